This is an optimization exercise on Yosys and OpenROAD, whose aim is small area, not a production implementation. The RTL was checked by simulation tests, not by an equivalence proof against the original design. The runs stand in the order in which they began. Some may have run side by side, so a run need not build on the results above it, and the first need not be the original design. Some runs may be left out. An edit can pass the tests and still lose a function that they never use. Power and IR drop assume default switching activity.

$ cat design.v
package pool_pkg;
  localparam logic MODE_MAX = 1'b0;
  localparam logic MODE_AVG = 1'b1;
  typedef enum logic [1:0] {
    ST_IDLE,
    ST_RUN,
    ST_FLUSH
  } state_t;
endpackage
module pool_lane_alu
#(
  parameter int unsigned DATA_WIDTH = 16,
  parameter int unsigned ACC_W      = 18,
  parameter int unsigned SHIFT      = 2
) (
  input  logic                  MODE,
  input  logic                  SEED,     
  input  logic                  FINAL,    
  input  logic [ACC_W-1:0]      ACC,      
  input  logic [DATA_WIDTH-1:0] PIX,
  output logic [ACC_W-1:0]      NEXT,     
  output logic [ACC_W-2:0]      PAIR      
);
  logic [ACC_W-1:0] pix_ext, opb, sum, comb;
  logic             take_pix;
  assign pix_ext  = ACC_W'($signed(PIX));
  assign opb      = (MODE == pool_pkg::MODE_AVG) ? pix_ext : ~pix_ext;
  assign sum      = ACC + opb + ACC_W'(MODE != pool_pkg::MODE_AVG);
  assign take_pix = sum[ACC_W-1] | SEED;
  assign comb     = (MODE == pool_pkg::MODE_AVG) ? sum : (take_pix ? pix_ext : ACC);
  assign NEXT[ACC_W-1:DATA_WIDTH] = comb[ACC_W-1:DATA_WIDTH];
  assign NEXT[DATA_WIDTH-1:0]     = (MODE == pool_pkg::MODE_AVG && FINAL) ? sum[SHIFT +: DATA_WIDTH]
                                                                          : comb[DATA_WIDTH-1:0];
  assign PAIR = comb[ACC_W-2:0];
endmodule
module pool_engine
#(
  parameter int unsigned DATA_WIDTH = 16,
  parameter int unsigned NUM_PE     = 4,
  parameter int unsigned POOL_X     = 2,
  parameter int unsigned POOL_Y     = 2,
  parameter int unsigned MAX_OUT_W  = 32,
  parameter int unsigned DIM_WIDTH  = 10
) (
  input  logic                 CLK,
  input  logic                 RESET,
  input  logic                 START,
  input  logic [DIM_WIDTH-1:0] CFG_ROW_W,
  input  logic [DIM_WIDTH-1:0] CFG_ROWS,
  input  logic                 CFG_MODE,
  input  logic                 IN_VALID,
  output logic                 IN_READY,
  input  logic [DATA_WIDTH*NUM_PE-1:0] DATA_IN,
  output logic                 OUT_VALID,
  input  logic                 OUT_READY,
  output logic [DATA_WIDTH*NUM_PE-1:0] DATA_OUT,
  output logic                 BUSY,
  output logic                 DONE
);
  localparam int unsigned ACC_W = DATA_WIDTH + 2;    
  localparam int unsigned BUF_W = DATA_WIDTH + 1;    
  localparam int unsigned OXW   = $clog2(MAX_OUT_W);
  logic                 run, flush, out_valid, done;
  logic                 mode, py;
  logic [DIM_WIDTH-1:0] x, x_inc, row_w, rows_left;
  logic                 out_free, accept, px, in_range, last_x, last_y;
  logic [OXW-1:0]       ox;
  logic                 win_done, buf_we;
  logic [BUF_W-1:0] rbuf [MAX_OUT_W][NUM_PE];
  logic [ACC_W-1:0] acc  [NUM_PE];
  logic [ACC_W-1:0] opa  [NUM_PE];
  logic [ACC_W-1:0] nxt  [NUM_PE];
  logic [BUF_W-1:0] pair [NUM_PE];
  logic [BUF_W-1:0] rd   [NUM_PE];
  logic [MAX_OUT_W-1:0] rsel, wsel;
  assign out_free = !out_valid || OUT_READY;
  assign IN_READY = run && out_free;
  assign accept   = IN_VALID && run && out_free;
  assign px       = x[0];
  assign ox       = x[OXW:1];
  assign in_range = (x[DIM_WIDTH-1:OXW+1] == '0);
  assign x_inc    = x + 1'b1;
  assign last_x   = (x_inc == row_w);
  assign last_y   = (rows_left == DIM_WIDTH'(1));
  assign win_done = accept && px && py && in_range;
  assign buf_we   = accept && px && !py && in_range;
  for (genvar k = 0; k < MAX_OUT_W; k++) begin : g_sel
    assign rsel[k] = py && !px && (ox == OXW'(k));
    assign wsel[k] = buf_we && (ox == OXW'(k));
  end
  always_comb begin
    for (int l = 0; l < NUM_PE; l++) begin
      rd[l] = '0;
      for (int k = 0; k < MAX_OUT_W; k++) rd[l] = rd[l] | ({BUF_W{rsel[k]}} & rbuf[k][l]);
    end
  end
  for (genvar l = 0; l < NUM_PE; l++) begin : g_lane
    assign opa[l] = px ? acc[l] : ACC_W'($signed(rd[l]));
    pool_lane_alu #(
      .DATA_WIDTH (DATA_WIDTH),
      .ACC_W      (ACC_W),
      .SHIFT      (2)
    ) u_alu (
      .MODE  (mode),
      .SEED  (!px && !py),
      .FINAL (px && py),
      .ACC   (opa[l]),
      .PIX   (DATA_IN[l*DATA_WIDTH +: DATA_WIDTH]),
      .NEXT  (nxt[l]),
      .PAIR  (pair[l])
    );
    assign DATA_OUT[l*DATA_WIDTH +: DATA_WIDTH] = acc[l][DATA_WIDTH-1:0];
  end
  assign OUT_VALID = out_valid;
  assign BUSY      = run || flush;
  assign DONE      = done;
  always_ff @(posedge CLK) begin
    if (accept) begin
      for (int l = 0; l < NUM_PE; l++) acc[l] <= nxt[l];
    end
    for (int k = 0; k < MAX_OUT_W; k++) begin
      if (wsel[k]) begin
        for (int l = 0; l < NUM_PE; l++) rbuf[k][l] <= pair[l];
      end
    end
  end
  always_ff @(posedge CLK) begin
    if (!run && !flush && START) begin
      row_w     <= CFG_ROW_W;
      rows_left <= CFG_ROWS;
      mode      <= CFG_MODE;
      x         <= '0;
      py        <= 1'b0;
    end else if (accept) begin
      if (last_x) begin
        x         <= '0;
        py        <= !py;
        rows_left <= rows_left - 1'b1;
      end else begin
        x <= x_inc;
      end
    end
  end
  always_ff @(posedge CLK or posedge RESET) begin
    if (RESET) begin
      run       <= 1'b0;
      flush     <= 1'b0;
      out_valid <= 1'b0;
      done      <= 1'b0;
    end else begin
      done <= flush && out_free;
      if (win_done)       out_valid <= 1'b1;
      else if (OUT_READY) out_valid <= 1'b0;
      if (!run && !flush) begin
        if (START) run <= 1'b1;
      end else if (run) begin
        if (accept && last_x && last_y) begin
          run   <= 1'b0;
          flush <= 1'b1;
        end
      end else if (out_free) begin
        flush <= 1'b0;
      end
    end
  end
endmodule
$ cat run.sh
#!/bin/bash
# synth_recipe.tcl (not shown) runs the flow's synth.tcl, then flattens the netlist and writes it again
# the make line also repeats each setting of config.mk as NAME=value (left out here)
make -C /OpenROAD-flow-scripts/flow DESIGN_CONFIG=/design/flow/config.mk WORK_HOME=/design/flow/orfs CLKGATE_MAP_FILE= SYNTH_SCRIPT=/design/flow/synth_recipe.tcl finish
$ cat config.mk
export PLATFORM = sky130hd
export DESIGN_NAME = pool_engine
export DESIGN_NICKNAME = pool_engine
export VERILOG_FILES = /design/flow/design.v
export SDC_FILE = /design/flow/constraint.sdc
export NUM_CORES = 4
export LEC_CHECK = 0
export CAP_MARGIN = 20
export CORE_MARGIN = 2
export CORE_UTILIZATION = 40
export SLEW_MARGIN = 20
$ cat constraint.sdc
create_clock -name core_clock -period 10.0 [get_ports {CLK}]
set_input_delay 2.0000 -clock core_clock [delete_from_list [all_inputs] [get_ports {CLK}]]
set_output_delay 2.0000 -clock core_clock [all_outputs]
set_load 0.01 [all_outputs]
==> impl_results.md, run 1 <==
- Fin cells: 8968
- Slew Limit Fails: 0
- Count of cell types in the netlist: 92
- YS warnings: 11
- CTS tree: done
- Setup TNS: 0 ns
- Routability Congestion: 0.956
- Max-cap violations: 0
- CTS sink cnt: 2284
- Sequential cell area fraction in the yosys report: 75.9%
- Die extent in x: 479 µm
- Fin crit period: 8.54 ns
- Clk buf depth: 3
- Max FO, Critical Path: 33
- Achievable Freq: 0.117 GHz
- Crit path DAT: 9.18 ns
- Initial antenna violation count: 7
- Port Buffers: 157
- Drt first-iter violations: 11725
- Max-slew headroom: 16.8%
- Post-synth EDFFs: 2269
- GRT Util Overall: 30.6%
- Worst Setup Path Type: reg -> reg
- Post-CTS sizing: 0
- Pre-CTS setup slack: 1.72 ns
- # H-tree levels: 4
- Highest-count cells in the layout ignoring fill and taps: 2269 x edfxtp_1, 840 x a22oi_1, 254 x buf_4
- Ys flop type: edfxtp_1
- Seq cells post-synth: 2284
- Worst-Margin Slew: 1.25 ns
- Required @ worst endpoint: 10.64 ns
- VDD IR max: 0.211 mV
- Post-CTS Setup Inserts: 0
- Share of cells above drive strength 1: 12.5%
- Setup ws final: 1.46 ns
- CTS root buf: clkbuf_16
- Syn Inst Count: 5537
- Final Setup Violations: 0
- Via density: 6.78
- Crit. End Element: register
- Average wire per standard cell: 40.3 µm
- Period utilization: 85.4%
- Global route overflow: 0
- Most common cell after layout, fill and taps aside: edfxtp_1
- Hold_buf cts: 0
- Area Growth Syn to Fin: 15.3%
- Row cnt: 174
- Status: timing/DRC/antenna clean
- Pwr dens: 298 mW/mm²
- Avg Cell Area, Syn: 16.3 µm²
- Skew-Pair Late Insertion Delay: 0.90 ns
- Clock skew: 0.0585 ns
- RSZ-0062 raised after global routing: false
- HPWL after DPL: 203 mm
- Total CTS buffers: 220
- DR DRC count: 0
- Core area: 0.224 mm²
- Final hold violations: 0
- Hold WS: 0.503 ns
- Vias in the first global route: 56486
- DR vias: 60800
- Initial Util: 40.2%
- Detail Route Antenna Nets: 0
- Async SR Flop Fraction: 0.175%
- Dpl cells: 8561
- Worst Hold Class: reg -> reg
- Largest net degree at the start of global routing: 101
- Full die area: 0.229 mm²
- DRT Pass-1 Iters: 8
- Lkg Pwr: 32.5 nW
- Synthesized area: 0.0902 mm²
- IO Count: 158
- Die height: 479 µm
- Type of origin of the critical path: register
- First-pass GRT wire length: 484 mm
- Worst-path clk slew: 0.06 ns
- Final #Nets: 5953
- Routed WL: 362 mm
kinds of logic after synthesis:
family / synth area share [%]
compound gates: 12.7
flops: 75.9
buf+inv: 2.25
fa+ha+maj: 1.02
simple gates: 5.41
xor+xnor: 1.58
mux: 1.20
per-stage QoR:
stage          util [%]  power (mW)  area (µm²)
2_1_floorplan         -        18.8       90200
3_3_place_gp       43.1        22.3       96800
3_5_place_dp       43.1        22.5       96800
4_1_cts            46.3        30.8      104000
5_1_grt            46.4        31.9      104000
6_report           46.4        31.1      104000
routing by layer:
metal	track usage, %	up-vias	routed length (µm)
li1	-	23198	-
met1	40.3	31210	128000
met2	47.2	5329	162000
met3	6.69	1057	47700
met4	17.2	6	23900
met5	0	-	47
critical path: stages (launching register included):
cell and delay [ns]:
dfxtp_1 0.50, buf_4 0.23, nor3b_4 0.79, nand2_1 0.65, nor2_4 0.76, buf_4 0.74, a22oi_1 0.20, nand4_1 0.12
nor2_1 0.07, a2bb2oi_1 0.43, ha_1 0.40, a21o_1 0.20, a21oi_1 0.23, o21bai_1 0.09, a21oi_1 0.31, o21ai_0 0.33
a21oi_1 0.43, o21ai_0 0.17, a2111oi_0 0.40, or3_1 0.21, xor2_1 0.30, mux2i_2 0.12, buf_4 0.26, mux2_2 0.30
final timing paths:
check | from | endpoint | slack [ns] | cells after the start
worst max-delay path | py | acc[0][14] | 1.46 | 23
worst min-delay path | flush | done | 0.50 | 1
worst max register to register | py | acc[0][14] | 1.46 | 23
worst min register to register | flush | done | 0.50 | 1
max in group asynchronous | RESET | out_valid | 8.55 | 2
min in group asynchronous | RESET | run | 1.29 | 2
synthesized netlist by cell type, types with 14 or more instances:
cell type | n | area, µm²
o21bai_1 | 15 | 113
nor3_1 | 77 | 385
nand4_1 | 200 | 1250
a2bb2oi_1 | 25 | 219
a22oi_1 | 840 | 6310
a32oi_1 | 19 | 166
clkbuf_1 | 232 | 871
ha_1 | 67 | 838
a221oi_1 | 83 | 727
o32a_1 | 27 | 270
nor2_1 | 215 | 807
edfxtp_1 | 2269 | 68100
a22o_1 | 44 | 385
and3_1 | 27 | 169
nand2_1 | 170 | 638
xor2_1 | 34 | 298
nand4b_1 | 20 | 175
buf_2 | 26 | 130
a21boi_0 | 24 | 180
a31oi_1 | 15 | 93.8
buf_4 | 68 | 510
inv_1 | 46 | 173
a221o_1 | 19 | 190
a21oi_1 | 134 | 671
mux2i_1 | 82 | 821
nand3_1 | 97 | 485
nand2b_1 | 16 | 100
buf_1 | 71 | 267
and4_1 | 20 | 175
xnor2_1 | 116 | 1020
nor2b_1 | 15 | 93.8
o21ai_0 | 103 | 515
a21o_1 | 41 | 308
a222oi_1 | 14 | 140
mux2_2 | 15 | 169
layout make-up:
cell class	instances	area, µm²
clock buffers	274	5810
repair buffers	437	3990
fillers	19085	120000
well taps	2992	3740
inverters	46	183
diodes	5	12.5
clock inverters	127	1370
multi-input cells	2803	20500
flip-flops and latches	2284	68500
flip-flops by register name, indices dropped and copies added (netlist names):
| signal | cells |
|---|---|
| done | 1 |
| mode | 1 |
| run | 1 |
| x | 10 |
| rbuf | 2176 |
| acc | 72 |
| out_valid | 1 |
| py | 1 |
| flush | 1 |
| rows_left | 10 |
| row_w | 10 |
where the power goes:
group	internal, mW	switching [mW]	leakage (nW)
clock network	4.76	3.67	3.48
logic	2.25	6.29	8.42
registers	13.6	0.462	20.6
total	20.6	10.4	32.5
==> run 2, diff against run 1 <==
--- a/design.v
+++ b/design.v
@@ -21,17 +21,41 @@
   output logic [ACC_W-1:0]      NEXT,     
   output logic [ACC_W-2:0]      PAIR      
 );
+  localparam int unsigned LO = ACC_W / 2;
+  localparam int unsigned HI = ACC_W - LO;
   logic [ACC_W-1:0] pix_ext, opb, sum, comb;
-  logic             take_pix;
-  assign pix_ext  = ACC_W'($signed(PIX));
-  assign opb      = (MODE == pool_pkg::MODE_AVG) ? pix_ext : ~pix_ext;
-  assign sum      = ACC + opb + ACC_W'(MODE != pool_pkg::MODE_AVG);
+  logic [HI-1:0]    sum_hi0, sum_hi1;
+  logic             sub, take_pix, c_lo;
+  assign sub     = (MODE != pool_pkg::MODE_AVG);
+  assign pix_ext = ACC_W'($signed(PIX));
+  assign opb     = pix_ext ^ {ACC_W{sub}};
+  pool_rca #(.W(LO)) u_lo  (.A(ACC[LO-1:0]),     .B(opb[LO-1:0]),     .CI(sub),  .S(sum[LO-1:0]), .CO(c_lo));
+  pool_rca #(.W(HI)) u_hi0 (.A(ACC[ACC_W-1:LO]), .B(opb[ACC_W-1:LO]), .CI(1'b0), .S(sum_hi0),     .CO());
+  pool_rca #(.W(HI)) u_hi1 (.A(ACC[ACC_W-1:LO]), .B(opb[ACC_W-1:LO]), .CI(1'b1), .S(sum_hi1),     .CO());
+  assign sum[ACC_W-1:LO] = c_lo ? sum_hi1 : sum_hi0;
   assign take_pix = sum[ACC_W-1] | SEED;
-  assign comb     = (MODE == pool_pkg::MODE_AVG) ? sum : (take_pix ? pix_ext : ACC);
+  assign comb     = sub ? (take_pix ? pix_ext : ACC) : sum;
   assign NEXT[ACC_W-1:DATA_WIDTH] = comb[ACC_W-1:DATA_WIDTH];
-  assign NEXT[DATA_WIDTH-1:0]     = (MODE == pool_pkg::MODE_AVG && FINAL) ? sum[SHIFT +: DATA_WIDTH]
-                                                                          : comb[DATA_WIDTH-1:0];
+  assign NEXT[DATA_WIDTH-1:0]     = (!sub && FINAL) ? sum[SHIFT +: DATA_WIDTH] : comb[DATA_WIDTH-1:0];
   assign PAIR = comb[ACC_W-2:0];
+endmodule
+module pool_rca
+#(
+  parameter int unsigned W = 9
+) (
+  input  logic [W-1:0] A,
+  input  logic [W-1:0] B,
+  input  logic         CI,
+  output logic [W-1:0] S,
+  output logic         CO
+);
+  logic [W:0] c;
+  assign c[0] = CI;
+  for (genvar i = 0; i < W; i++) begin : g_bit
+    assign S[i]   = A[i] ^ B[i] ^ c[i];
+    assign c[i+1] = (A[i] & B[i]) | (c[i] & (A[i] ^ B[i]));
+  end
+  assign CO = c[W];
 endmodule
 module pool_engine
 #(
@@ -59,43 +83,53 @@
 );
   localparam int unsigned ACC_W = DATA_WIDTH + 2;    
   localparam int unsigned BUF_W = DATA_WIDTH + 1;    
-  localparam int unsigned OXW   = $clog2(MAX_OUT_W);
+  localparam int unsigned ROW_W = BUF_W * NUM_PE;
   logic                 run, flush, out_valid, done;
   logic                 mode, py;
-  logic [DIM_WIDTH-1:0] x, x_inc, row_w, rows_left;
-  logic                 out_free, accept, px, in_range, last_x, last_y;
-  logic [OXW-1:0]       ox;
+  logic [DIM_WIDTH-1:0] x, x_inc, row_w, rows_left, rows_dec;
+  logic [DIM_WIDTH:0]   xc, rc;
+  logic                 out_free, accept, px, last_x, last_y;
   logic                 win_done, buf_we;
-  logic [BUF_W-1:0] rbuf [MAX_OUT_W][NUM_PE];
-  logic [ACC_W-1:0] acc  [NUM_PE];
-  logic [ACC_W-1:0] opa  [NUM_PE];
-  logic [ACC_W-1:0] nxt  [NUM_PE];
-  logic [BUF_W-1:0] pair [NUM_PE];
-  logic [BUF_W-1:0] rd   [NUM_PE];
-  logic [MAX_OUT_W-1:0] rsel, wsel;
+  logic [MAX_OUT_W-1:0] col;
+  logic [ROW_W-1:0]     wr_bus, rd_raw, rd_row;
+  logic [MAX_OUT_W-1:0] prep, rsel;
+  logic                 phase;
+  logic [ACC_W-1:0]     acc  [NUM_PE];
+  logic [ACC_W-1:0]     opa  [NUM_PE];
+  logic [ACC_W-1:0]     nxt  [NUM_PE];
+  logic [BUF_W-1:0]     pair [NUM_PE];
   assign out_free = !out_valid || OUT_READY;
   assign IN_READY = run && out_free;
   assign accept   = IN_VALID && run && out_free;
+  assign xc[0] = 1'b1;
+  assign rc[0] = 1'b1;
+  for (genvar i = 0; i < DIM_WIDTH; i++) begin : g_cnt
+    assign x_inc[i]    = x[i] ^ xc[i];
+    assign xc[i+1]     = x[i] & xc[i];
+    assign rows_dec[i] = rows_left[i] ^ rc[i];
+    assign rc[i+1]     = !rows_left[i] & rc[i];
+  end
   assign px       = x[0];
-  assign ox       = x[OXW:1];
-  assign in_range = (x[DIM_WIDTH-1:OXW+1] == '0);
-  assign x_inc    = x + 1'b1;
   assign last_x   = (x_inc == row_w);
   assign last_y   = (rows_left == DIM_WIDTH'(1));
-  assign win_done = accept && px && py && in_range;
-  assign buf_we   = accept && px && !py && in_range;
-  for (genvar k = 0; k < MAX_OUT_W; k++) begin : g_sel
-    assign rsel[k] = py && !px && (ox == OXW'(k));
-    assign wsel[k] = buf_we && (ox == OXW'(k));
-  end
-  always_comb begin
-    for (int l = 0; l < NUM_PE; l++) begin
-      rd[l] = '0;
-      for (int k = 0; k < MAX_OUT_W; k++) rd[l] = rd[l] | ({BUF_W{rsel[k]}} & rbuf[k][l]);
-    end
-  end
+  assign win_done = accept && px && py && (col != '0);
+  assign buf_we   = accept && px && !py;
+  assign prep = py ? '0 : col;
+  assign rsel = py ? col : '0;
+  pool_row_buf #(
+    .ENTRIES (MAX_OUT_W),
+    .WIDTH   (ROW_W)
+  ) u_rbuf (
+    .CLK    (CLK),
+    .PREP   (prep),
+    .WR_BUS (wr_bus),
+    .RSEL   (rsel),
+    .RD     (rd_raw)
+  );
+  assign rd_row = rd_raw ^ {ROW_W{phase && py}};    
   for (genvar l = 0; l < NUM_PE; l++) begin : g_lane
-    assign opa[l] = px ? acc[l] : ACC_W'($signed(rd[l]));
+    assign opa[l] = px ? acc[l] : ACC_W'($signed(rd_row[l*BUF_W +: BUF_W]));
+    assign wr_bus[l*BUF_W +: BUF_W] = buf_we ? (pair[l] ^ {BUF_W{phase}}) : '1;
     pool_lane_alu #(
       .DATA_WIDTH (DATA_WIDTH),
       .ACC_W      (ACC_W),
@@ -118,11 +152,7 @@
     if (accept) begin
       for (int l = 0; l < NUM_PE; l++) acc[l] <= nxt[l];
     end
-    for (int k = 0; k < MAX_OUT_W; k++) begin
-      if (wsel[k]) begin
-        for (int l = 0; l < NUM_PE; l++) rbuf[k][l] <= pair[l];
-      end
-    end
+    phase <= !phase;
   end
   always_ff @(posedge CLK) begin
     if (!run && !flush && START) begin
@@ -130,14 +160,17 @@
       rows_left <= CFG_ROWS;
       mode      <= CFG_MODE;
       x         <= '0;
+      col       <= MAX_OUT_W'(1);
       py        <= 1'b0;
     end else if (accept) begin
       if (last_x) begin
         x         <= '0;
+        col       <= MAX_OUT_W'(1);
         py        <= !py;
-        rows_left <= rows_left - 1'b1;
+        rows_left <= rows_dec;
       end else begin
         x <= x_inc;
+        if (px) col <= col << 1;
       end
     end
   end
@@ -164,3 +197,23 @@
     end
   end
 endmodule
+module pool_row_buf
+#(
+  parameter int unsigned ENTRIES = 32,
+  parameter int unsigned WIDTH   = 68
+) (
+  input  logic               CLK,
+  input  logic [ENTRIES-1:0] PREP,
+  input  logic [WIDTH-1:0]   WR_BUS,
+  input  logic [ENTRIES-1:0] RSEL,
+  output logic [WIDTH-1:0]   RD
+);
+  logic [WIDTH-1:0] mem [ENTRIES];
+  always_ff @(posedge CLK) begin
+    for (int k = 0; k < ENTRIES; k++) mem[k] <= ~(({WIDTH{PREP[k]}} & WR_BUS) | mem[k]);
+  end
+  always_comb begin
+    RD = '0;
+    for (int k = 0; k < ENTRIES; k++) RD = RD | ({WIDTH{RSEL[k]}} & mem[k]);
+  end
+endmodule
--- a/config.mk
+++ b/config.mk
@@ -7,5 +7,8 @@
 export LEC_CHECK = 0
 export CAP_MARGIN = 20
 export CORE_MARGIN = 2
-export CORE_UTILIZATION = 40
+export CORE_UTILIZATION = 60
+export CTS_CLUSTER_DIAMETER = 100
+export CTS_CLUSTER_SIZE = 30
 export SLEW_MARGIN = 20
+export SYNTH_HIERARCHICAL = 1
==> impl_results.md, run 2 <==
- Highest-count cells in the layout ignoring fill and taps: 2247 x a21oi_1, 2217 x dfxtp_1, 1088 x a22oi_1
- # H-tree levels: 3 (-1)
- Most common cell after layout, fill and taps aside: a21oi_1
- Area Growth Syn to Fin: 5.34%
- Worst Hold Class: reg -> reg
- Row cnt: 136 (-22%)
- RSZ-0062 raised after global routing: false
- Pwr dens: 236 mW/mm² (-21%)
- Routability Congestion: 0.854 (-11%)
- Max-slew headroom: 17.9% (+1.1 points)
- Lkg Pwr: 32.3 nW (-0.65%)
- DR vias: 66096 (+8.7%)
- Total CTS buffers: 88 (-60%)
- Clk buf depth: 3 (unchanged)
- Tot Pwr: 20.6 mW (-34%)
- Initial antenna violation count: 4 (-3)
- Full die area: 0.142 mm² (-38%)
- Die height: 376 µm (-21%)
- Hold Path Origin: u_rbuf.mem[29][59]
- Drt first-iter violations: 9032 (-23%)
- Avg Cell Area, Syn: 10.2 µm² (-37%)
- Crit path DAT: 9.97 ns (+0.79 ns)
- Status: timing/DRC/antenna clean
- Max-cap violations: 0 (unchanged)
- Required @ worst endpoint: 10.67 ns (+0.03 ns)
- Fin crit period: 9.30 ns (+0.761 ns)
- Achievable Freq: 0.108 GHz (-8.2%)
- Die extent in x: 376 µm (-21%)
- Worst Setup Path Type: reg -> reg
- Largest net degree at the start of global routing: 72 (-29%)
- Syn Inst Count: 8122 (+47%)
- Critical Path Start: py
- Crit. End Element: register
- Final hold violations: 0 (unchanged)
- Fin cells: 9535 (+6.3%)
- Final Setup Violations: 0 (unchanged)
- HPWL after DPL: 171 mm (-15%)
- Worst reg2reg startpoint: py
- Hold_buf cts: 0 (unchanged)
- DR DRC count: 0 (unchanged)
- Initial Util: 60.5% (+20 points)
- GRT Util Overall: 39.0% (+8.4 points)
- Slew Limit Fails: 0 (unchanged)
- Largest register FFs: 2176 (unchanged)
- Average wire per standard cell: 29.9 µm (-26%)
- Dpl cells: 9414 (+10%)
- Vias in the first global route: 62906 (+11%)
- Synthesized area: 0.0832 mm² (-7.8%)
- Type of origin of the critical path: register
- IO Count: 158 (unchanged)
- First-pass GRT wire length: 415 mm (-14%)
- Worst-path clk slew: 0.11 ns (+0.05 ns)
- Post-CTS sizing: 0 (unchanged)
- Skew-Pair Late Insertion Delay: 0.76 ns (-0.14 ns)
- Global route overflow: 0 (unchanged)
- Setup TNS: 0 ns (unchanged)
- Clock skew: 0.0268 ns (-0.0317 ns)
- Via density: 6.93 (+2.2%)
- Port Buffers: 157 (unchanged)
- CTS root buf: clkbuf_16
- Core area: 0.137 mm² (-39%)
- Share of cells above drive strength 1: 6.73% (-5.8 points)
- Post-CTS Setup Inserts: 0 (unchanged)
- CTS tree: done
- Reg with most FFs: u_rbuf.mem
- Max FO, Critical Path: 44 (+33%)
- Fillcell total: 11134 (-42%)
- Period utilization: 93.0% (+7.6 points)
- DRT Pass-1 Iters: 8 (unchanged)
- YS warnings: 15 (+4)
- Routed WL: 285 mm (-21%)
- Final #Nets: 7930 (+33%)
- Detail Route Antenna Nets: 0 (unchanged)
- Largest regs: u_rbuf.mem: 2176 flops, acc: 72 flops, col: 32 flops
- VDD IR max: 0.203 mV (-3.6%)
- Worst-Margin Slew: 1.23 ns (-0.0172 ns)
- CTS sink cnt: 2317 (+1.4%)
==> run 2: area by class of cell <==
cell class                      count  area, µm²  area share (%)
Antenna cell                        1       2.50         0.00286
Multi-Input combinational cell   4768      31500            35.9
Sequential cell                  2317      47300            54.0
Inverter                          140        528           0.603
Clock buffer                      109       2400            2.74
Clock inverter                      6       83.8          0.0957
Tap cell                         1794       2240            2.56
Timing Repair Buffer              400       3540            4.04
==> run 2: final timing paths <==
path                                 endpoint  slack (ns)  cells past startpoint
min reg2reg                u_rbuf.mem[29][59]        0.41                      1
max reg2reg                u_rbuf.mem[12][65]        0.70                     27
max in group asynchronous                done        8.41                      2
min                        u_rbuf.mem[29][59]        0.41                      1
max                        u_rbuf.mem[12][65]        0.70                     27
min in group asynchronous           out_valid        1.44                      2
==> run 2: per-stage QoR <==
step | setup WS (ns) | utilization (%) | instance area (µm²) | hold WS, ns
6_report | 0.700 | 63.7 | 87600 | 0.413
5_1_grt | 0.150 | 63.7 | 87600 | 0.420
4_1_cts | 0.901 | 63.7 | 87500 | 0.415
3_5_place_dp | 0.910 | 61.9 | 85000 | 0.399
3_3_place_gp | 0.952 | 61.8 | 85000 | 0.397
2_1_floorplan | 2.50 | - | 83200 | 0.389
==> run 2: worst max-delay path, cell delays in order (launching register included) <==
cell	delay [ns]
dfxtp_4	0.89
buf_12	0.34
and2_4	0.58
a22oi_1	0.14
nand4_1	0.13
or4_1	0.12
xor2_1	0.59
o21ai_0	0.28
fa_1	0.48
fa_1	0.42
fa_1	0.40
fa_1	0.41
fa_1	0.40
fa_1	0.37
inv_1	0.07
fa_1	0.16
inv_1	0.05
fa_1	0.36
inv_1	0.07
fa_1	0.15
inv_1	0.32
mux2_4	0.46
nor2_8	0.35
mux2i_1	0.28
o21ai_1	0.10
xnor2_1	0.19
nand2_1	0.64
a21oi_1	0.37
==> run 2: per-layer routing <==
layer | track usage [%] | part of all wire, % | up-vias
met1 | 55.3 | 41 | 32768
met5 | 0 | 0.0042 | -
met4 | 15.9 | 4.5 | 2
li1 | - | - | 28581
met2 | 58.8 | 43 | 3992
met3 | 7.19 | 11 | 753
==> run 2: power by group <==
group | total, mW | internal, mW | switching (mW)
sequential | 11.8 | 11.0 | 0.862
combinational | 4.25 | 1.61 | 2.64
clock | 4.58 | 1.73 | 2.85
total | 20.6 | 14.3 | 6.36
==> run 3, diff against run 2 <==
--- a/design.v
+++ b/design.v
@@ -21,18 +21,25 @@
   output logic [ACC_W-1:0]      NEXT,     
   output logic [ACC_W-2:0]      PAIR      
 );
-  localparam int unsigned LO = ACC_W / 2;
-  localparam int unsigned HI = ACC_W - LO;
+  localparam int unsigned B0 = ACC_W / 3;
+  localparam int unsigned B1 = ACC_W / 3;
+  localparam int unsigned B2 = ACC_W - B0 - B1;
   logic [ACC_W-1:0] pix_ext, opb, sum, comb;
-  logic [HI-1:0]    sum_hi0, sum_hi1;
-  logic             sub, take_pix, c_lo;
+  logic [B1-1:0]    s1_0, s1_1;
+  logic [B2-1:0]    s2_0, s2_1;
+  logic             c1, c1_0, c1_1, c2;
+  logic             sub, take_pix;
   assign sub     = (MODE != pool_pkg::MODE_AVG);
   assign pix_ext = ACC_W'($signed(PIX));
   assign opb     = pix_ext ^ {ACC_W{sub}};
-  pool_rca #(.W(LO)) u_lo  (.A(ACC[LO-1:0]),     .B(opb[LO-1:0]),     .CI(sub),  .S(sum[LO-1:0]), .CO(c_lo));
-  pool_rca #(.W(HI)) u_hi0 (.A(ACC[ACC_W-1:LO]), .B(opb[ACC_W-1:LO]), .CI(1'b0), .S(sum_hi0),     .CO());
-  pool_rca #(.W(HI)) u_hi1 (.A(ACC[ACC_W-1:LO]), .B(opb[ACC_W-1:LO]), .CI(1'b1), .S(sum_hi1),     .CO());
-  assign sum[ACC_W-1:LO] = c_lo ? sum_hi1 : sum_hi0;
+  pool_rca #(.W(B0)) u_b0   (.A(ACC[B0-1:0]),        .B(opb[B0-1:0]),        .CI(sub),  .S(sum[B0-1:0]), .CO(c1));
+  pool_rca #(.W(B1)) u_b1_0 (.A(ACC[B0+B1-1:B0]),    .B(opb[B0+B1-1:B0]),    .CI(1'b0), .S(s1_0),        .CO(c1_0));
+  pool_rca #(.W(B1)) u_b1_1 (.A(ACC[B0+B1-1:B0]),    .B(opb[B0+B1-1:B0]),    .CI(1'b1), .S(s1_1),        .CO(c1_1));
+  pool_rca #(.W(B2)) u_b2_0 (.A(ACC[ACC_W-1:B0+B1]), .B(opb[ACC_W-1:B0+B1]), .CI(1'b0), .S(s2_0),        .CO());
+  pool_rca #(.W(B2)) u_b2_1 (.A(ACC[ACC_W-1:B0+B1]), .B(opb[ACC_W-1:B0+B1]), .CI(1'b1), .S(s2_1),        .CO());
+  assign sum[B0+B1-1:B0]    = c1 ? s1_1 : s1_0;
+  assign c2                 = c1 ? c1_1 : c1_0;
+  assign sum[ACC_W-1:B0+B1] = c2 ? s2_1 : s2_0;
   assign take_pix = sum[ACC_W-1] | SEED;
   assign comb     = sub ? (take_pix ? pix_ext : ACC) : sum;
   assign NEXT[ACC_W-1:DATA_WIDTH] = comb[ACC_W-1:DATA_WIDTH];
@@ -90,7 +97,9 @@
   logic [DIM_WIDTH:0]   xc, rc;
   logic                 out_free, accept, px, last_x, last_y;
   logic                 win_done, buf_we;
-  logic [MAX_OUT_W-1:0] col;
+  localparam int unsigned OXW = $clog2(MAX_OUT_W);
+  logic [OXW-1:0]       ox;
+  logic                 in_range;
   logic [ROW_W-1:0]     wr_bus, rd_raw, rd_row;
   logic [MAX_OUT_W-1:0] prep, rsel;
   logic                 phase;
@@ -112,10 +121,14 @@
   assign px       = x[0];
   assign last_x   = (x_inc == row_w);
   assign last_y   = (rows_left == DIM_WIDTH'(1));
-  assign win_done = accept && px && py && (col != '0);
+  assign ox       = x[OXW:1];
+  assign in_range = (x[DIM_WIDTH-1:OXW+1] == '0);
+  assign win_done = accept && px && py && in_range;
   assign buf_we   = accept && px && !py;
-  assign prep = py ? '0 : col;
-  assign rsel = py ? col : '0;
+  for (genvar k = 0; k < MAX_OUT_W; k++) begin : g_sel
+    assign prep[k] = !py && in_range && (ox == OXW'(k));
+    assign rsel[k] = py && (ox == OXW'(k));
+  end
   pool_row_buf #(
     .ENTRIES (MAX_OUT_W),
     .WIDTH   (ROW_W)
@@ -160,17 +173,14 @@
       rows_left <= CFG_ROWS;
       mode      <= CFG_MODE;
       x         <= '0;
-      col       <= MAX_OUT_W'(1);
       py        <= 1'b0;
     end else if (accept) begin
       if (last_x) begin
         x         <= '0;
-        col       <= MAX_OUT_W'(1);
         py        <= !py;
         rows_left <= rows_dec;
       end else begin
         x <= x_inc;
-        if (px) col <= col << 1;
       end
     end
   end
==> impl_results.md, run 3 <==
- Average wire per standard cell: 29.4 µm (-1.8%)
- # H-tree levels: 3 (unchanged)
- Core area: 0.136 mm² (-1.2%)
- Worst reg2reg startpoint: py
- Crit. End Element: register
- VDD IR max: 0.167 mV (-18%)
- Avg Cell Area, Syn: 10.1 µm² (-1.8%)
- Worst-Margin Slew: 1.25 ns (+0.0148 ns)
- Crit path DAT: 9.75 ns (-0.22 ns)
- Clk buf depth: 3 (unchanged)
- Largest register FFs: 2176 (unchanged)
- Slew Limit Fails: 0 (unchanged)
- Fin cells: 9593 (+0.61%)
- DR vias: 65378 (-1.1%)
- Post-CTS Setup Inserts: 0 (unchanged)
- Syn Inst Count: 8193 (+0.87%)
- Layout Utilization: 64.1% (+0.33 points)
- RSZ-0062 raised after global routing: false
- FF-to-FF setup slack: 0.82 ns (+0.12 ns)
- Via density: 6.82 (-1.7%)
- Initial Util: 60.7% (+0.16 points)
- Lkg Pwr: 32.7 nW (+1.1%)
- Period utilization: 91.8% (-1.2 points)
- Diodes inserted: 0 (-1)
- GRT Util Overall: 38.8% (-0.23 points)
- Vias in the first global route: 62158 (-1.2%)
- CTS tree: done
- Die height: 375 µm (-0.48%)
- Post-CTS sizing: 0 (unchanged)
- CP endpoint: u_rbuf.mem[1][64]
- Port Buffers: 157 (unchanged)
- Max-slew headroom: 16.7% (-1.2 points)
- Tot Pwr: 21.1 mW (+2.3%)
- Setup TNS: 0 ns (unchanged)
- CTS sink cnt: 2285 (-1.4%)
- Hold_buf cts: 0 (unchanged)
- Type of origin of the critical path: register
- Final #Nets: 8013 (+1.0%)
- Share of cells above drive strength 1: 5.84% (-0.89 points)
- Largest regs: u_rbuf.mem: 2176 flops, acc: 72 flops
- Max FO, Critical Path: 32 (-27%)
- Reg with most FFs: u_rbuf.mem
- Status: timing/DRC/antenna clean
- Achievable Freq: 0.109 GHz (+1.3%)
- Skew-Pair Late Insertion Delay: 0.76 ns (about the same)
- Worst Hold Class: reg -> reg
- Final hold violations: 0 (unchanged)
- Critical Path Start: py
- Fillcell total: 11136 (+0.018%)
- Routability Congestion: 0.885 (+3.7%)
- DRT Pass-1 Iters: 7 (-1)
- Initial antenna violation count: 7 (+3)
- Clock skew: 0.0390 ns (+0.0121 ns)
- FF-to-FF End: u_rbuf.mem[1][64]
- Highest-count cells in the layout ignoring fill and taps: 2235 x a21oi_1, 2186 x dfxtp_1, 1100 x a22oi_1
- Worst Reg2Reg Path Length in Cells: 26 (-3.7%)
- Largest net degree at the start of global routing: 90 (+25%)
- Routed WL: 282 mm (-1.2%)
- YS warnings: 15 (unchanged)
- Max-cap violations: 0 (unchanged)
- Die extent in x: 375 µm (-0.48%)
- Synthesized area: 0.0824 mm² (-0.97%)
- Worst-path clk slew: 0.11 ns (about the same)
- Detail Route Antenna Nets: 0 (unchanged)
- Worst Setup Path Type: reg -> reg
- Area Growth Syn to Fin: 5.62%
- Pwr dens: 243 mW/mm² (+3.0%)
- Drt first-iter violations: 8909 (-1.4%)
- Dpl cells: 9474 (+0.64%)
- Hold Path Origin: u_rbuf.mem[18][11]
- DR DRC count: 0 (unchanged)
- Most common cell after layout, fill and taps aside: a21oi_1
- Required @ worst endpoint: 10.58 ns (-0.09 ns)
- Full die area: 0.140 mm² (-0.96%)
- Fin crit period: 9.18 ns (-0.122 ns)
- IO Count: 158 (unchanged)
- Global route overflow: 0 (unchanged)
- Total CTS buffers: 87 (-1.1%)
- Final Setup Violations: 0 (unchanged)
- Row cnt: 135 (-0.74%)
- First-pass GRT wire length: 411 mm (-0.98%)
- HPWL after DPL: 166 mm (-2.8%)
- CTS root buf: clkbuf_16
## run 3: cell type report
class / instances / area (µm²) / share of cell area [%]
Sequential cell: 2285 / 46700 / 53.7
Inverter: 251 / 946 / 1.09
Clock buffer: 106 / 2290 / 2.63
Tap cell: 1781 / 2230 / 2.56
Clock inverter: 9 / 100 / 0.115
Timing Repair Buffer: 376 / 3540 / 4.06
Multi-Input combinational cell: 4785 / 31200 / 35.9
## run 3: report_power, final
group          internal [mW]  switching, mW  total [mW]
registers               11.2           1.09        12.3
clock network           1.66           2.81        4.47
logic                   1.53           2.79        4.31
## run 3: worst min path at each step
stage	endpoint	slack, ns	cells after the start
5_1_grt	u_rbuf.mem[9][15]	0.42	1
3_3_place_gp	u_rbuf.mem[15][13]	0.40	1
3_5_place_dp	u_rbuf.mem[14][66]	0.40	1
4_1_cts	u_rbuf.mem[14][66]	0.41	1
6_report	u_rbuf.mem[18][11]	0.41	1
2_1_floorplan	u_rbuf.mem[0][65]	0.39	1
## run 3: worst max-delay path: stages (launching register included)
cell and delay [ns]:
dfxtp_1 0.47, nand2_1 0.52, buf_4 0.40, nor2_4 0.19
buf_4 0.28, a22oi_1 0.20, nand4_1 0.36, or4_1 0.71
xor2_1 0.36, o21ai_0 0.29, fa_1 0.55, fa_1 0.43
fa_1 0.38, inv_1 0.08, fa_1 0.18, inv_1 0.06
fa_1 0.36, inv_1 0.09, fa_1 0.16, inv_1 0.06
mux2i_4 0.35, mux2i_4 0.82, mux2i_1 0.30, o21ai_0 0.24
xnor2_1 0.20, nand2_1 0.79, a21oi_1 0.17
## run 3: per-layer routing
| layer | GRT usage [%] | vias up | part of all wire, % |
|---|---|---|---|
| met2 | 59.8 | 3815 | 44 |
| met4 | 18.0 | 6 | 5.1 |
| met3 | 6.88 | 734 | 10 |
| met1 | 53.2 | 32258 | 40 |
| li1 | - | 28565 | - |
| met5 | 0 | - | 0.013 |
## run 3: stage by stage
step / area (µm²) / hold slack, ns / worst slack [ns]
after floorplan: 82400 / 0.389 / 3.22
after global placement: 84400 / 0.397 / 1.16
after detailed placement: 84500 / 0.399 / 0.997
after CTS: 86900 / 0.415 / 0.978
after global routing: 87000 / 0.420 / 0.493
final: 87000 / 0.413 / 0.823
==> run 4, diff against run 3 <==
==> flow/run.sh (new file) <==
#!/bin/bash
# The standard layout, except that the port buffers use the smallest
# buffer cell instead of the one buffer_ports picks by default.
set -euo pipefail
bash standard.sh synth > synth.log 2>&1
bash standard.sh "BUFFER_PORTS_ARGS=-buffer_cell sky130_fd_sc_hd__buf_1" finish > layout.log 2>&1
==> standard.sh (new file) <==
#!/bin/bash
# synth_recipe.tcl (not shown) runs the flow's synth.tcl, then flattens the netlist and writes it again
# the make line also repeats each setting of config.mk as NAME=value (left out here)
make -C /OpenROAD-flow-scripts/flow DESIGN_CONFIG=/design/flow/config.mk WORK_HOME=/design/flow/orfs CLKGATE_MAP_FILE= SYNTH_SCRIPT=/design/flow/synth_recipe.tcl "${@:-finish}"
removed: run.sh
==> impl_results.md, run 4 <==
- Initial antenna violation count: 5 (-2)
- Clk buf depth: 3 (unchanged)
- Net load switching power: 6.65 mW (-0.46%)
- Max-slew headroom: 19.0% (+2.2 points)
- Syn Inst Count: 8193 (unchanged)
- Largest regs: u_rbuf.mem: 2176 flops, acc: 72 flops
- DR vias: 65458 (+0.12%)
- # H-tree levels: 3 (unchanged)
- Total CTS buffers: 86 (-1.1%)
- Largest net degree at the start of global routing: 78 (-13%)
- Setup ws final: 0.848 ns (+0.0256 ns)
- CTS tree: done
- HPWL after DPL: 168 mm (+0.96%)
- DR DRC count: 0 (unchanged)
- Avg Cell Area, Syn: 10.1 µm² (unchanged)
- Pre-CTS setup slack: 1.21 ns (+0.209 ns)
- Largest register FFs: 2176 (unchanged)
- Die height: 375 µm (unchanged)
- IO Count: 158 (unchanged)
- Full die area: 0.140 mm² (unchanged)
- Routability Congestion: 0.853 (-3.6%)
- First-pass GRT wire length: 406 mm (-1.0%)
- Period utilization: 91.5% (-0.26 points)
- Final #Nets: 8015 (+0.025%)
- Initial Util: 60.7% (unchanged)
- Reg with most FFs: u_rbuf.mem
- Setup TNS: 0 ns (unchanged)
- Synthesized area: 0.0824 mm² (unchanged)
- Core area: 0.136 mm² (unchanged)
- Clock share of power: 21.2% (about the same)
- RSZ-0062 raised after global routing: false
- Worst-Margin Slew: 1.21 ns (-0.0336 ns)
- Post-CTS sizing: 0 (unchanged)
- DRT Pass-1 Iters: 6 (-1)
- Gate power share: 20.2% (-0.2 points)
- Lkg Pwr: 32.3 nW (-1.3%)
- CTS root buf: clkbuf_16
- YS warnings: 15 (unchanged)
- Row cnt: 135 (unchanged)
- Pint: 14.4 mW (-0.50%)
- Area Growth Syn to Fin: 4.36%
- Drt first-iter violations: 8882 (-0.30%)
- Final hold violations: 0 (unchanged)
- Sequential share of power: 58.6% (+0.2 points)
- Post-CTS Setup Inserts: 0 (unchanged)
- Required @ worst endpoint: 10.65 ns (+0.07 ns)
- Max-cap violations: 0 (unchanged)
- Worst Hold Class: reg -> reg
- Detail Route Antenna Nets: 0 (unchanged)
- GRT Util Overall: 38.3% (-0.46 points)
- Clock skew: 0.0378 ns (-0.00114 ns)
- Vias in the first global route: 61563 (-0.96%)
- Pwr dens: 244 mW/mm² (+0.71%)
- Worst Setup Path Type: reg -> reg
- Crit. End Element: register
- Die extent in x: 375 µm (unchanged)
- Via density: 6.82 (about the same)
- Fin crit period: 9.15 ns (-0.0256 ns)
- Hold Path Origin: u_rbuf.mem[20][14]
- Type of origin of the critical path: register
- Global route overflow: 0 (unchanged)
- Critical Path Start: x[2]
- Average wire per standard cell: 29.0 µm (-1.2%)
- Port Buffers: 157 (unchanged)
- Status: timing/DRC/antenna clean
- Final Setup Violations: 0 (unchanged)
- Worst-path clk slew: 0.11 ns (about the same)
- Sw frac: 31.6% (about the same)
- Skew-Pair Late Insertion Delay: 0.76 ns (about the same)
- Crit path DAT: 9.81 ns (+0.06 ns)
- Tot Pwr: 21.0 mW (-0.49%)
- Slew Limit Fails: 0 (unchanged)
- Highest-count cells in the layout ignoring fill and taps: 2235 x a21oi_1, 2186 x dfxtp_1, 1100 x a22oi_1
- Achievable Freq: 0.109 GHz (+0.28%)
- Share of cells above drive strength 1: 5.99% (+0.15 points)
- Max FO, Critical Path: 32 (unchanged)
- CTS sink cnt: 2285 (unchanged)
- Worst reg2reg startpoint: x[2]
- Hold_buf cts: 0 (unchanged)
- VDD IR max: 0.205 mV (+23%)
- Most common cell after layout, fill and taps aside: a21oi_1
- Routed WL: 278 mm (-1.2%)
-- run 4: worst max-delay path, cell delays in order (launching register included) --
cell	delay, ns
dfxtp_1	0.51
nor2b_1	0.33
nand2_1	0.34
nor2_4	0.95
buf_4	0.39
a22oi_1	0.13
nand4_1	0.18
or4_1	0.21
xor2_1	0.28
o21ai_0	0.29
fa_1	0.52
fa_1	0.41
fa_1	0.37
inv_1	0.07
fa_1	0.18
inv_1	0.08
fa_1	0.36
inv_1	0.08
fa_1	0.16
inv_1	0.06
mux2i_4	0.35
mux2i_4	0.90
mux2_2	0.43
a21oi_1	0.18
xnor2_1	0.17
nand2_1	0.71
a21oi_1	0.38
-- run 4: per-stage QoR --
stage	util [%]	hold WS [ns]	area (µm²)	cells
floorplan	-	0.389	82400	8201
global placement	61.3	0.397	83300	9471
detailed placement	61.4	0.400	83400	9475
CTS	63.2	0.414	85800	9588
global route	63.3	0.419	86000	9594
finish	63.3	0.411	86000	9598
-- run 4: layout make-up --
cell class                 instances  area, µm²
fill                           11249      49800
sequential                      2285      46700
multi-input combinational       4785      31200
timing repair buffer             379       2470
clock buffer                     107       2330
tap                             1781       2230
inverter                         251        946
clock inverter                     6       61.3
antenna                            4       10.0
-- run 4: worst paths after layout --
path / end / slack, ns / cells after the start
min in group asynchronous: done / 1.09 / 2
max: u_rbuf.mem[29][17] / 0.85 / 26
max reg2reg: u_rbuf.mem[29][17] / 0.85 / 26
min reg2reg: u_rbuf.mem[20][14] / 0.41 / 1
max in group asynchronous: flush / 8.76 / 2
min: u_rbuf.mem[20][14] / 0.41 / 1
-- run 4: per-layer routing --
metal | vias up | global-route usage [%] | routed length, µm
li1 | 28561 | - | -
met1 | 32467 | 53.7 | 114000
met2 | 3759 | 59.0 | 123000
met3 | 667 | 6.79 | 28400
met4 | 4 | 15.2 | 12500
met5 | - | 0 | 27
-- run 4: power by group through the flow --
stage / Sequential, mW / Clock, mW / Combinational (mW)
2_1_floorplan: 12.2 / 0 / 3.02
3_3_place_gp: 12.4 / 0 / 3.94
3_5_place_dp: 12.4 / 0 / 4.15
4_1_cts: 12.3 / 4.48 / 4.14
5_1_grt: 12.5 / 4.77 / 4.65
6_report: 12.3 / 4.45 / 4.25
==> run 5, diff against run 4 <==
--- a/config.mk
+++ b/config.mk
@@ -5,10 +5,10 @@
 export SDC_FILE = /design/flow/constraint.sdc
 export NUM_CORES = 4
 export LEC_CHECK = 0
-export CAP_MARGIN = 20
+export CAP_MARGIN = 0
 export CORE_MARGIN = 2
 export CORE_UTILIZATION = 60
 export CTS_CLUSTER_DIAMETER = 100
 export CTS_CLUSTER_SIZE = 30
-export SLEW_MARGIN = 20
+export SLEW_MARGIN = 0
 export SYNTH_HIERARCHICAL = 1
==> impl_results.md, run 5 <==
- Top Family by Delay on Critical Path: simple AND/OR/NAND/NOR gates
- Most frequent CP cell: fa_1
- Critical Path Max Stage Delay: 0.89 ns (-0.06 ns)
- Worst-path clk slew: 0.11 ns (about the same)
- Share of cells above drive strength 1: 5.51% (-0.48 points)
- Pre-CTS setup slack: 1.21 ns (+0.00412 ns)
- Highest-count cells in the layout ignoring fill and taps: 2235 x a21oi_1, 2186 x dfxtp_1, 1100 x a22oi_1
- Slew Limit Fails: 0 (unchanged)
- Status: timing/DRC/antenna clean
- Synthesized area: 0.0824 mm² (unchanged)
- Tot Pwr: 20.9 mW (-0.30%)
- VDD IR max: 0.170 mV (-17%)
- # H-tree levels: 3 (unchanged)
- DR vias: 65469 (+0.017%)
- Post-CTS Setup Inserts: 0 (unchanged)
- RSZ-0062 raised after global routing: false
- Final #Nets: 8005 (-0.12%)
- Fin cells: 9588 (-0.10%)
- Final hold violations: 0 (unchanged)
- CTS tree: done
- Initial Util: 60.7% (unchanged)
- CTS root buf: clkbuf_16
- Most common cell after layout, fill and taps aside: a21oi_1
- Worst Setup Path Type: reg -> reg
- Vias in the first global route: 61626 (+0.10%)
- Period utilization: 91.0% (-0.53 points)
- Reg with most FFs: u_rbuf.mem
- Routed WL: 278 mm (about the same)
- Core area: 0.136 mm² (unchanged)
- Full die area: 0.140 mm² (unchanged)
- Required @ worst endpoint: 10.66 ns (about the same)
- Average wire per standard cell: 29.0 µm (+0.12%)
- IO Count: 158 (unchanged)
- Max-slew headroom: 9.62% (-9.4 points)
- Max FO, Critical Path: 32 (unchanged)
- Layout Utilization: 63.1% (-0.19 points)
- Hold WS: 0.411 ns (-0.0000950 ns)
- Area Growth Syn to Fin: 4.04%
- Crit. End Element: register
- Detail Route Antenna Nets: 0 (unchanged)
- HPWL after DPL: 168 mm (-0.31%)
- Fin crit period: 9.10 ns (-0.0529 ns)
- Routability Congestion: 0.853 (unchanged)
- Syn Inst Count: 8193 (unchanged)
- Drt first-iter violations: 8650 (-2.6%)
- Buf+Inv Stages, Crit Path: 6 (+1)
- Post-CTS sizing: 0 (unchanged)
- DR DRC count: 0 (unchanged)
- Row cnt: 135 (unchanged)
- Clk buf depth: 3 (unchanged)
- Crit path DAT: 9.76 ns (-0.05 ns)
- Largest register FFs: 2176 (unchanged)
- DRT Pass-1 Iters: 7 (+1)
- Largest regs: u_rbuf.mem: 2176 flops, acc: 72 flops
- Max-cap violations: 0 (unchanged)
- Lkg Pwr: 32.1 nW (-0.33%)
- Port Buffers: 157 (unchanged)
- Avg Cell Area, Syn: 10.1 µm² (unchanged)
- Worst Hold Class: reg -> reg
- Achievable Freq: 0.110 GHz (+0.58%)
- Dpl cells: 9471 (-0.042%)
- Pwr dens: 244 mW/mm² (about the same)
- GRT Util Overall: 38.2% (-0.096 points)
- Largest net degree at the start of global routing: 78 (unchanged)
- Global route overflow: 0 (unchanged)
- Hold_buf cts: 0 (unchanged)
- Setup TNS: 0 ns (unchanged)
- Skew-Pair Late Insertion Delay: 0.76 ns (about the same)
- Placed cell areas: 0.0833 mm² (-0.10%)
- Setup ws final: 0.901 ns (+0.0529 ns)
- Final Setup Violations: 0 (unchanged)
- First-pass GRT wire length: 405 mm (-0.30%)
- Clock skew: 0.0389 ns (+0.00102 ns)
- YS warnings: 15 (unchanged)
- Critical-path top delay cell: nor2_4
- Die extent in x: 375 µm (unchanged)
- CTS sink cnt: 2285 (unchanged)
- Die height: 375 µm (unchanged)
- Type of origin of the critical path: register
- Worst-Margin Slew: 1.35 ns (+0.140 ns)
- Final instance area: 0.0857 mm² (-0.30%)
- Initial antenna violation count: 7 (+2)
- Total CTS buffers: 86 (unchanged)
- Via density: 6.83 (+0.12%)
## run 5: changes by cell type in the layout (fill, tap and decap cells not counted)
cell | before | now
buf_8 | 7 | 0
nand2_1 | 173 | 201
nand2_2 | 28 | 0
buf_16 | 3 | 0
## run 5: final timing paths
path                            cells after the start            endpoint               start  slack (ns)
worst max-delay path                               27  u_rbuf.mem[31][46]                x[2]        0.90
worst min-delay path                                1  u_rbuf.mem[29][10]  u_rbuf.mem[29][10]        0.41
worst max register to register                     27  u_rbuf.mem[31][46]                x[2]        0.90
worst min register to register                      1  u_rbuf.mem[29][10]  u_rbuf.mem[29][10]        0.41
max in group asynchronous                           2               flush               RESET        8.77
min in group asynchronous                           2           out_valid               RESET        1.09
## run 5: report_power, final
part / switching, mW / internal (mW) / total, mW
logic: 2.77 / 1.41 / 4.19
registers: 1.07 / 11.2 / 12.3
clock network: 2.77 / 1.67 / 4.44
## run 5: area by class of cell
type / count / area [µm²]
diodes: 4 / 10.0
well taps: 1781 / 2230
clock buffers: 107 / 2330
inverters: 251 / 946
repair buffers: 369 / 2280
clock inverters: 6 / 61.3
flip-flops and latches: 2285 / 46700
fillers: 11174 / 50100
multi-input cells: 4785 / 31100
## run 5: metal layers
| layer | GRT usage [%] | part of all wire, % |
|---|---|---|
| met3 | 6.46 | 9.9 |
| met2 | 58.8 | 44 |
| met1 | 53.7 | 41 |
| met4 | 15.4 | 4.4 |
| met5 | 0 | 0.019 |
## run 5: worst register-to-register path, cell delays in order, from the launching register on
cell and delay (ns):
dfxtp_1 0.51, nor2b_1 0.30, nand3_1 0.37, nor2_4 0.90, buf_4 0.50, buf_4 0.25, a22oi_1 0.10, nand4_1 0.13
or4_1 0.20, xor2_1 0.15, o21ai_0 0.22, fa_1 0.51, fa_1 0.40, fa_1 0.38, inv_1 0.08, fa_1 0.16
inv_1 0.05, fa_1 0.37, inv_1 0.08, fa_1 0.16, inv_1 0.06, mux2i_4 0.36, mux2i_4 0.88, mux2i_1 0.30
o21ai_0 0.17, xnor2_1 0.33, nand2_1 0.76, a21oi_1 0.39
==> run 6, diff against run 5 <==
--- a/config.mk
+++ b/config.mk
@@ -7,7 +7,7 @@
 export LEC_CHECK = 0
 export CAP_MARGIN = 0
 export CORE_MARGIN = 2
-export CORE_UTILIZATION = 60
+export CORE_UTILIZATION = 70
 export CTS_CLUSTER_DIAMETER = 100
 export CTS_CLUSTER_SIZE = 30
 export SLEW_MARGIN = 0
==> impl_results.md, run 6 <==
- Worst-Margin Slew: 1.36 ns (+0.0102 ns)
- Initial antenna violation count: 8 (+1)
- First-pass GRT wire length: 401 mm (-1.0%)
- Skew-Pair Late Insertion Delay: 0.74 ns (-0.02 ns)
- Reg with most FFs: u_rbuf.mem
- Clock skew: 0.0317 ns (-0.00714 ns)
- Slew Limit Fails: 0 (unchanged)
- Via density: 7.15 (+4.8%)
- Setup TNS: 0 ns (unchanged)
- Fin crit period: 9.18 ns (+0.0781 ns)
- Row cnt: 125 (-7.4%)
- Worst Hold Class: reg -> reg
- HPWL after DPL: 163 mm (-2.5%)
- Final hold violations: 0 (unchanged)
- Average wire per standard cell: 29.2 µm (+0.63%)
- RSZ-0062 raised after global routing: false
- CTS sink cnt: 2285 (unchanged)
- Required @ worst endpoint: 10.64 ns (-0.02 ns)
- Share of cells above drive strength 1: 5.53% (+0.021 points)
- Synthesized area: 0.0824 mm² (unchanged)
- Max-slew headroom: 8.94% (-0.68 points)
- DR DRC count: 0 (unchanged)
- Most frequent CP cell: fa_1
- Area Growth Syn to Fin: 3.68%
- Crit. End Element: register
- GRT Util Overall: 43.8% (+5.6 points)
- Post-CTS Setup Inserts: 0 (unchanged)
- Hold WS: 0.411 ns (+0.000402 ns)
- Largest net degree at the start of global routing: 95 (+22%)
- Achievable Freq: 0.109 GHz (-0.85%)
- Clk buf depth: 3 (unchanged)
- Final Setup Violations: 0 (unchanged)
- IO Count: 158 (unchanged)
- Drt first-iter violations: 11230 (+30%)
- # H-tree levels: 3 (unchanged)
- Die extent in x: 347 µm (-7.3%)
- Global route overflow: 0 (unchanged)
- Die height: 347 µm (-7.3%)
- Max FO, Critical Path: 32 (unchanged)
- VDD IR max: 0.236 mV (+38%)
- Final #Nets: 8009 (+0.050%)
- Syn Inst Count: 8193 (unchanged)
- Largest regs: u_rbuf.mem: 2176 flops, acc: 72 flops
- Type of origin of the critical path: register
- Worst-path clk slew: 0.12 ns (about the same)
- Most common cell after layout, fill and taps aside: a21oi_1
- Max-cap violations: 0 (unchanged)
- Highest-count cells in the layout ignoring fill and taps: 2235 x a21oi_1, 2186 x dfxtp_1, 1100 x a22oi_1
- Critical Path Max Stage Delay: 0.94 ns (+0.05 ns)
- DR vias: 66801 (+2.0%)
- Post-CTS sizing: 0 (unchanged)
- Avg Cell Area, Syn: 10.1 µm² (unchanged)
- Detail Route Antenna Nets: 0 (unchanged)
- YS warnings: 15 (unchanged)
- Vias in the first global route: 63664 (+3.3%)
- Crit path DAT: 9.82 ns (+0.06 ns)
- Routability Congestion: 0.876 (+2.7%)
- Tot Pwr: 21.0 mW (about the same)
- Grt met2 use: 64.4% (+5.6 points)
- Busiest grt layer: met2
- Core area: 0.117 mm² (-14%)
- Full die area: 0.120 mm² (-14%)
- Hold_buf cts: 0 (unchanged)
- Lkg Pwr: 32.2 nW (about the same)
- CTS tree: done
- Status: timing/DRC/antenna clean
- Critical-path top delay cell: nor2_4
- Total CTS buffers: 86 (unchanged)
- Pwr dens: 245 mW/mm² (+0.44%)
- M3 GR Usage: 11.9% (+5.5 points)
- Routed WL: 273 mm (-2.0%)
- Port Buffers: 157 (unchanged)
- CTS root buf: clkbuf_16
- Met1 usage: 59.1% (+5.4 points)
- Initial Util: 70.7% (+10 points)
- Period utilization: 91.8% (+0.78 points)
- Worst Setup Path Type: reg -> reg
- Largest register FFs: 2176 (unchanged)
- DRT Pass-1 Iters: 11 (+4)
## run 6: final cells by class
cell class / instances / area (µm²)
antenna: 5 / 12.5
clock buffer: 109 / 2280
clock inverter: 7 / 73.8
fill: 8519 / 31100
inverter: 251 / 945
multi-input combinational: 4785 / 31100
sequential: 2285 / 46700
tap: 1524 / 1910
timing repair buffer: 373 / 2340
## run 6: per-layer routing
metal,vias up,wire [µm]
met5,-,120
met1,32427,103000
met3,1019,36900
met2,4774,116000
met4,10,16300
li1,28571,-
## run 6: power breakdown
part / leakage, nW / internal, mW / total [mW] / switching, mW
registers: 20.6 / 11.3 / 12.4 / 1.12
clock network: 1.15 / 1.64 / 4.39 / 2.75
logic: 10.4 / 1.42 / 4.21 / 2.79
total: 32.2 / 14.3 / 21.0 / 6.66
## run 6: critical path, delay by kind of cell (launching register included)
family | cells | cell delay (ns)
AO/OA/AOI/OAI | 4 | 1.23
XOR/XNOR | 2 | 0.35
adder cells (fa/ha/maj) | 6 | 1.98
buffers and inverters | 5 | 0.72
flip-flops | 1 | 0.51
multiplexers | 3 | 1.45
AND/OR/NAND/NOR | 6 | 2.78
## run 6: worst paths after layout
| kind | slack (ns) | endpoint | from | cells after the start |
|---|---|---|---|---|
| max in group asynchronous | 8.75 | done | RESET | 2 |
| worst min-delay path | 0.41 | u_rbuf.mem[21][14] | u_rbuf.mem[21][14] | 1 |
| worst max-delay path | 0.82 | u_rbuf.mem[25][0] | x[1] | 26 |
| worst min register to register | 0.41 | u_rbuf.mem[21][14] | u_rbuf.mem[21][14] | 1 |
| worst max register to register | 0.82 | u_rbuf.mem[25][0] | x[1] | 26 |
| min in group asynchronous | 1.10 | flush | RESET | 2 |
## run 6: per-stage QoR
stage | instances | instance area [µm²] | util [%] | setup slack [ns]
floorplan | 8201 | 82400 | - | 3.22
global placement | 9218 | 83000 | 71.3 | 1.51
detailed placement | 9218 | 83000 | 71.3 | 1.31
CTS | 9334 | 85400 | 73.3 | 1.24
global route | 9334 | 85400 | 73.3 | 0.644
finish | 9339 | 85400 | 73.3 | 0.823
==> run 7, diff against run 6 <==
--- a/design.v
+++ b/design.v
@@ -21,25 +21,18 @@
   output logic [ACC_W-1:0]      NEXT,     
   output logic [ACC_W-2:0]      PAIR      
 );
-  localparam int unsigned B0 = ACC_W / 3;
-  localparam int unsigned B1 = ACC_W / 3;
-  localparam int unsigned B2 = ACC_W - B0 - B1;
+  localparam int unsigned LO = ACC_W / 2;
+  localparam int unsigned HI = ACC_W - LO;
   logic [ACC_W-1:0] pix_ext, opb, sum, comb;
-  logic [B1-1:0]    s1_0, s1_1;
-  logic [B2-1:0]    s2_0, s2_1;
-  logic             c1, c1_0, c1_1, c2;
-  logic             sub, take_pix;
+  logic [HI-1:0]    sum_hi0, sum_hi1;
+  logic             sub, take_pix, c_lo;
   assign sub     = (MODE != pool_pkg::MODE_AVG);
   assign pix_ext = ACC_W'($signed(PIX));
   assign opb     = pix_ext ^ {ACC_W{sub}};
-  pool_rca #(.W(B0)) u_b0   (.A(ACC[B0-1:0]),        .B(opb[B0-1:0]),        .CI(sub),  .S(sum[B0-1:0]), .CO(c1));
-  pool_rca #(.W(B1)) u_b1_0 (.A(ACC[B0+B1-1:B0]),    .B(opb[B0+B1-1:B0]),    .CI(1'b0), .S(s1_0),        .CO(c1_0));
-  pool_rca #(.W(B1)) u_b1_1 (.A(ACC[B0+B1-1:B0]),    .B(opb[B0+B1-1:B0]),    .CI(1'b1), .S(s1_1),        .CO(c1_1));
-  pool_rca #(.W(B2)) u_b2_0 (.A(ACC[ACC_W-1:B0+B1]), .B(opb[ACC_W-1:B0+B1]), .CI(1'b0), .S(s2_0),        .CO());
-  pool_rca #(.W(B2)) u_b2_1 (.A(ACC[ACC_W-1:B0+B1]), .B(opb[ACC_W-1:B0+B1]), .CI(1'b1), .S(s2_1),        .CO());
-  assign sum[B0+B1-1:B0]    = c1 ? s1_1 : s1_0;
-  assign c2                 = c1 ? c1_1 : c1_0;
-  assign sum[ACC_W-1:B0+B1] = c2 ? s2_1 : s2_0;
+  pool_rca #(.W(LO)) u_lo  (.A(ACC[LO-1:0]),     .B(opb[LO-1:0]),     .CI(sub),  .S(sum[LO-1:0]), .CO(c_lo));
+  pool_rca #(.W(HI)) u_hi0 (.A(ACC[ACC_W-1:LO]), .B(opb[ACC_W-1:LO]), .CI(1'b0), .S(sum_hi0),     .CO());
+  pool_rca #(.W(HI)) u_hi1 (.A(ACC[ACC_W-1:LO]), .B(opb[ACC_W-1:LO]), .CI(1'b1), .S(sum_hi1),     .CO());
+  assign sum[ACC_W-1:LO] = c_lo ? sum_hi1 : sum_hi0;
   assign take_pix = sum[ACC_W-1] | SEED;
   assign comb     = sub ? (take_pix ? pix_ext : ACC) : sum;
   assign NEXT[ACC_W-1:DATA_WIDTH] = comb[ACC_W-1:DATA_WIDTH];
--- a/config.mk
+++ b/config.mk
@@ -7,7 +7,7 @@
 export LEC_CHECK = 0
 export CAP_MARGIN = 0
 export CORE_MARGIN = 2
-export CORE_UTILIZATION = 70
+export CORE_UTILIZATION = 60
 export CTS_CLUSTER_DIAMETER = 100
 export CTS_CLUSTER_SIZE = 30
 export SLEW_MARGIN = 0
==> impl_results.md, run 7 <==
- Status: timing/DRC/antenna clean
- Post-CTS Setup Inserts: 0 (unchanged)
- Worst Setup Path Type: reg -> reg
- VDD IR max: 0.188 mV (-20%)
- Fin crit period: 9.51 ns (+0.333 ns)
- Drt first-iter violations: 9640 (-14%)
- Worst Hold Class: reg -> reg
- CP endpoint: u_rbuf.mem[7][40]
- Initial Util: 60.5% (-10 points)
- Required @ worst endpoint: 10.60 ns (-0.04 ns)
- GRT Util Overall: 39.0% (-4.9 points)
- Slew Limit Fails: 0 (unchanged)
- Worst-Margin Slew: 1.28 ns (-0.0826 ns)
- Worst Reg2Reg Path Length in Cells: 29 (+12%)
- Critical Path Start: py
- Row cnt: 135 (+8.0%)
- Top Family by Delay on Critical Path: adder cells
- Most frequent CP cell: fa_1
- Initial antenna violation count: 2 (-6)
- Largest register FFs: 2176 (unchanged)
- Core area: 0.136 mm² (+16%)
- Worst reg2reg startpoint: py
- Crit path DAT: 10.11 ns (+0.29 ns)
- Die extent in x: 374 µm (+7.7%)
- Share of cells above drive strength 1: 6.80% (+1.3 points)
- Largest regs: u_rbuf.mem: 2176 flops, acc: 72 flops
- CTS tree: done
- Largest net degree at the start of global routing: 70 (-26%)
- Area Growth Syn to Fin: 4.29%
- Final Setup Violations: 0 (unchanged)
- CTS sink cnt: 2285 (unchanged)
- First-pass GRT wire length: 410 mm (+2.1%)
- Critical Path Max Stage Delay: 0.66 ns (-0.28 ns)
- Max-cap violations: 0 (unchanged)
- Period utilization: 95.1% (+3.3 points)
- Type of origin of the critical path: register
- Reg with most FFs: u_rbuf.mem
- Final hold violations: 0 (unchanged)
- Port Buffers: 157 (unchanged)
- Max FO, Critical Path: 32 (unchanged)
- Routed WL: 283 mm (+3.9%)
- Die height: 374 µm (+7.7%)
- DR vias: 65010 (-2.7%)
- Achievable Freq: 0.105 GHz (-3.5%)
- DR DRC count: 0 (unchanged)
- Lkg Pwr: 31.4 nW (-2.4%)
- Hold_buf cts: 0 (unchanged)
- Avg Cell Area, Syn: 10.2 µm² (+1.4%)
- Clock skew: 0.0357 ns (+0.00399 ns)
- DRT Pass-1 Iters: 7 (-4)
- Full die area: 0.140 mm² (+16%)
- Buf+Inv Stages, Crit Path: 6 (+1)
- Crit. path cell count: 29 (+12%)
- YS warnings: 15 (unchanged)
- Synthesized area: 0.0820 mm² (-0.41%)
- Setup TNS: 0 ns (unchanged)
- Tot Pwr: 21.0 mW (+0.18%)
- Global route overflow: 0 (unchanged)
- Routability Congestion: 0.850 (-3.0%)
- Clk buf depth: 3 (unchanged)
- FF-to-FF End: u_rbuf.mem[7][40]
- Vias in the first global route: 61354 (-3.6%)
- Syn Inst Count: 8049 (-1.8%)
- Via density: 6.87 (-4.0%)
- Post-CTS sizing: 0 (unchanged)
- Pwr dens: 246 mW/mm² (about the same)
- CTS root buf: clkbuf_16
- Layout Utilization: 63.1% (-10 points)
- FF-to-FF setup slack: 0.49 ns (-0.33 ns)
- Worst-path clk slew: 0.12 ns (about the same)
- Average wire per standard cell: 29.9 µm (+2.5%)
- HPWL after DPL: 165 mm (+1.2%)
- IO Count: 158 (unchanged)
- Most common cell after layout, fill and taps aside: a21oi_1
- Crit. End Element: register
- Total CTS buffers: 87 (+1.2%)
- Highest-count cells in the layout ignoring fill and taps: 2239 x a21oi_1, 2186 x dfxtp_1, 1088 x a22oi_1
- RSZ-0062 raised after global routing: false
- # H-tree levels: 3 (unchanged)
- Detail Route Antenna Nets: 0 (unchanged)
- Max-slew headroom: 14.5% (+5.5 points)
- Critical-path top delay cell: xor2_1
- Skew-Pair Late Insertion Delay: 0.76 ns (+0.02 ns)
- Final #Nets: 7879 (-1.6%)
- Hold WS: 0.413 ns (+0.00193 ns)
## run 7: layout make-up
type                            instances  area [µm²]
Clock buffer                          103        2270
Antenna cell                            1        2.50
Sequential cell                      2285       46700
Inverter                              139         527
Multi-Input combinational cell       4741       31200
Fill cell                           11204       50100
Tap cell                             1781        2230
Timing Repair Buffer                  410        2550
Clock inverter                          8         100
## run 7: through the flow
stage               std cells  area [µm²]  setup slack (ns)
global placement         9356       83200             0.815
floorplan                8049       82000              2.39
finish                   9468       85600             0.490
detailed placement       9356       83200             0.697
global route             9467       85600             0.145
CTS                      9467       85600             0.677
## run 7: power by group
part,leakage [nW],internal [mW],switching (mW)
logic,9.64,1.54,2.69
clock network,1.16,1.65,2.81
registers,20.6,11.2,1.08
## run 7: routing by layer
layer	up-vias	track usage [%]	wire (µm)
met3	798	6.83	27700
met1	32088	52.1	112000
met5	-	0	13
li1	28311	-	-
met2	3811	61.8	129000
met4	2	18.0	14800
## run 7: worst register-to-register path: cells and delay by family (launching register included)
kind,cells,cell delay [ns]
DFF,1,0.63
buffers and inverters,6,1.05
xor gates and xnor gates,2,0.79
muxes,3,1.03
AOI/OAI and AO/OA,3,0.64
and+or+nand+nor,6,2.05
adders and majority gates,9,3.17
## run 7: worst min-delay path by stage
stage | slack [ns] | to | from | cells after the start
2_1_floorplan | 0.39 | u_rbuf.mem[0][65] | u_rbuf.mem[0][65] | 1
3_3_place_gp | 0.40 | u_rbuf.mem[28][14] | u_rbuf.mem[28][14] | 1
3_5_place_dp | 0.40 | u_rbuf.mem[13][66] | u_rbuf.mem[13][66] | 1
4_1_cts | 0.41 | u_rbuf.mem[13][66] | u_rbuf.mem[13][66] | 1
5_1_grt | 0.42 | u_rbuf.mem[20][20] | u_rbuf.mem[20][20] | 1
6_report | 0.41 | u_rbuf.mem[28][57] | u_rbuf.mem[28][57] | 1
==> run 8, diff against run 7 <==
--- a/design.v
+++ b/design.v
@@ -158,7 +158,6 @@
     if (accept) begin
       for (int l = 0; l < NUM_PE; l++) acc[l] <= nxt[l];
     end
-    phase <= !phase;
   end
   always_ff @(posedge CLK) begin
     if (!run && !flush && START) begin
@@ -179,12 +178,14 @@
   end
   always_ff @(posedge CLK or posedge RESET) begin
     if (RESET) begin
+      phase     <= 1'b0;
       run       <= 1'b0;
       flush     <= 1'b0;
       out_valid <= 1'b0;
       done      <= 1'b0;
     end else begin
-      done <= flush && out_free;
+      phase <= !phase;
+      done  <= flush && out_free;
       if (win_done)       out_valid <= 1'b1;
       else if (OUT_READY) out_valid <= 1'b0;
       if (!run && !flush) begin
==> impl_results.md, run 8 <==
- Largest regs: u_rbuf.mem: 2176 flops, acc: 72 flops
- Crit path DAT: 10.10 ns (about the same)
- Reg with most FFs: u_rbuf.mem
- Fin crit period: 9.50 ns (-0.0101 ns)
- Die height: 374 µm (about the same)
- Post-CTS Setup Inserts: 0 (unchanged)
- DR vias: 64712 (-0.46%)
- Achievable Freq: 0.105 GHz (+0.11%)
- Setup TNS: 0 ns (unchanged)
- Via density: 6.84 (-0.40%)
- Crit. End Element: register
- Worst Setup Path Type: reg -> reg
- Period utilization: 95.0% (-0.10 points)
- Most common cell after layout, fill and taps aside: a21oi_1
- Detail Route Antenna Nets: 0 (unchanged)
- Critical-path top delay cell: nor2_4
- Clk buf depth: 3 (unchanged)
- Top Family by Delay on Critical Path: adder cells
- Clock skew: 0.0362 ns (+0.000481 ns)
- Busiest grt layer: met2
- # H-tree levels: 3 (unchanged)
- Largest net degree at the start of global routing: 72 (+2.9%)
- Slew Limit Fails: 0 (unchanged)
- Global route overflow: 0 (unchanged)
- Routed WL: 280 mm (-1.2%)
- Max-slew headroom: 9.03% (-5.4 points)
- Hold WS: 0.412 ns (-0.000778 ns)
- Most frequent CP cell: fa_1
- First-pass GRT wire length: 410 mm (+0.13%)
- Syn Inst Count: 8044 (-0.062%)
- Avg Cell Area, Syn: 10.2 µm² (about the same)
- Largest register FFs: 2176 (unchanged)
- Grt met2 use: 60.7% (-1.1 points)
- Critical Path Max Stage Delay: 0.89 ns (+0.23 ns)
- CTS tree: done
- Final Setup Violations: 0 (unchanged)
- GRT Util Overall: 38.8% (-0.17 points)
- Worst-Margin Slew: 1.36 ns (+0.0844 ns)
- Type of origin of the critical path: register
- Skew-Pair Late Insertion Delay: 0.76 ns (about the same)
- Vias in the first global route: 61482 (+0.21%)
- VDD IR max: 0.172 mV (-8.6%)
- Worst Hold Class: reg -> reg
- Initial antenna violation count: 5 (+3)
- Area Growth Syn to Fin: 4.41%
- Share of cells above drive strength 1: 6.78% (-0.020 points)
- Status: timing/DRC/antenna clean
- Post-CTS sizing: 0 (unchanged)
- Average wire per standard cell: 29.6 µm (-1.1%)
- Full die area: 0.140 mm² (about the same)
- Synthesized area: 0.0820 mm² (about the same)
- RSZ-0062 raised after global routing: false
- Drt first-iter violations: 9121 (-5.4%)
- DR DRC count: 0 (unchanged)
- Die extent in x: 374 µm (about the same)
- Pwr dens: 247 mW/mm² (+0.49%)
- Routability Congestion: 0.862 (+1.5%)
- CTS sink cnt: 2285 (unchanged)
- HPWL after DPL: 164 mm (-0.78%)
- Total CTS buffers: 87 (unchanged)
- Row cnt: 135 (unchanged)
- Required @ worst endpoint: 10.60 ns (about the same)
- Setup ws final: 0.500 ns (+0.0101 ns)
- Final hold violations: 0 (unchanged)
- Met1 usage: 53.8% (+1.7 points)
- Core area: 0.136 mm² (unchanged)
- M3 GR Usage: 5.74% (-1.1 points)
- Pre-CTS setup slack: 0.652 ns (-0.0449 ns)
- Port Buffers: 157 (unchanged)
- Tot Pwr: 21.1 mW (+0.59%)
- Lkg Pwr: 31.5 nW (+0.25%)
- Max-cap violations: 0 (unchanged)
- DRT Pass-1 Iters: 6 (-1)
- Buf+Inv Stages, Crit Path: 6 (unchanged)
- YS warnings: 15 (unchanged)
- Initial Util: 60.5% (about the same)
- Max FO, Critical Path: 24 (-25%)
- Final #Nets: 7868 (-0.14%)
- Highest-count cells in the layout ignoring fill and taps: 2238 x a21oi_1, 2186 x dfxtp_1, 1088 x a22oi_1
- CTS root buf: clkbuf_16
- Hold_buf cts: 0 (unchanged)
- Worst-path clk slew: 0.12 ns (about the same)
- IO Count: 158 (unchanged)
[run 8: area by class of cell]
cell class	count	area [µm²]
multi-input cells	4736	31200
repair buffers	404	2620
fillers	11073	50000
inverters	139	527
clock inverters	9	101
clock buffers	106	2290
well taps	1781	2230
flip-flops and latches	2285	46700
diodes	2	5.00
[run 8: layer usage]
metal  wire [µm]  up-vias
met1      116000    32133
met4       13100        4
met3       25900      686
met2      125000     3596
met5          36        -
li1            -    28293
[run 8: final timing paths]
kind,endpoint,startpoint,depth (start not counted),slack (ns)
max in group asynchronous,phase,RESET,2,8.72
min,u_rbuf.mem[7][14],u_rbuf.mem[7][14],1,0.41
min reg2reg,u_rbuf.mem[7][14],u_rbuf.mem[7][14],1,0.41
min in group asynchronous,phase,RESET,2,1.09
max reg2reg,u_rbuf.mem[1][35],py,29,0.50
max,u_rbuf.mem[1][35],py,29,0.50
[run 8: power by group]
group          internal (mW)  switching, mW  leakage, nW  total, mW
clock network           1.66           2.81         1.17       4.47
logic                   1.59           2.74         9.71       4.32
registers               11.3           1.08         20.6       12.3
total                   14.5           6.63         31.5       21.1
[run 8: per-stage QoR]
| step | utilization, % | area, µm² | cells |
|---|---|---|---|
| after floorplan | - | 82000 | 8044 |
| after global placement | 61.4 | 83200 | 9345 |
| after detailed placement | 61.4 | 83200 | 9345 |
| after CTS | 63.1 | 85600 | 9460 |
| after global routing | 63.1 | 85600 | 9460 |
| final | 63.1 | 85600 | 9462 |
==> run 9, diff against run 8 <==
--- a/design.v
+++ b/design.v
@@ -37,7 +37,7 @@
   assign comb     = sub ? (take_pix ? pix_ext : ACC) : sum;
   assign NEXT[ACC_W-1:DATA_WIDTH] = comb[ACC_W-1:DATA_WIDTH];
   assign NEXT[DATA_WIDTH-1:0]     = (!sub && FINAL) ? sum[SHIFT +: DATA_WIDTH] : comb[DATA_WIDTH-1:0];
-  assign PAIR = comb[ACC_W-2:0];
+  assign PAIR = NEXT[ACC_W-2:0];
 endmodule
 module pool_rca
 #(
@@ -93,7 +93,7 @@
   localparam int unsigned OXW = $clog2(MAX_OUT_W);
   logic [OXW-1:0]       ox;
   logic                 in_range;
-  logic [ROW_W-1:0]     wr_bus, rd_raw, rd_row;
+  logic [ROW_W-1:0]     wr_bus, rd_raw, rd_row, acc_lo;
   logic [MAX_OUT_W-1:0] prep, rsel;
   logic                 phase;
   logic [ACC_W-1:0]     acc  [NUM_PE];
@@ -120,7 +120,7 @@
   assign buf_we   = accept && px && !py;
   for (genvar k = 0; k < MAX_OUT_W; k++) begin : g_sel
     assign prep[k] = !py && in_range && (ox == OXW'(k));
-    assign rsel[k] = py && (ox == OXW'(k));
+    assign rsel[k] = py && !px && (ox == OXW'(k));
   end
   pool_row_buf #(
     .ENTRIES (MAX_OUT_W),
@@ -130,11 +130,14 @@
     .PREP   (prep),
     .WR_BUS (wr_bus),
     .RSEL   (rsel),
+    .EXT    (acc_lo),
+    .EXT_SEL(px),
     .RD     (rd_raw)
   );
-  assign rd_row = rd_raw ^ {ROW_W{phase && py}};    
+  assign rd_row = rd_raw ^ {ROW_W{phase && py && !px}};
   for (genvar l = 0; l < NUM_PE; l++) begin : g_lane
-    assign opa[l] = px ? acc[l] : ACC_W'($signed(rd_row[l*BUF_W +: BUF_W]));
+    assign acc_lo[l*BUF_W +: BUF_W] = acc[l][BUF_W-1:0];
+    assign opa[l] = {px ? acc[l][ACC_W-1] : rd_row[l*BUF_W + BUF_W-1], rd_row[l*BUF_W +: BUF_W]};
     assign wr_bus[l*BUF_W +: BUF_W] = buf_we ? (pair[l] ^ {BUF_W{phase}}) : '1;
     pool_lane_alu #(
       .DATA_WIDTH (DATA_WIDTH),
@@ -210,6 +213,8 @@
   input  logic [ENTRIES-1:0] PREP,
   input  logic [WIDTH-1:0]   WR_BUS,
   input  logic [ENTRIES-1:0] RSEL,
+  input  logic [WIDTH-1:0]   EXT,       
+  input  logic               EXT_SEL,
   output logic [WIDTH-1:0]   RD
 );
   logic [WIDTH-1:0] mem [ENTRIES];
@@ -217,7 +222,7 @@
     for (int k = 0; k < ENTRIES; k++) mem[k] <= ~(({WIDTH{PREP[k]}} & WR_BUS) | mem[k]);
   end
   always_comb begin
-    RD = '0;
+    RD = {WIDTH{EXT_SEL}} & EXT;
     for (int k = 0; k < ENTRIES; k++) RD = RD | ({WIDTH{RSEL[k]}} & mem[k]);
   end
 endmodule
==> impl_results.md, run 9 <==
- Status: timing/DRC/antenna clean
- Max-slew headroom: 4.61% (-4.4 points)
- RSZ-0062 raised after global routing: false
- YS warnings: 15 (unchanged)
- Die height: 372 µm (-0.50%)
- Period utilization: 97.1% (+2.0 points)
- VDD IR max: 0.165 mV (-3.8%)
- FF-to-FF setup slack: 0.29 ns (-0.20 ns)
- Slew Limit Fails: 0 (unchanged)
- Hold WS: 0.413 ns (+0.00110 ns)
- DR vias: 66439 (+2.7%)
- Final Setup Violations: 0 (unchanged)
- CTS root buf: clkbuf_16
- Crit. End Element: register
- Max FO, Critical Path: 32 (+33%)
- Vias in the first global route: 61712 (+0.37%)
- Total CTS buffers: 86 (-1.1%)
- Highest-count cells in the layout ignoring fill and taps: 2195 x a21oi_1, 2186 x dfxtp_1, 1020 x a22oi_1
- Fin crit period: 9.71 ns (+0.205 ns)
- Setup TNS: 0 ns (unchanged)
- Hold Path Origin: u_rbuf.mem[27][50]
- Critical Path Max Stage Delay: 0.89 ns (about the same)
- Tot Pwr: 21.2 mW (+0.50%)
- Dpl cells: 9208 (-1.5%)
- Max-cap violations: 0 (unchanged)
- Crit path DAT: 10.39 ns (+0.29 ns)
- CP endpoint: u_rbuf.mem[11][59]
- Busiest grt layer: met2
- Required @ worst endpoint: 10.68 ns (+0.08 ns)
- Met1 usage: 61.0% (+7.3 points)
- Largest register FFs: 2176 (unchanged)
- Worst Hold Class: reg -> reg
- Port Buffers: 157 (unchanged)
- Lkg Pwr: 31.1 nW (-1.2%)
- Full die area: 0.138 mm² (-0.99%)
- Syn Inst Count: 7924 (-1.5%)
- Worst Reg2Reg Path Length in Cells: 29 (unchanged)
- Area Growth Syn to Fin: 4.66%
- Routability Congestion: 0.863 (about the same)
- Grt met2 use: 64.4% (+3.7 points)
- Final hold violations: 0 (unchanged)
- Average wire per standard cell: 32.8 µm (+11%)
- Worst-path clk slew: 0.12 ns (about the same)
- M3 GR Usage: 9.47% (+3.7 points)
- Achievable Freq: 0.103 GHz (-2.1%)
- DR DRC count: 0 (unchanged)
- First-pass GRT wire length: 436 mm (+6.3%)
- Register area: 0.0467 mm² (unchanged)
- HPWL after DPL: 178 mm (+8.8%)
- GRT Util Overall: 43.0% (+4.2 points)
- Critical-path top delay cell: nor2_4
- Die extent in x: 372 µm (-0.50%)
- Final instance area: 0.0850 mm² (-0.76%)
- Initial Util: 60.6% (+0.14 points)
- Routed WL: 307 mm (+9.6%)
- Clock skew: 0.0345 ns (-0.00171 ns)
- Row cnt: 134 (-0.74%)
- Fillcell total: 10944 (-1.2%)
- Most frequent CP cell: fa_1
- Synthesized area: 0.0812 mm² (-1.0%)
- Core area: 0.134 mm² (-1.2%)
- IO Count: 158 (unchanged)
- Most common cell after layout, fill and taps aside: a21oi_1
- Largest net degree at the start of global routing: 79 (+9.7%)
- Largest regs: u_rbuf.mem: 2176 flops, acc: 72 flops
- Drt first-iter violations: 11638 (+28%)
- CTS tree: done
- Detail Route Antenna Nets: 0 (unchanged)
- Worst Setup Path Type: reg -> reg
- Via density: 7.11 (+4.0%)
- Share of cells above drive strength 1: 6.63% (-0.15 points)
- Worst-Margin Slew: 1.43 ns (+0.0628 ns)
- Placed cell areas: 0.0826 mm² (-0.83%)
- DRT Pass-1 Iters: 10 (+4)
- Pwr dens: 250 mW/mm² (+1.3%)
- Type of origin of the critical path: register
- Avg Cell Area, Syn: 10.2 µm² (+0.50%)
- Reg with most FFs: u_rbuf.mem
- Worst reg2reg startpoint: py
- CTS sink cnt: 2285 (unchanged)
- Global route overflow: 0 (unchanged)
- Multi-input gate area: 0.0299 mm² (-4.2%)
- Fin cells: 9342 (-1.3%)
- Skew-Pair Late Insertion Delay: 0.78 ns (+0.02 ns)
- FF-to-FF End: u_rbuf.mem[11][59]
- Clk buf depth: 3 (unchanged)
- # H-tree levels: 3 (unchanged)
- Post-CTS sizing: 0 (unchanged)
- Initial antenna violation count: 4 (-1)
- Final #Nets: 7749 (-1.5%)
- Critical Path Start: py
==> run 9: critical path: cells and delay by family (launching register included) <==
kind,cells,cell delay [ns]
buffers and inverters,6,1.02
multiplexers,1,0.48
XOR/XNOR,2,0.56
adder cells (fa/ha/maj),9,3.15
AO/OA/AOI/OAI,3,0.81
flip-flops,1,0.57
AND/OR/NAND/NOR,8,2.96
==> run 9: final cells by class <==
| cell class | count | area share, % |
|---|---|---|
| Tap cell | 1768 | 2.60 |
| Inverter | 132 | 0.587 |
| Timing Repair Buffer | 471 | 3.89 |
| Clock inverter | 7 | 0.0839 |
| Clock buffer | 118 | 2.72 |
| Multi-Input combinational cell | 4558 | 35.1 |
| Antenna cell | 3 | 0.00883 |
| Sequential cell | 2285 | 55.0 |
==> run 9: metrics by stage <==
stage / setup WS [ns] / util, %
2_1_floorplan: 2.39 / -
3_3_place_gp: 0.744 / 61.6
3_5_place_dp: 0.584 / 61.6
4_1_cts: 0.544 / 63.4
5_1_grt: 0.0457 / 63.4
6_report: 0.295 / 63.4
==> run 9: repair_timing <==
item	4_1_cts	5_1_grt
setup buffers	0	6
hold buffers	0	0
endpoints found under the setup margin	0	2
==> run 9: worst min-delay path by stage <==
stage | endpoint | depth (start not counted)
floorplan | u_rbuf.mem[1][66] | 1
finish | u_rbuf.mem[27][50] | 1
global route | u_rbuf.mem[23][3] | 1
global placement | u_rbuf.mem[17][11] | 1
CTS | u_rbuf.mem[27][31] | 1
detailed placement | u_rbuf.mem[29][20] | 1
==> run 9: metal layers <==
metal / vias up / part of all wire [%] / wire length, µm
met2: 4926 / 43 / 132000
met4: 4 / 4.1 / 12600
met3: 779 / 13 / 41000
li1: 27939 / - / -
met5: - / 0.011 / 34
met1: 32791 / 40 / 121000
==> run 9: report_power, final <==
part / switching, mW / internal, mW
Combinational: 2.80 / 1.45
Sequential: 1.16 / 11.3
Clock: 2.85 / 1.65
Total: 6.81 / 14.4

-- re-timing with driven ports --
The flow's constraints put no driver on any port. The routed layouts listed below were extracted and timed again, unchanged, in two steps.
Step 1: set_driving_cell puts a clkbuf_16 on CLK and a buf_2 on each other input, an assumption about the parent block.
Step 2 times the ports against the registers' clock, not the clock port: input delays grow and output delays shrink by t, the midpoint of the rising clock arrivals with the driver on.
Slacks: ideal / step 1 / step 2; pairs: ideal / step 1.
| run | shift t [ns] | slack for setup (ns) | worst setup path after step 2 | worst data-port slew with drivers (ns) |
|---|---|---|---|---|
| run 1 | 0.966 | 1.461 / 1.461 / 1.461 | register to register | 0.22 |
| run 2 | 0.833 | 0.700 / 0.700 / 0.700 | register to register | 0.13 |
| run 3 | 0.821 | 0.823 / 0.823 / 0.823 | register to register | 0.13 |
| run 4 | 0.835 | 0.848 / 0.848 / 0.848 | register to register | 0.10 |
| run 5 | 0.834 | 0.901 / 0.901 / 0.901 | register to register | 0.12 |
| run 6 | 0.810 | 0.823 / 0.823 / 0.823 | register to register | 0.13 |
| run 7 | 0.827 | 0.490 / 0.490 / 0.490 | register to register | 0.12 |
| run 8 | 0.835 | 0.500 / 0.500 / 0.500 | register to register | 0.14 |
| run 9 | 0.851 | 0.295 / 0.295 / 0.295 | register to register | 0.05 |
After both steps setup and hold are still met in every run listed.
